Source: an optimization exercise on an open RTL-to-GDS flow (aim: small area). Production flows keep margins and buffers that such runs may drop. Function was checked by simulation only, so behaviour that the tests miss may differ from the original. The runs stand in the order in which they began. Some may have run side by side, so a run need not build on the results above it, and the first need not be the original design. Not every run is shown, and edits may drop behaviour that the tests do not exercise. The flow treats the clock pin as an ideal source, which a real chip does not have. Power is estimated from default activity; no workload was simulated.

==> flow/design.v <==
package capture_pkg;
  localparam int LANES = 4;
  localparam int SAMPLE_WIDTH = 16;
  typedef logic [SAMPLE_WIDTH-1:0] sample_t;
  typedef logic [LANES-1:0][SAMPLE_WIDTH-1:0] lane_bus_t;
  typedef logic [$clog2(LANES+1)-1:0] lane_count_t;
  typedef logic [LANES-1:0] bank_mask_t;
  typedef logic [$clog2(LANES)-1:0] bank_index_t;
  typedef struct packed {
    logic valid;
    lane_bus_t data;
  } capture_in_t;
  typedef struct packed {
    lane_count_t lane_count;
    bank_mask_t full_mask;
    bank_mask_t init_mask;
  } capture_mode_t;
  typedef struct packed {
    sample_t data;
    logic last;
  } stream_beat_t;
endpackage
`timescale 1ns/1ps
module latency_pipe #(
  parameter int DEPTH = 2,
  parameter int WIDTH = 1
) (
  input logic capture_clk,
  input logic capture_reset,
  input logic advance,
  input logic in_valid,
  input logic [WIDTH-1:0] in_payload,
  output logic out_valid,
  output logic [WIDTH-1:0] out_payload
);
  logic [DEPTH-1:0] valid_q;
  logic [WIDTH-1:0] payload_q [DEPTH];
  always_ff @(posedge capture_clk) begin
    if (capture_reset) begin
      valid_q <= '0;
    end else if (advance) begin
      valid_q[0] <= in_valid;
      for (int i = 1; i < DEPTH; i++) begin
        valid_q[i] <= valid_q[i-1];
      end
    end
  end
  always_ff @(posedge capture_clk) begin
    if (advance) begin
      payload_q[0] <= in_payload;
      for (int i = 1; i < DEPTH; i++) begin
        payload_q[i] <= payload_q[i-1];
      end
    end
  end
  assign out_valid = valid_q[DEPTH-1];
  assign out_payload = payload_q[DEPTH-1];
endmodule
`timescale 1ns/1ps
module capture_control (
  input logic capture_clk,
  input logic capture_reset,
  input logic start,
  input logic stop,
  input logic sw_reset,
  input logic group_full_now,
  input capture_pkg::lane_count_t active_channels,
  output capture_pkg::capture_mode_t capture_mode,
  output logic start_edge,
  output logic active
);
  typedef enum logic {
    IDLE,
    CAPTURING
  } state_t;
  state_t state;
  logic start_q;
  logic stop_q;
  logic stop_edge;
  capture_pkg::capture_mode_t mode_next;
  always_ff @(posedge capture_clk) begin
    if (capture_reset) begin
      start_q <= 1'b0;
      stop_q <= 1'b0;
      start_edge <= 1'b0;
      stop_edge <= 1'b0;
    end else begin
      start_q <= start;
      stop_q <= stop;
      start_edge <= start & ~start_q & (state == IDLE);
      stop_edge <= stop & ~stop_q;
    end
  end
  always_comb begin
    mode_next.lane_count = active_channels;
    for (int b = 0; b < capture_pkg::LANES; b++) begin
      mode_next.init_mask[b] = b < int'(active_channels);
      mode_next.full_mask[b] = b >= capture_pkg::LANES - int'(active_channels);
    end
  end
  always_ff @(posedge capture_clk) begin
    if (capture_reset) begin
      capture_mode <= '0;
    end else if (start & ~start_q & (state == IDLE)) begin
      capture_mode <= mode_next;
    end
  end
  always_ff @(posedge capture_clk) begin
    if (capture_reset | sw_reset) begin
      state <= IDLE;
    end else begin
      case (state)
        IDLE: begin
          if (start_edge) begin
            state <= CAPTURING;
          end
        end
        CAPTURING: begin
          if (stop_edge | group_full_now) begin
            state <= IDLE;
          end
        end
        default: state <= IDLE;
      endcase
    end
  end
  assign active = (state == CAPTURING);
endmodule
`timescale 1ns/1ps
module bank_write_counter #(
  parameter int BUFFER_DEPTH = 16
) (
  input logic capture_clk,
  input logic capture_reset,
  input logic sw_reset,
  input logic readout_done,
  input capture_pkg::capture_mode_t capture_mode,
  input logic start_edge,
  input capture_pkg::bank_mask_t write_enable,
  output logic [capture_pkg::LANES-1:0][$clog2(BUFFER_DEPTH)-1:0] write_addr,
  output capture_pkg::bank_mask_t write_mask,
  output logic group_full_now,
  output logic full,
  output logic [capture_pkg::LANES-1:0][$clog2(BUFFER_DEPTH+1)-1:0] write_depth
);
  localparam int ADDR_WIDTH = $clog2(BUFFER_DEPTH);
  localparam int DEPTH_WIDTH = $clog2(BUFFER_DEPTH+1);
  capture_pkg::bank_mask_t last_write;
  capture_pkg::bank_mask_t bank_full;
  capture_pkg::bank_mask_t mask_next;
  always_comb begin
    for (int b = 0; b < capture_pkg::LANES; b++) begin
      last_write[b] = write_enable[b] & (write_addr[b] == ADDR_WIDTH'(BUFFER_DEPTH - 1));
    end
  end
  assign group_full_now = |(last_write & capture_mode.full_mask);
  always_ff @(posedge capture_clk) begin
    if (capture_reset | sw_reset | readout_done) begin
      write_addr <= '0;
      bank_full <= '0;
    end else begin
      for (int b = 0; b < capture_pkg::LANES; b++) begin
        if (last_write[b]) begin
          write_addr[b] <= '0;
          bank_full[b] <= 1'b1;
        end else if (write_enable[b]) begin
          write_addr[b] <= write_addr[b] + 1'b1;
        end
      end
    end
  end
  always_comb begin
    mask_next = write_mask;
    for (int b = 0; b < capture_pkg::LANES; b++) begin
      if (last_write[b]) begin
        mask_next[b] = 1'b0;
        if (b + int'(capture_mode.lane_count) < capture_pkg::LANES) begin
          mask_next[b + int'(capture_mode.lane_count)] = 1'b1;
        end
      end
    end
  end
  always_ff @(posedge capture_clk) begin
    if (capture_reset | sw_reset) begin
      write_mask <= '0;
    end else if (start_edge) begin
      write_mask <= capture_mode.init_mask;
    end else begin
      write_mask <= mask_next;
    end
  end
  always_ff @(posedge capture_clk) begin
    if (capture_reset) begin
      write_depth <= '0;
    end else begin
      for (int b = 0; b < capture_pkg::LANES; b++) begin
        if (bank_full[b]) begin
          write_depth[b] <= DEPTH_WIDTH'(BUFFER_DEPTH);
        end else begin
          write_depth[b] <= DEPTH_WIDTH'(write_addr[b]);
        end
      end
    end
  end
  assign full = |(bank_full & capture_mode.full_mask);
endmodule
`timescale 1ns/1ps
module bank_router #(
  parameter int BUFFER_DEPTH = 16
) (
  input logic capture_clk,
  input capture_pkg::capture_in_t capture_in,
  input capture_pkg::capture_mode_t capture_mode,
  input logic active,
  input capture_pkg::bank_mask_t write_mask,
  input logic [capture_pkg::LANES-1:0][$clog2(BUFFER_DEPTH)-1:0] write_addr,
  output capture_pkg::bank_mask_t write_enable,
  output capture_pkg::bank_mask_t bank_write,
  output logic [capture_pkg::LANES-1:0][$clog2(BUFFER_DEPTH)-1:0] bank_addr,
  output logic [capture_pkg::LANES-1:0][capture_pkg::SAMPLE_WIDTH-1:0] bank_data
);
  capture_pkg::capture_in_t capture_q;
  capture_pkg::bank_index_t lane_wrap;
  logic [capture_pkg::LANES-1:0][capture_pkg::SAMPLE_WIDTH-1:0] routed;
  logic [capture_pkg::LANES-1:0][capture_pkg::SAMPLE_WIDTH-1:0] q_data;
  always_ff @(posedge capture_clk) begin
    capture_q <= capture_in;
  end
  assign lane_wrap = capture_pkg::bank_index_t'(capture_mode.lane_count - 1'b1);
  assign q_data = capture_q.data;
  for (genvar b = 0; b < capture_pkg::LANES; b++) begin : g_route
    localparam capture_pkg::bank_index_t BANK = b;
    assign routed[b] = q_data[BANK & lane_wrap];
  end
  always_comb begin
    for (int b = 0; b < capture_pkg::LANES; b++) begin
      write_enable[b] = capture_q.valid & active & write_mask[b];
    end
  end
  always_ff @(posedge capture_clk) begin
    bank_write <= write_enable;
    bank_data <= routed;
    bank_addr <= write_addr;
  end
endmodule
`timescale 1ns/1ps
module sample_banks #(
  parameter int BUFFER_DEPTH = 16
) (
  input logic capture_clk,
  input capture_pkg::bank_mask_t bank_write,
  input logic [capture_pkg::LANES-1:0][$clog2(BUFFER_DEPTH)-1:0] bank_addr,
  input logic [capture_pkg::LANES-1:0][capture_pkg::SAMPLE_WIDTH-1:0] bank_data,
  input capture_pkg::bank_index_t read_bank,
  input logic [$clog2(BUFFER_DEPTH)-1:0] read_addr,
  input logic read_enable,
  output capture_pkg::sample_t read_data
);
  logic [capture_pkg::LANES-1:0][capture_pkg::SAMPLE_WIDTH-1:0] bank_rd;
  for (genvar b = 0; b < capture_pkg::LANES; b++) begin : g_bank
    capture_pkg::sample_t mem [BUFFER_DEPTH];
    capture_pkg::sample_t rd_q;
    always_ff @(posedge capture_clk) begin
      if (bank_write[b]) begin
        mem[bank_addr[b]] <= bank_data[b];
      end
    end
    always_ff @(posedge capture_clk) begin
      if (read_enable) begin
        rd_q <= mem[read_addr];
      end
    end
    assign bank_rd[b] = rd_q;
  end
  assign read_data = bank_rd[read_bank];
endmodule
`timescale 1ns/1ps
module readout_sequencer #(
  parameter int BUFFER_DEPTH = 16,
  parameter int READ_LATENCY = 3
) (
  input logic capture_clk,
  input logic capture_reset,
  input logic sw_reset,
  input logic readout_start,
  output capture_pkg::bank_index_t read_bank,
  output logic [$clog2(BUFFER_DEPTH)-1:0] read_addr,
  output logic read_enable,
  input capture_pkg::sample_t read_data,
  output capture_pkg::stream_beat_t readout_out,
  output logic readout_valid,
  input logic readout_ready,
  output logic readout_done
);
  localparam int ADDR_WIDTH = $clog2(BUFFER_DEPTH);
  typedef struct packed {
    capture_pkg::bank_index_t bank;
    logic last;
  } read_side_t;
  logic start_q;
  logic walking;
  logic advance;
  logic flush;
  logic issue_last;
  capture_pkg::bank_index_t walk_bank;
  read_side_t side_in;
  read_side_t side_out;
  logic side_valid;
  capture_pkg::stream_beat_t beat_in;
  capture_pkg::stream_beat_t beat_out;
  logic beat_valid;
  assign advance = readout_ready | ~readout_valid;
  assign flush = capture_reset | sw_reset;
  assign read_enable = advance;
  assign issue_last = (read_addr == ADDR_WIDTH'(BUFFER_DEPTH - 1)) &
                      (walk_bank == capture_pkg::bank_index_t'(capture_pkg::LANES - 1));
  always_ff @(posedge capture_clk) begin
    if (flush) begin
      start_q <= 1'b0;
      walking <= 1'b0;
      read_addr <= '0;
      walk_bank <= '0;
    end else begin
      start_q <= readout_start;
      if (readout_start & ~start_q) begin
        walking <= 1'b1;
        read_addr <= '0;
        walk_bank <= '0;
      end else if (walking & advance) begin
        if (issue_last) begin
          walking <= 1'b0;
          read_addr <= '0;
          walk_bank <= '0;
        end else if (read_addr == ADDR_WIDTH'(BUFFER_DEPTH - 1)) begin
          read_addr <= '0;
          walk_bank <= walk_bank + 1'b1;
        end else begin
          read_addr <= read_addr + 1'b1;
        end
      end
    end
  end
  assign side_in = {walk_bank, issue_last};
  latency_pipe #(
    .DEPTH(1),
    .WIDTH($clog2(capture_pkg::LANES) + 1)
  ) side_pipe_i (
    .capture_clk(capture_clk),
    .capture_reset(flush),
    .advance(advance),
    .in_valid(walking),
    .in_payload(side_in),
    .out_valid(side_valid),
    .out_payload(side_out)
  );
  assign read_bank = side_out.bank;
  assign beat_in = {read_data, side_out.last};
  latency_pipe #(
    .DEPTH(READ_LATENCY),
    .WIDTH(capture_pkg::SAMPLE_WIDTH + 1)
  ) beat_pipe_i (
    .capture_clk(capture_clk),
    .capture_reset(flush),
    .advance(advance),
    .in_valid(side_valid),
    .in_payload(beat_in),
    .out_valid(beat_valid),
    .out_payload(beat_out)
  );
  always_ff @(posedge capture_clk) begin
    if (flush) begin
      readout_valid <= 1'b0;
    end else if (advance) begin
      readout_valid <= beat_valid;
    end
  end
  always_ff @(posedge capture_clk) begin
    if (advance) begin
      readout_out <= beat_out;
    end
  end
  assign readout_done = readout_valid & readout_ready & readout_out.last;
endmodule
`timescale 1ns/1ps
module capture_buffer #(
  parameter int BUFFER_DEPTH = 16,
  parameter int READ_LATENCY = 3
) (
  input logic capture_clk,
  input logic capture_reset,
  input logic [64:0] capture_in,
  input logic [2:0] active_channels,
  input logic start,
  input logic stop,
  input logic sw_reset,
  input logic readout_start,
  output logic full,
  output logic [19:0] write_depth,
  output logic [16:0] readout_out,
  output logic readout_valid,
  input logic readout_ready
);
  localparam int ADDR_WIDTH = $clog2(BUFFER_DEPTH);
  capture_pkg::capture_in_t capture_in_s;
  capture_pkg::stream_beat_t readout_out_s;
  logic [capture_pkg::LANES-1:0][$clog2(BUFFER_DEPTH+1)-1:0] write_depth_s;
  assign capture_in_s = capture_in;
  assign readout_out = readout_out_s;
  assign write_depth = write_depth_s;
  capture_pkg::capture_mode_t capture_mode;
  logic start_edge;
  logic active;
  logic group_full_now;
  logic readout_done;
  capture_pkg::bank_mask_t write_enable;
  capture_pkg::bank_mask_t write_mask;
  capture_pkg::bank_mask_t bank_write;
  logic [capture_pkg::LANES-1:0][ADDR_WIDTH-1:0] write_addr;
  logic [capture_pkg::LANES-1:0][ADDR_WIDTH-1:0] bank_addr;
  logic [capture_pkg::LANES-1:0][capture_pkg::SAMPLE_WIDTH-1:0] bank_data;
  capture_pkg::bank_index_t read_bank;
  logic [ADDR_WIDTH-1:0] read_addr;
  logic read_enable;
  capture_pkg::sample_t read_data;
  capture_control capture_control_i (
    .capture_clk(capture_clk),
    .capture_reset(capture_reset),
    .start(start),
    .stop(stop),
    .sw_reset(sw_reset),
    .group_full_now(group_full_now),
    .active_channels(active_channels),
    .capture_mode(capture_mode),
    .start_edge(start_edge),
    .active(active)
  );
  bank_write_counter #(
    .BUFFER_DEPTH(BUFFER_DEPTH)
  ) bank_write_counter_i (
    .capture_clk(capture_clk),
    .capture_reset(capture_reset),
    .sw_reset(sw_reset),
    .readout_done(readout_done),
    .capture_mode(capture_mode),
    .start_edge(start_edge),
    .write_enable(write_enable),
    .write_addr(write_addr),
    .write_mask(write_mask),
    .group_full_now(group_full_now),
    .full(full),
    .write_depth(write_depth_s)
  );
  bank_router #(
    .BUFFER_DEPTH(BUFFER_DEPTH)
  ) bank_router_i (
    .capture_clk(capture_clk),
    .capture_in(capture_in_s),
    .capture_mode(capture_mode),
    .active(active),
    .write_mask(write_mask),
    .write_addr(write_addr),
    .write_enable(write_enable),
    .bank_write(bank_write),
    .bank_addr(bank_addr),
    .bank_data(bank_data)
  );
  sample_banks #(
    .BUFFER_DEPTH(BUFFER_DEPTH)
  ) sample_banks_i (
    .capture_clk(capture_clk),
    .bank_write(bank_write),
    .bank_addr(bank_addr),
    .bank_data(bank_data),
    .read_bank(read_bank),
    .read_addr(read_addr),
    .read_enable(read_enable),
    .read_data(read_data)
  );
  readout_sequencer #(
    .BUFFER_DEPTH(BUFFER_DEPTH),
    .READ_LATENCY(READ_LATENCY)
  ) readout_sequencer_i (
    .capture_clk(capture_clk),
    .capture_reset(capture_reset),
    .sw_reset(sw_reset),
    .readout_start(readout_start),
    .read_bank(read_bank),
    .read_addr(read_addr),
    .read_enable(read_enable),
    .read_data(read_data),
    .readout_out(readout_out_s),
    .readout_valid(readout_valid),
    .readout_ready(readout_ready),
    .readout_done(readout_done)
  );
endmodule
==> flow/run.sh <==
#!/bin/bash
# synth_recipe.tcl (not shown) runs the flow's synth.tcl, then flattens the netlist and writes it again
# the make line also repeats each setting of config.mk as NAME=value (left out here)
make -C /OpenROAD-flow-scripts/flow DESIGN_CONFIG=/design/flow/config.mk WORK_HOME=/design/flow/orfs CLKGATE_MAP_FILE= SYNTH_SCRIPT=/design/flow/synth_recipe.tcl finish
==> flow/config.mk <==
export PLATFORM = sky130hd
export DESIGN_NAME = capture_buffer
export DESIGN_NICKNAME = capture_buffer
export VERILOG_FILES = /design/flow/design.v
export SDC_FILE = /design/flow/constraint.sdc
export NUM_CORES = 4
export LEC_CHECK = 0
export CAP_MARGIN = 20
export CORE_MARGIN = 2
export CORE_UTILIZATION = 40
export SLEW_MARGIN = 20
==> flow/constraint.sdc <==
create_clock -name core_clock -period 5.0 [get_ports {capture_clk}]
set_input_delay 1.0000 -clock core_clock [delete_from_list [all_inputs] [get_ports {capture_clk}]]
set_output_delay 1.0000 -clock core_clock [all_outputs]
set_load 0.01 [all_outputs]
==> summary.txt, run 1 <==
row cnt -> 130
WS Path Type -> flip-flop to flip-flop
fillcell total -> 10,244
Vias -> 24,239
Synth async-reset ratio -> 0%
die height -> 359.4 um
commonest non-fill, non-tap cell in the layout -> edfxtp_1
pre-CTS setup slack -> 1.777 ns
fmax -> 304.1 MHz
post-cts sizing count -> 0
Top Family by Delay on Critical Path -> simple AND/OR/NAND/NOR gates
global placement routability congestion -> 0.8590
final WL -> 117,200 um
Routed Antenna Nets -> 0
Post-Syn Nets -> 2,562
FF+latch count, synth -> 1,380
Worst Path Max Fanout -> 51
CP Buf/Inv Count -> 3
Port Buf Inserts -> 113
critical hold path startpoint -> capture_control_i.stop_q
Hold Path Stages -> 1
clk sink count -> 1,380
Slew headroom -> 41.22%
R2R Path End -> bank_write_counter_i.write_mask[1]
maximum VDD drop -> 0.3399 mV
Final Instance Area -> 0.05864 sq mm
drt pass-1 iters -> 5
Final Cycle Share -> 65.76%
initial antenna violation count -> 15
Worst Reg-to-Reg Cells -> 10
Placed Area -> 0.05403 sq mm
critical path startpoint category -> flip-flop
power density cells -> 401.2 mW/mm^2
Num CTS Buffers -> 140
Worst Slack Setup Final -> 1.712 ns
grt total ovfl -> 0
commonest cells after routing, fill and taps aside -> 1,159 x edfxtp_1, 272 x mux4_2, 216 x dfxtp_1, 145 x clkbuf_16, 113 x clkdlybuf4s50_1
Starting Density -> 40.28%
Area Growth Syn to Fin -> 16.08%
post-DP HPWL -> 70,390 um
CTS tree -> built
Final Util -> 46.76%
Final Non-Filler Cells -> 4,458
EDFF count, synth -> 1,159
vias per cell -> 5.437
slowest library cell on the worst path -> buf_4
Iter 0 DRT Violations -> 2,517
Mapped Cells -> 2,463
cell chain of the critical path -> inv_1 > ha_2 > buf_4 > inv_1 > or3_4 > ha_1 > nor3_1 > nand3_1 > o32ai_1 > o221a_2
Synthesis Warnings -> 9
CP peak stage delay -> 0.46 ns
largest net degree at the start of global routing -> 118
Critical Path AT -> 3.99 ns
Worst path most repeated cell -> inv_1
share of cells above drive strength 1 -> 22.59%
number of global-route vias before repair -> 24,668
syn avg cell area -> 20.51 sq um
Die Width -> 359.4 um
Multi-input gate area -> 0.01074 sq mm
RSZ-0062 raised after global routing -> false
post-route setup TNS -> 0 ns
register area share after synthesis -> 77.66%
final hold vios -> 0
Post-Syn Area -> 0.05051 sq mm
H-tree depth -> 4
# DRC -> 0
io pins -> 114
total core area -> 0.1254 sq mm
WL/cell -> 26.28 um
Post-synth top flop -> edfxtp_1
Hold WC Path Type -> flip-flop to flip-flop
# setup viols final -> 0
Tot GR Track Use -> 18.12%
Die ar. -> 0.1291 sq mm
clock latency (worst-skew pair) -> 0.76 ns
first-pass GRT wire length -> 169,400 um
register area -> 0.03924 sq mm
root buf cell -> clkbuf_16
Leakage -> 0.01847 uW
crit end category -> flip-flop
cts hold-fix bufs -> 0
Slew @ Worst Pin -> 0.8817 ns
Final nets -> 2,791
postcts setup bufs -> 0
status -> no timing/DRC/antenna violations
RR Startpoint -> capture_control_i.capture_mode[9]
synth unique cells -> 51
final clock skew -> 0.03717 ns
Placed Cells -> 4,199
worst hold endpoint -> capture_control_i.stop_edge
largest buffer count on any clock path -> 3
Worst EP required -> 5.71 ns
CTS clk-pin slew, worst paths -> 0.06 ns
R2R Setup Slk -> 1.71 ns
final max-slew violation count -> 0
MaxCap Viol Count -> 0
Tmin final -> 3.288 ns
==> stage by stage <==
step	hold WS, ns	power (uW)
after floorplan	0.3407	13210
after global placement	0.3720	13450
after detailed placement	0.3770	13490
after CTS	0.3852	23720
after global routing	0.3936	24240
final	0.3898	23530
==> cell usage after synthesis (all sizes together) (2+ instances only) <==
library cell  count  share of area, %
nand3b            8              0.12
or2               2             0.025
a221oi            2             0.035
or3               3             0.047
a211oi           67               1.0
mux2i            83               1.6
and4              2             0.035
nand3            12              0.12
edfxtp         1159                69
ha               24              0.59
nand4             8             0.099
mux4            272                12
nand2b           12              0.15
nor2b            73              0.90
clkbuf           51              0.38
a21oi            85              0.84
dfxtp           221               8.8
and3              4             0.050
xnor2             5             0.087
xor2             10              0.17
a31oi             2             0.025
and2             22              0.27
inv              13             0.097
o21ai            22              0.22
nor2             92              0.68
a22oi             3             0.045
or3b              4             0.069
buf              64              0.77
nand2            63              0.47
nor3             24              0.24
mux2             32              0.71
nor4              4             0.050
==> registers in the layout (all words and copies together) (netlist names), 10 cells and up <==
| register | flops |
|---|---|
| sample_banks_i.g_bank.mem | 1024 |
| capture_control_i.capture_mode | 10 |
| readout_sequencer_i.readout_out | 17 |
| bank_router_i.bank_addr | 16 |
| bank_write_counter_i.write_depth | 20 |
| bank_router_i.bank_data | 64 |
| bank_write_counter_i.write_addr | 16 |
| sample_banks_i.g_bank.rd_q | 64 |
| readout_sequencer_i.beat_pipe_i.payload_q | 51 |
| bank_router_i.capture_q | 65 |
==> per-layer routing <==
metal  vias up  global-route usage (%)  wire length (um)
met5         -                       0                32
met3       190                   4.355              9955
met2       981                   27.22             52950
li1      10410                       -                 -
met1     12652                   26.13             51120
met4         6                   5.692              3094
==> area by class of cell <==
type | count | area share [%]
tap | 1650 | 3.521
multi-input combinational | 955 | 18.32
sequential | 1380 | 66.93
inverter | 13 | 0.09175
timing repair buffer | 202 | 3.316
clock buffer | 193 | 6.764
clock inverter | 63 | 1.056
antenna | 2 | 0.008535
==> report_power, final <==
part	switching [uW]	total, uW	leakage [uW]	internal, uW
clock	4290	10300	0.00226	6000
sequential	246	12900	0.0125	12700
combinational	181	338	0.00373	157
==> cells by family after synthesis <==
logic type      Yosys count  synth area share (%)
xor+xnor                 15                0.2601
mux                     387                 14.48
compound gates          193                 2.383
flops                  1380                 77.66
fa+ha+maj                24                0.5945
simple gates            336                 3.376
buf+inv                 128                 1.246
==> how the worst max path moves through the flow <==
stage	cells past startpoint	slack, ns	startpoint	to
after floorplan	6	0.17	readout_ready	readout_sequencer_i.read_addr[3]
after global placement	8	1.81	readout_ready	readout_sequencer_i.read_addr[0]
after detailed placement	8	1.78	readout_ready	readout_sequencer_i.read_addr[0]
after CTS	10	1.81	capture_control_i.capture_mode[9]	bank_write_counter_i.write_mask[1]
after global routing	10	1.58	capture_control_i.capture_mode[9]	bank_write_counter_i.write_mask[1]
final	10	1.71	capture_control_i.capture_mode[9]	bank_write_counter_i.write_mask[1]
==> run 2: changes to the inputs <==
==> flow/design.v (replaced) <==
package capture_pkg;
  localparam int LANES = 4;
  localparam int SAMPLE_WIDTH = 16;
  typedef logic [SAMPLE_WIDTH-1:0] sample_t;
  typedef logic [LANES-1:0][SAMPLE_WIDTH-1:0] lane_bus_t;
  typedef logic [$clog2(LANES+1)-1:0] lane_count_t;
  typedef logic [LANES-1:0] bank_mask_t;
  typedef logic [$clog2(LANES)-1:0] bank_index_t;
  typedef struct packed {
    logic valid;
    lane_bus_t data;
  } capture_in_t;
  typedef struct packed {
    lane_count_t lane_count;
    bank_mask_t full_mask;
    bank_mask_t init_mask;
  } capture_mode_t;
  typedef struct packed {
    sample_t data;
    logic last;
  } stream_beat_t;
endpackage
`timescale 1ns/1ps
module capture_buffer (
  input logic capture_clk,
  input logic capture_reset,
  input logic [64:0] capture_in,
  input logic [2:0] active_channels,
  input logic start,
  input logic stop,
  input logic sw_reset,
  input logic readout_start,
  output logic full,
  output logic [19:0] write_depth,
  output logic [16:0] readout_out,
  output logic readout_valid,
  input logic readout_ready
);
  logic start_q, stop_q, start_edge, stop_edge;
  logic active;
  logic ge2, is4;           
  logic valid_q;            
  logic [3:0] wmask;
  logic [3:0][3:0] waddr;
  logic [3:0] bfull;
  logic readout_done;
  logic start_rise;
  assign start_rise = start & ~start_q & ~active;
  always_ff @(posedge capture_clk) begin
    if (capture_reset) begin
      start_q <= 1'b0;
      stop_q <= 1'b0;
      start_edge <= 1'b0;
      stop_edge <= 1'b0;
    end else begin
      start_q <= start;
      stop_q <= stop;
      start_edge <= start_rise;
      stop_edge <= stop & ~stop_q;
    end
  end
  always_ff @(posedge capture_clk) begin
    if (start_rise) begin
      ge2 <= ~active_channels[0];
      is4 <= active_channels[2];
    end
  end
  always_ff @(posedge capture_clk) begin
    valid_q <= capture_in[64];
  end
  logic [3:0] full_mask, init_mask;
  assign full_mask = {1'b1, ge2, is4, is4};
  assign init_mask = {is4, is4, ge2, 1'b1};
  logic [3:0] wen, last_write;
  always_comb begin
    for (int b = 0; b < 4; b++) begin
      wen[b] = valid_q & active & wmask[b];
      last_write[b] = wen[b] & (&waddr[b]);
    end
  end
  logic group_full_now;
  assign group_full_now = |(last_write & full_mask);
  logic active_d;
  always_comb begin
    if (capture_reset | sw_reset) active_d = 1'b0;
    else if (active) active_d = ~(stop_edge | group_full_now);
    else active_d = start_edge;
  end
  always_ff @(posedge capture_clk) begin
    active <= active_d;
  end
  logic n1, n2;
  assign n1 = ~ge2;
  assign n2 = ge2 & ~is4;
  logic [3:0] set_mask, mask_d;
  assign set_mask[0] = 1'b0;
  assign set_mask[1] = n1 & last_write[0];
  assign set_mask[2] = (n1 & last_write[1]) | (n2 & last_write[0]);
  assign set_mask[3] = (n1 & last_write[2]) | (n2 & last_write[1]);
  always_comb begin
    if (capture_reset | sw_reset) mask_d = 4'b0;
    else if (start_edge) mask_d = init_mask;
    else mask_d = (wmask | set_mask) & ~last_write;
  end
  always_ff @(posedge capture_clk) begin
    wmask <= mask_d;
  end
  logic clr;
  assign clr = capture_reset | sw_reset | readout_done;
  logic [3:0][3:0] waddr_d;
  logic [3:0] bfull_d;
  always_comb begin
    for (int b = 0; b < 4; b++) begin
      if (clr) begin
        waddr_d[b] = 4'd0;
        bfull_d[b] = 1'b0;
      end else begin
        waddr_d[b] = waddr[b] + {3'd0, wen[b]};
        bfull_d[b] = bfull[b] | last_write[b];
      end
    end
  end
  always_ff @(posedge capture_clk) begin
    waddr <= waddr_d;
    bfull <= bfull_d;
  end
  always_ff @(posedge capture_clk) begin
    for (int b = 0; b < 4; b++) begin
      if (capture_reset) write_depth[5*b +: 5] <= 5'd0;
      else write_depth[5*b +: 5] <= bfull[b] ? 5'd16 : {1'b0, waddr[b]};
    end
  end
  assign full = |(bfull & full_mask);
  logic [3:0][15:0] din;
  logic [15:0] lane0, lane1, lane2, lane3;
  assign lane0 = capture_in[15:0];
  assign lane1 = capture_in[31:16];
  assign lane2 = capture_in[47:32];
  assign lane3 = capture_in[63:48];
  assign din[0] = lane0;
  assign din[1] = ge2 ? lane1 : lane0;
  assign din[2] = is4 ? lane2 : lane0;
  assign din[3] = is4 ? lane3 : (ge2 ? lane1 : lane0);
  logic [3:0] bank_we;
  always_comb begin
    for (int b = 0; b < 4; b++) begin
      bank_we[b] = capture_in[64] & active_d & mask_d[b];
    end
  end
  logic [1023:0] mem;
  for (genvar b = 0; b < 4; b++) begin : g_bank
    for (genvar a = 0; a < 16; a++) begin : g_word
      always_ff @(posedge capture_clk) begin
        if (bank_we[b] && waddr_d[b] == a) begin
          mem[(16*b+a)*16 +: 16] <= din[b];
        end
      end
    end
  end
  logic rs_q;
  logic [6:0] rd_cnt;
  logic flush;
  assign flush = capture_reset | sw_reset;
  logic rd_inc;
  assign rd_inc = rd_cnt[6] ? rd_cnt[5] : readout_ready;
  always_ff @(posedge capture_clk) begin
    if (flush) begin
      rs_q <= 1'b0;
      rd_cnt <= 7'd64;
    end else begin
      rs_q <= readout_start;
      if (readout_start & ~rs_q) rd_cnt <= 7'd123;
      else if (rd_inc) rd_cnt <= rd_cnt + 7'd1;
    end
  end
  assign readout_valid = ~rd_cnt[6];
  assign readout_done = ~rd_cnt[6] & readout_ready & (&rd_cnt[5:0]);
  assign readout_out = {mem[rd_cnt[5:0]*16 +: 16], &rd_cnt[5:0]};
endmodule
==> summary.txt, run 2 <==
status -> no timing/DRC/antenna violations (unchanged)
# DRC -> 0 (unchanged)
commonest non-fill, non-tap cell in the layout -> edfxtp_1 (unchanged)
commonest cells after routing, fill and taps aside -> 1,026 x edfxtp_1, 232 x mux4_2, 140 x buf_4, 112 x clkbuf_16, 112 x clkdlybuf4s50_1 (was 1,159 x edfxtp_1, 272 x mux4_2, 216 x dfxtp_1, 145 x clkbuf_16, 113 x clkdlybuf4s50_1)
Synthesis Warnings -> 1 (was 9)
crit end category -> output port (was flip-flop)
number of flip-flops in the largest register -> 1,024 (unchanged)
grt total ovfl -> 0 (unchanged)
Mapped Cells -> 2,213 (was 2,463)
top cells by area, synth -> edfxtp_1 72%, mux4_2 12%, dfxtp_1 2.7% (was edfxtp_1 69%, mux4_2 12%, dfxtp_1 8.8%)
post-synth top area cell -> edfxtp_1 (unchanged)
row cnt -> 120 (was 130)
MaxCap Viol Count -> 0 (unchanged)
syn avg cell area -> 19.43 sq um (was 20.51 sq um)
Slew headroom -> 29.12% (was 41.22%)
fmax -> 201.3 MHz (was 304.1 MHz)
post-DP HPWL -> 72,950 um (was 70,390 um)
total core area -> 0.1069 sq mm (was 0.1254 sq mm)
CTS clk-pin slew, worst paths -> 0.06 ns (about the same)
Tmin final -> 4.969 ns (was 3.288 ns)
cts hold-fix bufs -> 0 (unchanged)
Final Non-Filler Cells -> 3,956 (was 4,458)
Tot GR Track Use -> 20.47% (was 18.12%)
WL/cell -> 28.66 um (was 26.28 um)
post-route setup TNS -> 0 ns (unchanged)
Leakage -> 0.01542 uW (was 0.01847 uW)
Critical Path AT -> 3.97 ns (was 3.99 ns)
fillcell total -> 8,908 (was 10,244)
most frequent cell after synthesis -> edfxtp_1 (unchanged)
Slew @ Worst Pin -> 1.059 ns (was 0.8817 ns)
Post-synth top cells -> 1,026 x edfxtp_1, 232 x mux4_2, 92 x nor2_1 (was 1,159 x edfxtp_1, 272 x mux4_2, 221 x dfxtp_1)
register area share after synthesis -> 74.36% (was 77.66%)
Hold WC Path Type -> flip-flop to flip-flop (unchanged)
share of cells above drive strength 1 -> 27.43% (was 22.59%)
Die Width -> 331.8 um (was 359.4 um)
final hold vios -> 0 (unchanged)
FF+latch count, synth -> 1,084 (was 1,380)
Placed Area -> 0.04681 sq mm (was 0.05403 sq mm)
final WL -> 113,400 um (was 117,200 um)
Die ar. -> 0.1101 sq mm (was 0.1291 sq mm)
Routed Antenna Nets -> 0 (unchanged)
number of global-route vias before repair -> 23,218 (was 24,668)
Synth async-reset ratio -> 0% (unchanged)
# setup viols final -> 0 (unchanged)
Worst Path Max Fanout -> 17 (was 51)
power density cells -> 374.0 mW/mm^2 (was 401.2 mW/mm^2)
clk sink count -> 1,084 (was 1,380)
largest net degree at the start of global routing -> 46 (was 118)
Post-Syn Area -> 0.04299 sq mm (was 0.05051 sq mm)
Starting Density -> 40.22% (was 40.28%)
final clock skew -> 0.03591 ns (was 0.03717 ns)
Total Power -> 18,830 uW (was 23,530 uW)
critical path startpoint category -> flip-flop (unchanged)
Final Instance Area -> 0.05035 sq mm (was 0.05864 sq mm)
CTS tree -> built (unchanged)
largest buffer count on any clock path -> 3 (unchanged)
first-pass GRT wire length -> 163,100 um (was 169,400 um)
die height -> 331.8 um (was 359.4 um)
H-tree depth -> 3 (was 4)
Placed Cells -> 3,746 (was 4,199)
Worst EP required -> 4.00 ns (was 5.71 ns)
global placement routability congestion -> 0.8354 (was 0.8590)
Iter 0 DRT Violations -> 2,556 (was 2,517)
final max-slew violation count -> 0 (unchanged)
Num CTS Buffers -> 110 (was 140)
Final nets -> 2,542 (was 2,791)
hold slack -> 0.3841 ns (was 0.3898 ns)
synth unique cells -> 65 (was 51)
RSZ-0062 raised after global routing -> false (unchanged)
Port Buf Inserts -> 112 (was 113)
EDFF count, synth -> 1,026 (was 1,159)
Vias -> 23,050 (was 24,239)
initial antenna violation count -> 9 (was 15)
Final Cycle Share -> 99.38% (was 65.76%)
Post-Syn Nets -> 2,297 (was 2,562)
Area Growth Syn to Fin -> 17.12% (was 16.08%)
vias per cell -> 5.827 (was 5.437)
maximum VDD drop -> 0.2793 mV (was 0.3399 mV)
Yosys top cell area share -> 71.66% (was 68.90%)
Post-synth top flop -> edfxtp_1 (unchanged)
root buf cell -> clkbuf_16 (unchanged)
drt pass-1 iters -> 5 (unchanged)
clock latency (worst-skew pair) -> 0.70 ns (was 0.76 ns)
io pins -> 114 (unchanged)
WS Path Type -> flip-flop to output port (was flip-flop to flip-flop)
[run 2: cell types whose count changed after synthesis, moves of 20 or more]
cell,previous run,this run
dfxtp_1,221,58
edfxtp_1,1159,1026
mux2i_1,83,15
a211oi_1,67,12
mux2_2,32,85
nor3_1,24,74
a21oi_1,85,38
mux4_2,272,232
o22ai_1,0,37
nor2b_1,73,42
o41ai_1,0,24
buf_2,35,58
nor4_1,4,24
[run 2: cell families after synthesis]
group,synth area share (%)
compound gates,3.783
mux,14.73
xor+xnor,0.3463
flops,74.36
fa+ha+maj,0.2619
simple gates,4.828
buf+inv,1.688
[run 2: what timing repair did]
| item | CTS | global route |
|---|---|---|
| setup endpoints to repair | 16 | 5 |
| gates resized for setup | 8 | 5 |
| setup buffers | 3 | 0 |
[run 2: path summary, 6_finish.rpt]
path	start	to	slack, ns	cells past startpoint
min	stop_q	stop_edge	0.38	1
max	rd_cnt[0]	readout_out[13]	0.03	6
max reg2reg	rd_cnt[2]	mem[751]	1.37	9
min reg2reg	stop_q	stop_edge	0.38	1
[run 2: power breakdown]
| part | internal (uW) | switching (uW) |
|---|---|---|
| Combinational | 389 | 622 |
| Sequential | 9990 | 26.6 |
| Clock | 4410 | 3390 |
[run 2: layout make-up]
type	instances	area, sq um	area share [%]
diodes	1	2.502	0.004970
inverters	16	60.06	0.1193
clock inverters	60	451.7	0.8970
multi-input cells	979	10680	21.21
clock buffers	146	2960	5.879
well taps	1403	1755	3.486
flip-flops and latches	1084	31990	63.53
repair buffers	267	2454	4.873
[run 2: per-stage QoR]
step / setup WS, ns / util [%]
3_3_place_gp: 0.4642 / 43.79
6_report: 0.03116 / 47.10
3_5_place_dp: 0.4745 / 43.79
5_1_grt: 0.002881 / 47.10
4_1_cts: -0.0001519 / 47.08
2_1_floorplan: 0.9660 / -
[run 2: critical path: stages (launching register included)]
cell and delay [ns]:
dfxtp_4 0.61, buf_4 0.39, mux4_2 0.55, mux2_2 0.31, a21oi_1 0.49, o31ai_1 0.34
clkdlybuf4s50_1 0.56
[run 2: per-layer routing]
metal	up-vias	global-route usage, %	wire, um
met4	0	5.116	2163
met2	1085	30.85	51570
met5	-	0	0
li1	9650	-	-
met3	121	4.151	10760
met1	12194	30.55	48880
==> run 3: changes to the inputs <==
--- a/flow/design.v
+++ b/flow/design.v
@@ -176,4 +176,11 @@
   assign readout_valid = ~rd_cnt[6];
   assign readout_done = ~rd_cnt[6] & readout_ready & (&rd_cnt[5:0]);
-  assign readout_out = {mem[rd_cnt[5:0]*16 +: 16], &rd_cnt[5:0]};
+  logic [63:0] rsel;
+  logic [15:0] rdata;
+  always_comb begin
+    for (int w = 0; w < 64; w++) rsel[w] = (rd_cnt[5:0] == w);
+    rdata = '0;
+    for (int w = 0; w < 64; w++) rdata = rdata | (mem[w*16 +: 16] & {16{rsel[w]}});
+  end
+  assign readout_out = {rdata, &rd_cnt[5:0]};
 endmodule
--- a/flow/config.mk
+++ b/flow/config.mk
@@ -8,4 +8,6 @@
 export CAP_MARGIN = 20
 export CORE_MARGIN = 2
-export CORE_UTILIZATION = 40
+export CORE_UTILIZATION = 65
+export CTS_BUF_LIST = sky130_fd_sc_hd__clkbuf_4 sky130_fd_sc_hd__clkbuf_8
+export CTS_CLUSTER_SIZE = 30
 export SLEW_MARGIN = 20
==> summary.txt, run 3 <==
Critical Path AT -> 4.05 ns (was 3.97 ns)
clk sink count -> 1,084 (unchanged)
Starting Density -> 65.94% (was 40.22%)
Synthesis Warnings -> 1 (unchanged)
Placed Area -> 0.04492 sq mm (was 0.04681 sq mm)
FF+latch count, synth -> 1,084 (unchanged)
power density cells -> 370.9 mW/mm^2 (was 374.0 mW/mm^2)
commonest non-fill, non-tap cell in the layout -> edfxtp_1 (unchanged)
Post-Syn Nets -> 2,557 (was 2,297)
largest buffer count on any clock path -> 3 (unchanged)
vias per cell -> 7.735 (was 5.827)
CTS clk-pin slew, worst paths -> 0.06 ns (about the same)
EDFF count, synth -> 1,026 (unchanged)
Worst Path Max Fanout -> 16 (was 17)
Tot GR Track Use -> 53.84% (was 20.47%)
initial antenna violation count -> 12 (was 9)
io pins -> 114 (unchanged)
Mapped Cells -> 2,470 (was 2,213)
most frequent cell after synthesis -> edfxtp_1 (unchanged)
Area Growth Syn to Fin -> 18.75% (was 17.12%)
critical hold path startpoint -> stop_q (unchanged)
row cnt -> 91 (was 120)
number of global-route vias before repair -> 27,724 (was 23,218)
post-route setup TNS -> -0.1976 ns (was 0 ns)
Final Util -> 78.30% (was 47.10%)
WS Path Type -> flip-flop to output port (unchanged)
Yosys top cell area share -> 75.57% (was 71.66%)
Post-synth top cells -> 1,026 x edfxtp_1, 412 x a22oi_1, 139 x nand2_1 (was 1,026 x edfxtp_1, 232 x mux4_2, 92 x nor2_1)
hold slack -> 0.3879 ns (was 0.3841 ns)
Slew headroom -> 31.05% (was 29.12%)
Die ar. -> 0.06474 sq mm (was 0.1101 sq mm)
WL met2 -> 68,860 um (was 51,570 um)
synth unique cells -> 60 (was 65)
global placement routability congestion -> 1.029 (was 0.8354)
critical path startpoint category -> flip-flop (unchanged)
Layout Check Fails -> negative setup slack
Iter 0 DRT Violations -> 5,980 (was 2,556)
final WL -> 172,100 um (was 113,400 um)
# setup viols final -> 5 (was 0)
maximum VDD drop -> 0.3071 mV (was 0.2793 mV)
Hold Path Stages -> 1 (unchanged)
Num CTS Buffers -> 163 (was 110)
RR Startpoint -> rd_cnt[1] (was rd_cnt[2])
Final nets -> 2,983 (was 2,542)
Routed Antenna Nets -> 0 (unchanged)
MaxCap Viol Count -> 0 (unchanged)
# DRC -> 0 (unchanged)
Worst Reg-to-Reg Cells -> 10 (was 9)
Total Power -> 17,950 uW (was 18,830 uW)
Met1 Wirelength -> 50,760 um (was 48,880 um)
fmax -> 197.9 MHz (was 201.3 MHz)
R2R Setup Slk -> 1.24 ns (was 1.37 ns)
Worst Slack Setup Final -> -0.05198 ns (was 0.03116 ns)
final clock skew -> 0.03470 ns (was 0.03591 ns)
first-pass GRT wire length -> 226,300 um (was 163,100 um)
Final Instance Area -> 0.04841 sq mm (was 0.05035 sq mm)
register area share after synthesis -> 78.42% (was 74.36%)
WL/cell -> 44.41 um (was 28.66 um)
Synth async-reset ratio -> 0% (unchanged)
top routing layer in use -> met5 (was met4)
worst hold endpoint -> stop_edge (unchanged)
Die Width -> 254.4 um (was 331.8 um)
H-tree depth -> 4 (was 3)
largest net degree at the start of global routing -> 34 (was 46)
Final Cycle Share -> 101.0% (was 99.38%)
Slew @ Worst Pin -> 1.031 ns (was 1.059 ns)
share of cells above drive strength 1 -> 24.17% (was 27.43%)
Vias -> 29,966 (was 23,050)
grt total ovfl -> 0 (unchanged)
Leakage -> 0.01608 uW (was 0.01542 uW)
number of flip-flops in the largest register -> 1,024 (unchanged)
Post-Syn Area -> 0.04077 sq mm (was 0.04299 sq mm)
post-synth top area cell -> edfxtp_1 (unchanged)
R2R Path End -> mem[125] (was mem[751])
crit end category -> output port (unchanged)
final max-slew violation count -> 0 (unchanged)
die height -> 254.4 um (was 331.8 um)
root buf cell -> clkbuf_8 (was clkbuf_16)
Tmin final -> 5.052 ns (was 4.969 ns)
total core area -> 0.06183 sq mm (was 0.1069 sq mm)
Hold WC Path Type -> flip-flop to flip-flop (unchanged)
drt pass-1 iters -> 7 (was 5)
syn avg cell area -> 16.51 sq um (was 19.43 sq um)
status -> finished with violations (was no timing/DRC/antenna violations)
Worst EP required -> 4.00 ns (about the same)
clock latency (worst-skew pair) -> 0.84 ns (was 0.70 ns)
CTS tree -> built (unchanged)
Post-synth top flop -> edfxtp_1 (unchanged)
metal3 WL -> 34,910 um (was 10,760 um)
Port Buf Inserts -> 112 (unchanged)
post-DP HPWL -> 104,500 um (was 72,950 um)
commonest cells after routing, fill and taps aside -> 1,026 x edfxtp_1, 412 x a22oi_1, 254 x buf_4, 167 x clkbuf_8, 139 x nand2_1 (was 1,026 x edfxtp_1, 232 x mux4_2, 140 x buf_4, 112 x clkbuf_16, 112 x clkdlybuf4s50_1)
final hold vios -> 0 (unchanged)
top cells by area, synth -> edfxtp_1 76%, a22oi_1 7.6%, dfxtp_1 2.8% (was edfxtp_1 72%, mux4_2 12%, dfxtp_1 2.7%)
[run 3: per-stage QoR]
stage | setup slack [ns] | std cells
6_report | -0.05198 | 3874
5_1_grt | -0.01608 | 3862
4_1_cts | -0.01418 | 3857
3_5_place_dp | 0.3850 | 3559
3_3_place_gp | 0.4388 | 3559
2_1_floorplan | 0.6662 | 2470
[run 3: critical path, stage by stage, from the launching register on]
cell and delay [ns]:
dfxtp_2 0.59, buf_4 0.22, nand3b_1 0.15, nor2_2 0.75, buf_4 0.35, buf_4 0.19, a22oi_1 0.07, nand2_1 0.11
nor4_1 0.05, nand3_1 0.15, clkdlybuf4s50_1 0.57
[run 3: layout make-up]
type,count,area [sq um]
fill,3575,13410
sequential,1084,31980
multi-input combinational,1252,8846
inverter,17,63.81
timing repair buffer,378,3241
antenna,13,32.53
clock inverter,66,454.2
clock buffer,227,2749
tap,837,1047
[run 3: cells by family (layout without fill, tap and decap cells)]
family | count (synthesis) | in the layout | share of synthesized area (%)
compound gates | 543 | 543 | 10.09
xor+xnor | 15 | 15 | 0.3222
fa+ha+maj | 12 | 12 | 0.3683
buf+inv | 134 | 688 | 1.347
flops | 1084 | 1084 | 78.42
mux | 68 | 68 | 1.838
other cells | 0 | 13 | 0
simple gates | 614 | 614 | 7.608
[run 3: worst max-delay path by stage]
stage / startpoint / end / cells after the start
after floorplan: sw_reset / mem[672] / 7
after detailed placement: rd_cnt[4] / readout_out[15] / 9
after global placement: rd_cnt[1] / readout_out[12] / 9
after global routing: rd_cnt[1] / readout_out[7] / 10
after CTS: rd_cnt[0] / readout_out[4] / 10
final: rd_cnt[4] / readout_out[12] / 10
[run 3: report_power, final]
group	leakage, uW	switching [uW]	total (uW)	internal, uW
clock network	0.00168	3440	7210	3770
registers	0.00969	15.1	10000	10000
logic	0.00471	510	730	219
total	0.0161	3960	18000	14000
[run 3: what timing repair did]
| action | in CTS | in global routing |
|---|---|---|
| resized for setup | 37 | 15 |
| gates cloned | 0 | 0 |
| pin swaps | 2 | 3 |
| hold buffers | 0 | 0 |
| setup endpoints to repair | 16 | 13 |
| setup buffers | 5 | 4 |
[run 3: routing by layer]
| layer | global-route usage (%) | vias up |
|---|---|---|
| met1 | 66.03 | 14331 |
| met4 | 41.39 | 10 |
| met3 | 26.96 | 1051 |
| met2 | 72.87 | 3654 |
| met5 | 0 | - |
| li1 | - | 10920 |
==> run 4: changes to the inputs <==
--- a/flow/config.mk
+++ b/flow/config.mk
@@ -9,5 +9,3 @@
 export CORE_MARGIN = 2
 export CORE_UTILIZATION = 65
-export CTS_BUF_LIST = sky130_fd_sc_hd__clkbuf_4 sky130_fd_sc_hd__clkbuf_8
-export CTS_CLUSTER_SIZE = 30
 export SLEW_MARGIN = 20
==> summary.txt, run 4 <==
status -> finished with violations (unchanged)
Layout Check Fails -> negative setup slack (unchanged)
grt total ovfl -> 0 (unchanged)
Top Family by Delay on Critical Path -> simple AND/OR/NAND/NOR gates (was buffers and inverters)
CP startpoint -> rd_cnt[0] (was rd_cnt[4])
RR Startpoint -> rd_cnt[0] (was rd_cnt[1])
Vias -> 29,550 (was 29,966)
MaxCap Viol Count -> 0 (unchanged)
Worst EP required -> 4.00 ns (about the same)
FF+latch count, synth -> 1,084 (unchanged)
most frequent cell after synthesis -> edfxtp_1 (unchanged)
Iter 0 DRT Violations -> 5,968 (was 5,980)
post-DP HPWL -> 104,500 um (unchanged)
number of flip-flops in the largest register -> 1,024 (unchanged)
Placed Cells -> 3,559 (unchanged)
Final nets -> 2,918 (was 2,983)
# DRC -> 0 (unchanged)
cell chain of the critical path -> ha_2 > or3b_2 > nor2_4 > buf_4 > a32oi_1 > nand4_1 > nor2_1 > nand3_1 > clkdlybuf4s50_1 (was buf_4 > nand3b_1 > nor2_2 > buf_4 > buf_4 > a22oi_1 > nand2_1 > nor4_1 > nand3_1 > clkdlybuf4s50_1)
largest net degree at the start of global routing -> 34 (unchanged)
Tot GR Track Use -> 53.78% (was 53.84%)
CP Buf/Inv Count -> 2 (was 4)
WS Path Type -> flip-flop to output port (unchanged)
EDFF count, synth -> 1,026 (unchanged)
Synth async-reset ratio -> 0% (unchanged)
total core area -> 0.06183 sq mm (unchanged)
final hold vios -> 0 (unchanged)
maximum VDD drop -> 0.3230 mV (was 0.3071 mV)
commonest non-fill, non-tap cell in the layout -> edfxtp_1 (unchanged)
Yosys top cell area share -> 75.57% (unchanged)
Post-synth top flop -> edfxtp_1 (unchanged)
row cnt -> 91 (unchanged)
Final Non-Filler Cells -> 3,762 (was 3,874)
first-pass GRT wire length -> 226,700 um (was 226,300 um)
critical hold path startpoint -> stop_q (unchanged)
Routed Antenna Nets -> 0 (unchanged)
H-tree depth -> 3 (was 4)
pre-CTS setup slack -> 0.3850 ns (unchanged)
crit end category -> output port (unchanged)
Starting Density -> 65.94% (unchanged)
Slew headroom -> 27.61% (was 31.05%)
Area Growth Syn to Fin -> 18.55% (was 18.75%)
Num CTS Buffers -> 102 (was 163)
hold slack -> 0.3831 ns (was 0.3879 ns)
final clock skew -> 0.03669 ns (was 0.03470 ns)
Post-Syn Nets -> 2,557 (unchanged)
final max-slew violation count -> 0 (unchanged)
clock latency (worst-skew pair) -> 0.69 ns (was 0.84 ns)
Post-Syn Area -> 0.04077 sq mm (unchanged)
CP peak stage delay -> 0.62 ns (was 0.75 ns)
Slew @ Worst Pin -> 1.082 ns (was 1.031 ns)
global placement routability congestion -> 1.029 (unchanged)
Tmin final -> 5.018 ns (was 5.052 ns)
vias per cell -> 7.855 (was 7.735)
io pins -> 114 (unchanged)
power density cells -> 380.0 mW/mm^2 (was 370.9 mW/mm^2)
share of cells above drive strength 1 -> 20.77% (was 24.17%)
Hold WC Path Type -> flip-flop to flip-flop (unchanged)
critical path startpoint category -> flip-flop (unchanged)
post-synth top area cell -> edfxtp_1 (unchanged)
CTS clk-pin slew, worst paths -> 0.06 ns (about the same)
register area share after synthesis -> 78.42% (unchanged)
Leakage -> 0.01596 uW (was 0.01608 uW)
CTS tree -> built (unchanged)
drt pass-1 iters -> 7 (unchanged)
Critical Path AT -> 4.02 ns (was 4.05 ns)
WL/cell -> 45.51 um (was 44.41 um)
Worst Path Max Fanout -> 10 (was 16)
RSZ-0062 raised after global routing -> false
Post-synth top cells -> 1,026 x edfxtp_1, 412 x a22oi_1, 139 x nand2_1 (unchanged)
Final Cycle Share -> 100.4% (was 101.0%)
Worst Slack Setup Final -> -0.01826 ns (was -0.05198 ns)
Synthesis Warnings -> 1 (unchanged)
Die ar. -> 0.06474 sq mm (unchanged)
Die Width -> 254.4 um (unchanged)
slowest library cell on the worst path -> or3b_2 (was nor2_2)
Port Buf Inserts -> 112 (unchanged)
Mapped Cells -> 2,470 (unchanged)
root buf cell -> clkbuf_16 (was clkbuf_8)
number of global-route vias before repair -> 27,810 (was 27,724)
final WL -> 171,200 um (was 172,100 um)
largest buffer count on any clock path -> 3 (unchanged)
clk sink count -> 1,084 (unchanged)
syn avg cell area -> 16.51 sq um (unchanged)
commonest cells after routing, fill and taps aside -> 1,026 x edfxtp_1, 412 x a22oi_1, 252 x buf_4, 139 x nand2_1, 111 x clkdlybuf4s50_1 (was 1,026 x edfxtp_1, 412 x a22oi_1, 254 x buf_4, 167 x clkbuf_8, 139 x nand2_1)
fmax -> 199.3 MHz (was 197.9 MHz)
die height -> 254.4 um (unchanged)
synth unique cells -> 60 (unchanged)
# setup viols final -> 7 (was 5)
Final Util -> 78.17% (was 78.30%)
Total Power -> 18,360 uW (was 17,950 uW)
top cells by area, synth -> edfxtp_1 76%, a22oi_1 7.6%, dfxtp_1 2.8% (unchanged)
initial antenna violation count -> 8 (was 12)
## run 4: cell type report
| type | instances | area [sq um] |
|---|---|---|
| Fill cell | 3524 | 13490 |
| Inverter | 17 | 63.81 |
| Antenna cell | 12 | 30.03 |
| Multi-Input combinational cell | 1252 | 8755 |
| Timing Repair Buffer | 374 | 3207 |
| Clock inverter | 59 | 540.5 |
| Tap cell | 837 | 1047 |
| Clock buffer | 127 | 2709 |
| Sequential cell | 1084 | 31980 |
## run 4: per-layer routing
metal / global-route usage [%] / part of all wire, %
met1: 66.24 / 29
met2: 73.07 / 40
met3: 25.47 / 20
met4: 42.32 / 10
met5: 1.053 / 0.059
## run 4: power by group
group	leakage [uW]	internal, uW	total (uW)	switching [uW]
clock	0.00160	4260	7630	3370
combinational	0.00467	218	725	507
sequential	0.00969	9990	10000	14.5
## run 4: repair_timing
| action | 4_1_cts | 5_1_grt |
|---|---|---|
| hold buffers | 0 | 0 |
| resized for setup | 15 | 13 |
| pin swaps | 2 | 0 |
| hold endpoints to repair | 0 | 0 |
| setup buffers | 5 | 0 |
| endpoints found under the setup margin | 15 | 10 |
## run 4: worst reg2reg max path, delay by kind of cell (launching register included)
kind                       cells  cell delay (ns)
and+or+nand+nor                5             1.52
adders and majority gates      1             0.32
DFF                            1             0.34
buffers and inverters          3             0.99
AOI/OAI and AO/OA              1             0.29
## run 4: worst paths after layout
kind | cells after the start | endpoint | slack, ns
setup / recovery | 9 | readout_out[12] | -0.02
hold / removal | 1 | stop_edge | 0.38
setup reg to reg | 10 | mem[108] | 1.17
hold reg to reg | 1 | stop_edge | 0.38
## run 4: kinds of logic (layout without fill, tap and decap cells)
group,count (synthesis),after routing,synth area share [%]
compound gates,543,543,10.09
xor+xnor,15,15,0.3222
fa+ha+maj,12,12,0.3683
buf+inv,134,577,1.347
flops,1084,1084,78.42
mux,68,68,1.838
other cells,0,12,0
simple gates,614,614,7.608
## run 4: stage by stage
stage / instance area [sq um] / TNS, ns
3_3_place_gp: 44920 / 0
4_1_cts: 48260 / 0
2_1_floorplan: 40770 / 0
3_5_place_dp: 44920 / 0
5_1_grt: 48300 / 0
6_report: 48330 / -0.08295
==> run 5: changes to the inputs <==
--- a/flow/config.mk
+++ b/flow/config.mk
@@ -6,6 +6,7 @@
 export NUM_CORES = 4
 export LEC_CHECK = 0
-export CAP_MARGIN = 20
+export CAP_MARGIN = 0
 export CORE_MARGIN = 2
-export CORE_UTILIZATION = 65
-export SLEW_MARGIN = 20
+export CORE_UTILIZATION = 55
+export SETUP_SLACK_MARGIN = 0.15
+export SLEW_MARGIN = 0
==> summary.txt, run 5 <==
FF+latch count, synth -> 1,084 (unchanged)
Iter 0 DRT Violations -> 5,345 (was 5,968)
WS Path Type -> flip-flop to output port (unchanged)
crit end category -> output port (unchanged)
fmax -> 204.1 MHz (was 199.3 MHz)
final clock skew -> 0.02576 ns (was 0.03669 ns)
number of flip-flops in the largest register -> 1,024 (unchanged)
syn avg cell area -> 16.51 sq um (unchanged)
maximum VDD drop -> 0.2853 mV (was 0.3230 mV)
root buf cell -> clkbuf_16 (unchanged)
Port Buf Inserts -> 112 (unchanged)
Placed Area -> 0.04517 sq mm (was 0.04492 sq mm)
top cells by area, synth -> edfxtp_1 76%, a22oi_1 7.6%, dfxtp_1 2.8% (unchanged)
total core area -> 0.07321 sq mm (was 0.06183 sq mm)
Placed Cells -> 3,668 (was 3,559)
Area Growth Syn to Fin -> 20.56% (was 18.55%)
H-tree depth -> 3 (unchanged)
io pins -> 114 (unchanged)
critical path startpoint category -> flip-flop (unchanged)
Final Non-Filler Cells -> 3,884 (was 3,762)
final WL -> 177,900 um (was 171,200 um)
largest net degree at the start of global routing -> 26 (was 34)
register area share after synthesis -> 78.42% (unchanged)
Synth async-reset ratio -> 0% (unchanged)
clk sink count -> 1,084 (unchanged)
share of cells above drive strength 1 -> 21.56% (was 20.77%)
post-synth top area cell -> edfxtp_1 (unchanged)
CTS tree -> built (unchanged)
synth unique cells -> 60 (unchanged)
grt total ovfl -> 0 (unchanged)
row cnt -> 99 (was 91)
Tmin final -> 4.901 ns (was 5.018 ns)
Die Width -> 276.3 um (was 254.4 um)
Vias -> 29,119 (was 29,550)
CTS clk-pin slew, worst paths -> 0.06 ns (about the same)
global placement routability congestion -> 0.9702 (was 1.029)
post-route setup TNS -> 0 ns (was -0.08295 ns)
Leakage -> 0.01624 uW (was 0.01596 uW)
EDFF count, synth -> 1,026 (unchanged)
Final Cycle Share -> 98.01% (was 100.4%)
final max-slew violation count -> 0 (unchanged)
commonest cells after routing, fill and taps aside -> 1,026 x edfxtp_1, 410 x a22oi_1, 227 x buf_4, 138 x nand2_1, 108 x clkdlybuf4s50_1 (was 1,026 x edfxtp_1, 412 x a22oi_1, 252 x buf_4, 139 x nand2_1, 111 x clkdlybuf4s50_1)
Multi-input gate area -> 0.009039 sq mm (was 0.008755 sq mm)
commonest non-fill, non-tap cell in the layout -> edfxtp_1 (unchanged)
Hold WC Path Type -> flip-flop to flip-flop (unchanged)
Yosys top cell area share -> 75.57% (unchanged)
Starting Density -> 55.69% (was 65.94%)
status -> no timing/DRC/antenna violations (was finished with violations)
Mapped Cells -> 2,470 (unchanged)
die height -> 276.3 um (was 254.4 um)
largest buffer count on any clock path -> 3 (unchanged)
Worst Path Max Fanout -> 17 (was 10)
Worst EP required -> 4.00 ns (about the same)
drt pass-1 iters -> 8 (was 7)
register area -> 0.03198 sq mm (about the same)
Post-synth top cells -> 1,026 x edfxtp_1, 412 x a22oi_1, 139 x nand2_1 (unchanged)
# setup viols final -> 0 (was 7)
Final nets -> 2,915 (was 2,918)
Synthesis Warnings -> 1 (unchanged)
MaxCap Viol Count -> 0 (unchanged)
Tot GR Track Use -> 46.48% (was 53.78%)
Slew headroom -> 29.88% (was 27.61%)
Final Instance Area -> 0.04915 sq mm (was 0.04833 sq mm)
WL/cell -> 45.81 um (was 45.51 um)
vias per cell -> 7.497 (was 7.855)
post-DP HPWL -> 107,000 um (was 104,500 um)
Post-Syn Area -> 0.04077 sq mm (unchanged)
Post-Syn Nets -> 2,557 (unchanged)
initial antenna violation count -> 5 (was 8)
clock latency (worst-skew pair) -> 0.69 ns (about the same)
power density cells -> 384.7 mW/mm^2 (was 380.0 mW/mm^2)
most frequent cell after synthesis -> edfxtp_1 (unchanged)
Slew @ Worst Pin -> 1.048 ns (was 1.082 ns)
Critical Path AT -> 3.90 ns (was 4.02 ns)
# DRC -> 0 (unchanged)
Die ar. -> 0.07632 sq mm (was 0.06474 sq mm)
hold slack -> 0.3846 ns (was 0.3831 ns)
final hold vios -> 0 (unchanged)
first-pass GRT wire length -> 234,600 um (was 226,700 um)
Routed Antenna Nets -> 0 (unchanged)
fillcell total -> 5,055 (was 3,524)
Post-synth top flop -> edfxtp_1 (unchanged)
RSZ-0062 raised after global routing -> true (was false)
Num CTS Buffers -> 106 (was 102)
number of global-route vias before repair -> 26,641 (was 27,810)
[run 5: worst paths after layout]
| path | startpoint | end | slack, ns | cells past startpoint |
|---|---|---|---|---|
| worst min-delay path | stop_q | stop_edge | 0.38 | 1 |
| worst max-delay path | rd_cnt[5] | readout_out[14] | 0.1 | 10 |
| worst max register to register | rd_cnt[5] | mem[525] | 1.19 | 10 |
| worst min register to register | stop_q | stop_edge | 0.38 | 1 |
[run 5: area by class of cell]
cell class,count,area share [%]
Antenna cell,8,0.04073
Timing Repair Buffer,367,6.787
Inverter,17,0.1298
Multi-Input combinational cell,1252,18.39
Clock inverter,69,1.538
Sequential cell,1084,65.06
Clock buffer,128,5.608
Tap cell,959,2.441
[run 5: power breakdown]
group          switching [uW]  internal [uW]
registers                11.4           9990
clock network            3470           4700
logic                     516            221
[run 5: cell families (layout without fill, tap and decap cells)]
logic type,count (synthesis),after routing,share of synthesized area (%)
DFF,1084,1084,78.42
and+or+nand+nor,614,614,7.608
AOI/OAI and AO/OA,543,543,10.09
buffers and inverters,134,581,1.347
muxes,68,68,1.838
xor gates and xnor gates,15,15,0.3222
adders and majority gates,12,12,0.3683
other,0,8,0
[run 5: metal layers]
layer	global-route usage, %	share of wire (%)	vias up
met1	61.22	33	14539
met3	16.12	17	732
met2	66.62	42	3053
met5	0	0.052	-
li1	-	-	10791
met4	29.02	7.9	4
[run 5: timing repair]
action | CTS | global route
hold endpoints to repair | 0 | 0
endpoints found under the setup margin | 16 | 16
setup buffers | 5 | 6
pin swaps | 5 | 7
hold buffers | 0 | 0
gates resized for setup | 38 | 37
[run 5: stage by stage]
| stage | util (%) | power, uW | setup WS, ns |
|---|---|---|---|
| after floorplan | - | 10470 | 0.6662 |
| after global placement | 61.70 | 10890 | 0.1445 |
| after detailed placement | 61.70 | 10890 | 0.1841 |
| after CTS | 66.76 | 18840 | 0.08979 |
| after global routing | 67.11 | 19240 | 0.1052 |
| final | 67.14 | 18910 | 0.09931 |
[run 5: critical path, cell delays in order (launching register included)]
cell	delay [ns]
dfxtp_2	0.55
buf_4	0.22
nand2b_1	0.15
buf_12	0.20
nor2_2	0.16
buf_4	0.23
a22oi_1	0.37
nand2_1	0.09
nor4_1	0.50
nand4_1	0.20
clkdlybuf4s50_1	0.52
==> run 6: changes to the inputs <==
--- a/flow/config.mk
+++ b/flow/config.mk
@@ -6,7 +6,7 @@
 export NUM_CORES = 4
 export LEC_CHECK = 0
-export CAP_MARGIN = 0
+export CAP_MARGIN = 10
 export CORE_MARGIN = 2
-export CORE_UTILIZATION = 55
+export CORE_UTILIZATION = 50
 export SETUP_SLACK_MARGIN = 0.15
-export SLEW_MARGIN = 0
+export SLEW_MARGIN = 10
==> summary.txt, run 6 <==
Hold Path Stages -> 1 (unchanged)
EDFF count, synth -> 1,026 (unchanged)
Synthesis Warnings -> 1 (unchanged)
cell chain of the critical path -> inv_1 > ha_2 > buf_4 > nand3b_1 > buf_4 > nor2_4 > buf_4 > a22oi_1 > nand4_1 > nor3_1 > nand4_1 > clkdlybuf4s50_1 (was buf_4 > nand2b_1 > buf_12 > nor2_2 > buf_4 > a22oi_1 > nand2_1 > nor4_1 > nand4_1 > clkdlybuf4s50_1)
syn avg cell area -> 16.51 sq um (unchanged)
io pins -> 114 (unchanged)
die height -> 289.5 um (was 276.3 um)
vias per cell -> 7.220 (was 7.497)
total core area -> 0.08068 sq mm (was 0.07321 sq mm)
synth unique cells -> 60 (unchanged)
Hold WC Path Type -> flip-flop to flip-flop (unchanged)
Tmin final -> 4.846 ns (was 4.901 ns)
commonest cells after routing, fill and taps aside -> 1,026 x edfxtp_1, 411 x a22oi_1, 249 x buf_4, 139 x nand2_1, 111 x clkbuf_16 (was 1,026 x edfxtp_1, 410 x a22oi_1, 227 x buf_4, 138 x nand2_1, 108 x clkdlybuf4s50_1)
worst hold endpoint -> stop_edge (unchanged)
first-pass GRT wire length -> 238,000 um (was 234,600 um)
# setup viols final -> 0 (unchanged)
initial antenna violation count -> 6 (was 5)
Post-Syn Area -> 0.04077 sq mm (unchanged)
largest buffer count on any clock path -> 3 (unchanged)
post-route setup TNS -> 0 ns (unchanged)
Die ar. -> 0.08384 sq mm (was 0.07632 sq mm)
met1 Resource Use GR -> 56.48% (was 61.22%)
busiest grt layer -> met2 (unchanged)
Worst path most repeated cell -> buf_4 (unchanged)
Iter 0 DRT Violations -> 4,964 (was 5,345)
Num CTS Buffers -> 108 (was 106)
cts hold-fix bufs -> 0 (unchanged)
R2R Setup Slk -> 1.26 ns (was 1.19 ns)
WL/cell -> 45.13 um (was 45.81 um)
Final Cycle Share -> 96.91% (was 98.01%)
register area share after synthesis -> 78.42% (unchanged)
Tot GR Track Use -> 43.35% (was 46.48%)
CP peak stage delay -> 0.55 ns (about the same)
global routing usage on met2 -> 63.60% (was 66.62%)
CP Buf/Inv Count -> 5 (was 4)
row cnt -> 104 (was 99)
Worst Slack Setup Final -> 0.1544 ns (was 0.09931 ns)
Mapped Cells -> 2,470 (unchanged)
Yosys top cell area share -> 75.57% (unchanged)
CTS clk-pin slew, worst paths -> 0.06 ns (about the same)
pre-CTS setup slack -> 0.1748 ns (was 0.1841 ns)
critical hold path startpoint -> stop_q (unchanged)
Starting Density -> 50.53% (was 55.69%)
root buf cell -> clkbuf_16 (unchanged)
Vias -> 28,888 (was 29,119)
post-DP HPWL -> 111,600 um (was 107,000 um)
largest net degree at the start of global routing -> 41 (was 26)
maximum VDD drop -> 0.2821 mV (was 0.2853 mV)
R2R Path End -> mem[1023] (was mem[525])
Port Buf Inserts -> 112 (unchanged)
Final nets -> 2,931 (was 2,915)
Worst Path Max Fanout -> 10 (was 17)
Routed Antenna Nets -> 0 (unchanged)
Area Growth Syn to Fin -> 20.42% (was 20.56%)
critical path startpoint category -> flip-flop (unchanged)
Leakage -> 0.01617 uW (was 0.01624 uW)
top cells by area, synth -> edfxtp_1 76%, a22oi_1 7.6%, dfxtp_1 2.8% (unchanged)
met3 Use GR -> 14.00% (was 16.12%)
Post-synth top cells -> 1,026 x edfxtp_1, 412 x a22oi_1, 139 x nand2_1 (unchanged)
# DRC -> 0 (unchanged)
global placement routability congestion -> 1.003 (was 0.9702)
crit end category -> output port (unchanged)
slowest library cell on the worst path -> clkdlybuf4s50_1 (was dfxtp_2)
Worst EP required -> 4.00 ns (about the same)
RSZ-0062 raised after global routing -> true (unchanged)
MaxCap Viol Count -> 0 (unchanged)
number of flip-flops in the largest register -> 1,024 (unchanged)
final max-slew violation count -> 0 (unchanged)
clk sink count -> 1,084 (unchanged)
CTS tree -> built (unchanged)
drt pass-1 iters -> 6 (was 8)
Post-synth top flop -> edfxtp_1 (unchanged)
clock latency (worst-skew pair) -> 0.69 ns (about the same)
commonest non-fill, non-tap cell in the layout -> edfxtp_1 (unchanged)
Slew headroom -> 31.93% (was 29.88%)
Synth async-reset ratio -> 0% (unchanged)
status -> no timing/DRC/antenna violations (unchanged)
Critical Path AT -> 3.85 ns (was 3.90 ns)
WS Path Type -> flip-flop to output port (unchanged)
share of cells above drive strength 1 -> 21.71% (was 21.56%)
final clock skew -> 0.03041 ns (was 0.02576 ns)
Worst Reg-to-Reg Cells -> 6 (was 10)
final hold vios -> 0 (unchanged)
RR Startpoint -> is4 (was rd_cnt[5])
post-synth top area cell -> edfxtp_1 (unchanged)
grt total ovfl -> 0 (unchanged)
Slew @ Worst Pin -> 1.018 ns (was 1.048 ns)
Post-Syn Nets -> 2,557 (unchanged)
number of global-route vias before repair -> 26,831 (was 26,641)
H-tree depth -> 3 (unchanged)
FF+latch count, synth -> 1,084 (unchanged)
final WL -> 180,600 um (was 177,900 um)
Die Width -> 289.5 um (was 276.3 um)
Top Family by Delay on Critical Path -> buffers and inverters (unchanged)
most frequent cell after synthesis -> edfxtp_1 (unchanged)
power density cells -> 381.4 mW/mm^2 (was 384.7 mW/mm^2)
fmax -> 206.4 MHz (was 204.1 MHz)
==> run 6: repair_timing <==
item | 4_1_cts | 5_1_grt
resized for setup | 49 | 21
setup endpoints to repair | 16 | 10
setup buffers | 7 | 4
pin swaps | 2 | 3
==> run 6: layout make-up <==
type	count	area [sq um]
Antenna cell	7	17.52
Multi-Input combinational cell	1252	8962
Clock buffer	134	2864
Clock inverter	66	543.0
Sequential cell	1084	31980
Tap cell	1060	1326
Inverter	17	63.81
Timing Repair Buffer	381	3337
Fill cell	6005	31580
==> run 6: how the worst max path moves through the flow <==
stage	cells after the start	end	slack [ns]	startpoint
3_5_place_dp	8	readout_out[15]	0.17	rd_cnt[5]
5_1_grt	13	readout_out[16]	0.06	rd_cnt[0]
3_3_place_gp	10	readout_out[2]	0.14	rd_cnt[5]
2_1_floorplan	7	mem[672]	0.67	sw_reset
6_report	12	readout_out[13]	0.15	rd_cnt[0]
4_1_cts	10	readout_out[14]	0.12	rd_cnt[0]
==> run 6: cells by family after synthesis <==
family,Yosys count,share of synthesized area [%]
AO/OA/AOI/OAI,543,10.09
XOR/XNOR,15,0.3222
adder cells (fa/ha/maj),12,0.3683
buffers and inverters,134,1.347
flip-flops,1084,78.42
multiplexers,68,1.838
AND/OR/NAND/NOR,614,7.608
==> run 6: power breakdown <==
group / total (uW) / internal [uW] / switching, uW
registers: 10000 / 9990 / 15.9
logic: 740 / 221 / 519
clock network: 7970 / 4470 / 3510
total: 18700 / 14700 / 4040
==> run 6: worst register-to-register path, stage by stage (launching register included) <==
cell,delay [ns]
edfxtp_1,0.92
buf_4,0.59
nand2_1,0.14
o31ai_1,0.11
nand2_1,0.55
nor3_2,0.56
buf_4,0.50
==> run 6: through the flow <==
step	total power (uW)	hold slack [ns]	area [sq um]	util, %	instances
3_3_place_gp	10900	0.3744	45290	56.14	3783
4_1_cts	18670	0.3902	48940	60.67	3990
2_1_floorplan	10470	0.3674	40770	-	2470
5_1_grt	19070	0.4012	49080	60.83	3994
6_report	18720	0.3845	49090	60.85	4001
3_5_place_dp	10910	0.3816	45290	56.14	3783
==> run 6: metal layers <==
metal,vias to the layer above,share of wire [%],routed length [um]
met5,-,0.066,119
met4,4,7.3,13190
met3,675,15,27760
met2,2887,43,77950
met1,14505,34,61570
li1,10817,-,-
==> run 7: changes to the inputs <==
==> flow/flow/run.sh (new file) <==
#!/bin/bash
# standard layout, with plain buffers on the ports instead of ORFS's default
# delay-buffer choice; every tool's log stays under orfs/logs, and the make
# output goes to standard.log
set -euo pipefail
export BUFFER_PORTS_ARGS="-buffer_cell sky130_fd_sc_hd__buf_2"
bash standard.sh > standard.log 2>&1
==> flow/standard.sh (new file) <==
#!/bin/bash
# synth_recipe.tcl (not shown) runs the flow's synth.tcl, then flattens the netlist and writes it again
# the make line also repeats each setting of config.mk as NAME=value (left out here)
make -C /OpenROAD-flow-scripts/flow DESIGN_CONFIG=/design/flow/config.mk WORK_HOME=/design/flow/orfs CLKGATE_MAP_FILE= SYNTH_SCRIPT=/design/flow/synth_recipe.tcl "${@:-finish}"
--- a/flow/config.mk
+++ b/flow/config.mk
@@ -9,4 +9,6 @@
 export CORE_MARGIN = 2
 export CORE_UTILIZATION = 50
+export CTS_CLUSTER_DIAMETER = 80
+export CTS_CLUSTER_SIZE = 30
 export SETUP_SLACK_MARGIN = 0.15
 export SLEW_MARGIN = 10
removed: flow/run.sh
==> summary.txt, run 7 <==
final hold vios -> 0 (unchanged)
syn avg cell area -> 16.51 sq um (unchanged)
synth unique cells -> 60 (unchanged)
root buf cell -> clkbuf_16 (unchanged)
clock latency (worst-skew pair) -> 0.66 ns (was 0.69 ns)
first-pass GRT wire length -> 233,300 um (was 238,000 um)
Mapped Cells -> 2,470 (unchanged)
Final Cycle Share -> 97.66% (was 96.91%)
# setup viols final -> 0 (unchanged)
register area share after synthesis -> 78.42% (unchanged)
Worst Path Max Fanout -> 17 (was 10)
drt pass-1 iters -> 6 (unchanged)
Final Instance Area -> 0.04618 sq mm (was 0.04909 sq mm)
FF+latch count, synth -> 1,084 (unchanged)
Tmin final -> 4.883 ns (was 4.846 ns)
Iter 0 DRT Violations -> 6,043 (was 4,964)
vias per cell -> 7.485 (was 7.220)
largest net degree at the start of global routing -> 34 (was 41)
power density cells -> 339.1 mW/mm^2 (was 381.4 mW/mm^2)
CTS tree -> built (unchanged)
Port Buf Inserts -> 112 (unchanged)
fillcell total -> 6,311 (was 6,005)
Synthesis Warnings -> 1 (unchanged)
commonest non-fill, non-tap cell in the layout -> edfxtp_1 (unchanged)
commonest cells after routing, fill and taps aside -> 1,026 x edfxtp_1, 412 x a22oi_1, 215 x buf_4, 139 x nand2_1, 112 x buf_2 (was 1,026 x edfxtp_1, 411 x a22oi_1, 249 x buf_4, 139 x nand2_1, 111 x clkbuf_16)
CP peak stage delay -> 0.65 ns (was 0.55 ns)
post-synth top area cell -> edfxtp_1 (unchanged)
# DRC -> 0 (unchanged)
cell chain of the critical path -> nand2b_1 > buf_4 > nor2_2 > buf_4 > a2111oi_0 > nand3_1 > nor4_1 > nand3_1 > buf_2 (was inv_1 > ha_2 > buf_4 > nand3b_1 > buf_4 > nor2_4 > buf_4 > a22oi_1 > nand4_1 > nor3_1 > nand4_1 > clkdlybuf4s50_1)
Slew headroom -> 8.694% (was 31.93%)
number of flip-flops in the largest register -> 1,024 (unchanged)
Placed Area -> 0.04438 sq mm (was 0.04529 sq mm)
Num CTS Buffers -> 47 (was 108)
CP Buf/Inv Count -> 3 (was 5)
WS Path Type -> flip-flop to output port (unchanged)
Leakage -> 0.01502 uW (was 0.01617 uW)
EDFF count, synth -> 1,026 (unchanged)
crit end category -> output port (unchanged)
Final nets -> 2,829 (was 2,931)
RSZ-0062 raised after global routing -> false (was true)
die height -> 289.5 um (unchanged)
Routed Antenna Nets -> 0 (unchanged)
Hold WC Path Type -> flip-flop to flip-flop (unchanged)
Post-Syn Nets -> 2,557 (unchanged)
global placement routability congestion -> 0.9904 (was 1.003)
most frequent cell after synthesis -> edfxtp_1 (unchanged)
row cnt -> 104 (unchanged)
fmax -> 204.8 MHz (was 206.4 MHz)
CTS clk-pin slew, worst paths -> 0.11 ns (was 0.06 ns)
share of cells above drive strength 1 -> 22.25% (was 21.71%)
largest buffer count on any clock path -> 3 (unchanged)
total core area -> 0.08068 sq mm (unchanged)
critical path startpoint category -> flip-flop (unchanged)
Starting Density -> 50.53% (unchanged)
Tot GR Track Use -> 42.56% (was 43.35%)
cts hold-fix bufs -> 0 (unchanged)
Die Width -> 289.5 um (unchanged)
Slew @ Worst Pin -> 1.367 ns (was 1.018 ns)
Synth async-reset ratio -> 0% (unchanged)
final clock skew -> 0.02450 ns (was 0.03041 ns)
Worst EP required -> 4.00 ns (about the same)
post-DP HPWL -> 108,200 um (was 111,600 um)
H-tree depth -> 2 (was 3)
Critical Path AT -> 3.88 ns (was 3.85 ns)
status -> no timing/DRC/antenna violations (unchanged)
Vias -> 28,706 (was 28,888)
top cells by area, synth -> edfxtp_1 76%, a22oi_1 7.6%, dfxtp_1 2.8% (unchanged)
final WL -> 177,800 um (was 180,600 um)
Yosys top cell area share -> 75.57% (unchanged)
maximum VDD drop -> 0.2852 mV (was 0.2821 mV)
Post-synth top cells -> 1,026 x edfxtp_1, 412 x a22oi_1, 139 x nand2_1 (unchanged)
clk sink count -> 1,084 (unchanged)
grt total ovfl -> 0 (unchanged)
io pins -> 114 (unchanged)
MaxCap Viol Count -> 0 (unchanged)
final max-slew violation count -> 0 (unchanged)
slowest library cell on the worst path -> dfxtp_2 (was clkdlybuf4s50_1)
WL/cell -> 46.37 um (was 45.13 um)
number of global-route vias before repair -> 26,289 (was 26,831)
Post-Syn Area -> 0.04077 sq mm (unchanged)
initial antenna violation count -> 6 (unchanged)
Area Growth Syn to Fin -> 13.29% (was 20.42%)
post-route setup TNS -> 0 ns (unchanged)
Post-synth top flop -> edfxtp_1 (unchanged)
Top Family by Delay on Critical Path -> simple AND/OR/NAND/NOR gates (was buffers and inverters)
Die ar. -> 0.08384 sq mm (unchanged)
## run 7: cell counts after synthesis
Identical to the previous run, type by type.
## run 7: timing repair
| item | CTS | global route |
|---|---|---|
| setup buffers | 5 | 9 |
| pin swaps | 1 | 3 |
| endpoints found under the setup margin | 15 | 14 |
| gates resized for setup | 13 | 10 |
## run 7: layout make-up
type	count	area (sq um)	area share, %
Tap cell	1060	1326	2.872
Clock buffer	50	1230	2.663
Clock inverter	25	336.6	0.7288
Inverter	17	63.81	0.1382
Antenna cell	7	17.52	0.03793
Sequential cell	1084	31970	69.23
Timing Repair Buffer	340	2435	5.272
Multi-Input combinational cell	1252	8801	19.06
## run 7: worst register-to-register path: stages, from the launching register on
cell      delay, ns
dfxtp_1        0.52
nand3_1        0.19
nor2_1         0.42
a221oi_1       0.19
o31ai_1        0.32
nand2_1        0.56
nor3_4         0.93
buf_12         0.29
## run 7: worst paths after layout
check	from	endpoint	slack, ns	cells past startpoint
worst max-delay path	rd_cnt[5]	readout_out[2]	0.12	9
worst min register to register	stop_q	stop_edge	0.40	1
worst min-delay path	stop_q	stop_edge	0.40	1
worst max register to register	active	mem[820]	1.27	7
## run 7: power breakdown
group | internal [uW] | total (uW) | switching [uW]
Sequential | 9980 | 9990 | 12.3
Clock | 2070 | 5000 | 2930
Combinational | 159 | 673 | 513
## run 7: metal layers
metal	vias to the layer above	wire, um	GRT usage, %
li1	10525	-	-
met1	14510	58900	55.71
met2	2954	75580	61.19
met3	713	29120	14.27
met4	4	14200	27.40
met5	-	23	0
## run 7: per-stage QoR
stage	power (uW)	utilization [%]	hold WS, ns	setup slack, ns	std cells
detailed placement	10840	55.00	0.3847	0.6575	3739
global route	15940	57.22	0.4081	0.1616	3828
finish	15660	57.25	0.3971	0.1168	3835
floorplan	10470	-	0.3674	0.6662	2470
CTS	15610	57.09	0.4000	0.1779	3819
global placement	10830	55.00	0.3768	0.6659	3739
## run 7: cells by family after synthesis
group / Yosys count / share of synthesized area, %
simple gates: 614 / 7.608
flops: 1084 / 78.42
fa+ha+maj: 12 / 0.3683
compound gates: 543 / 10.09
xor+xnor: 15 / 0.3222
mux: 68 / 1.838
buf+inv: 134 / 1.347
==> run 8: changes to the inputs <==
--- a/flow/flow/run.sh
+++ b/flow/flow/run.sh
@@ -4,4 +4,4 @@
 # output goes to standard.log
 set -euo pipefail
-export BUFFER_PORTS_ARGS="-buffer_cell sky130_fd_sc_hd__buf_2"
+export BUFFER_PORTS_ARGS="-buffer_cell sky130_fd_sc_hd__buf_1"
 bash standard.sh > standard.log 2>&1
--- a/flow/config.mk
+++ b/flow/config.mk
@@ -8,7 +8,7 @@
 export CAP_MARGIN = 10
 export CORE_MARGIN = 2
-export CORE_UTILIZATION = 50
+export CORE_UTILIZATION = 60
 export CTS_CLUSTER_DIAMETER = 80
 export CTS_CLUSTER_SIZE = 30
-export SETUP_SLACK_MARGIN = 0.15
+export SETUP_SLACK_MARGIN = 0.35
 export SLEW_MARGIN = 10
==> summary.txt, run 8 <==
Post-Syn Area -> 0.04077 sq mm (unchanged)
drt pass-1 iters -> 6 (unchanged)
Post-Syn Nets -> 2,557 (unchanged)
cts hold-fix bufs -> 0 (unchanged)
status -> no timing/DRC/antenna violations (unchanged)
Post-synth top cells -> 1,026 x edfxtp_1, 412 x a22oi_1, 139 x nand2_1 (unchanged)
register area share after synthesis -> 78.42% (unchanged)
row cnt -> 95 (was 104)
Yosys top cell area share -> 75.57% (unchanged)
Die ar. -> 0.07005 sq mm (was 0.08384 sq mm)
Leakage -> 0.01459 uW (was 0.01502 uW)
die height -> 264.7 um (was 289.5 um)
largest net degree at the start of global routing -> 35 (was 34)
post-synth top area cell -> edfxtp_1 (unchanged)
R2R Setup Slk -> 1.17 ns (was 1.27 ns)
largest buffer count on any clock path -> 3 (unchanged)
CTS clk-pin slew, worst paths -> 0.11 ns (about the same)
H-tree depth -> 2 (unchanged)
io pins -> 114 (unchanged)
Slew @ Worst Pin -> 1.143 ns (was 1.367 ns)
Hold WC Path Type -> flip-flop to flip-flop (unchanged)
final clock skew -> 0.02865 ns (was 0.02450 ns)
critical path startpoint category -> flip-flop (unchanged)
maximum VDD drop -> 0.2873 mV (was 0.2852 mV)
top cells by area, synth -> edfxtp_1 76%, a22oi_1 7.6%, dfxtp_1 2.8% (unchanged)
clk sink count -> 1,084 (unchanged)
commonest non-fill, non-tap cell in the layout -> edfxtp_1 (unchanged)
Vias -> 28,676 (was 28,706)
Psw -> 3289 uW (was 3452 uW)
Pint -> 11,910 uW (was 12,210 uW)
Worst EP required -> 4.00 ns (about the same)
Tmin final -> 4.689 ns (was 4.883 ns)
crit end category -> output port (unchanged)
Post-synth top flop -> edfxtp_1 (unchanged)
initial antenna violation count -> 5 (was 6)
Critical Path AT -> 3.69 ns (was 3.88 ns)
vias per cell -> 7.841 (was 7.485)
Comb pwr share -> 4.5% (was 4.3%)
slowest library cell on the worst path -> nor2_2 (was dfxtp_2)
MaxCap Viol Count -> 0 (unchanged)
final hold vios -> 0 (unchanged)
post-route setup TNS -> 0 ns (unchanged)
Top Family by Delay on Critical Path -> simple AND/OR/NAND/NOR gates (unchanged)
Slew headroom -> 23.77% (was 8.694%)
power density cells -> 332.5 mW/mm^2 (was 339.1 mW/mm^2)
Iter 0 DRT Violations -> 5,660 (was 6,043)
syn avg cell area -> 16.51 sq um (unchanged)
most frequent cell after synthesis -> edfxtp_1 (unchanged)
Worst Path Max Fanout -> 17 (unchanged)
CP peak stage delay -> 0.81 ns (was 0.65 ns)
commonest cells after routing, fill and taps aside -> 1,026 x edfxtp_1, 412 x a22oi_1, 226 x buf_4, 139 x nand2_1, 112 x buf_1 (was 1,026 x edfxtp_1, 412 x a22oi_1, 215 x buf_4, 139 x nand2_1, 112 x buf_2)
# DRC -> 0 (unchanged)
FF+latch count, synth -> 1,084 (unchanged)
Final nets -> 2,836 (was 2,829)
Worst Slack Setup Final -> 0.3108 ns (was 0.1168 ns)
global placement routability congestion -> 1.024 (was 0.9904)
total core area -> 0.06728 sq mm (was 0.08068 sq mm)
Synth async-reset ratio -> 0% (unchanged)
WS Path Type -> flip-flop to output port (unchanged)
Final Util -> 67.94% (was 57.25%)
Final Cycle Share -> 93.78% (was 97.66%)
grt total ovfl -> 0 (unchanged)
cell chain of the critical path -> ha_1 > buf_4 > nand3b_1 > nor2_2 > buf_4 > a22oi_1 > nand2_1 > nor3_1 > nand4_1 > buf_1 (was nand2b_1 > buf_4 > nor2_2 > buf_4 > a2111oi_0 > nand3_1 > nor4_1 > nand3_1 > buf_2)
final WL -> 172,400 um (was 177,800 um)
CP Buf/Inv Count -> 3 (unchanged)
final max-slew violation count -> 0 (unchanged)
number of global-route vias before repair -> 26,183 (was 26,289)
share of cells above drive strength 1 -> 18.35% (was 22.25%)
post-DP HPWL -> 105,000 um (was 108,200 um)
Die Width -> 264.7 um (was 289.5 um)
Starting Density -> 60.60% (was 50.53%)
WL/cell -> 47.14 um (was 46.37 um)
clock latency (worst-skew pair) -> 0.65 ns (was 0.66 ns)
first-pass GRT wire length -> 226,700 um (was 233,300 um)
synth unique cells -> 60 (unchanged)
fmax -> 213.3 MHz (was 204.8 MHz)
Area Growth Syn to Fin -> 12.11% (was 13.29%)
register share of total power -> 65.8% (was 63.8%)
EDFF count, synth -> 1,026 (unchanged)
hold slack -> 0.3905 ns (was 0.3971 ns)
Mapped Cells -> 2,470 (unchanged)
Routed Antenna Nets -> 0 (unchanged)
Clock power frac -> 29.8% (was 31.9%)
Tot GR Track Use -> 49.34% (was 42.56%)
Worst path most repeated cell -> buf_4
CTS tree -> built (unchanged)
RSZ-0062 raised after global routing -> true (was false)
number of flip-flops in the largest register -> 1,024 (unchanged)
# setup viols final -> 0 (unchanged)
Synthesis Warnings -> 1 (unchanged)
Num CTS Buffers -> 44 (was 47)
root buf cell -> clkbuf_16 (unchanged)
Port Buf Inserts -> 112 (unchanged)
pre-CTS setup slack -> 0.4244 ns (was 0.6575 ns)
Switching Share -> 21.64% (was 22.04%)
run 8: changes by cell type in the layout (fill, tap and decap cells not counted), moves of 5 or more:
cell and delta:
clkinvlp_4 -6, clkbuf_16 -5, diode_2 +9, buf_2 -112
buf_4 +11, buf_1 +112
run 8: path summary, 6_finish.rpt:
check | start | cells after the start | endpoint
worst min-delay path | stop_q | 1 | stop_edge
worst max register to register | rd_cnt[3] | 10 | mem[120]
worst max-delay path | rd_cnt[1] | 10 | readout_out[6]
worst min register to register | stop_q | 1 | stop_edge
run 8: power groups by stage:
stage               Combinational, uW  Sequential [uW]  Clock (uW)
floorplan                         278            10200           0
global placement                  622            10200           0
detailed placement                633            10200           0
CTS                               642             9990        4470
global route                      688            10000        4760
finish                            677             9990        4530
run 8: cell families after synthesis:
group / share of synthesized area [%]
DFF: 78.42
and+or+nand+nor: 7.608
AOI/OAI and AO/OA: 10.09
buffers and inverters: 1.347
muxes: 1.838
xor gates and xnor gates: 0.3222
adders and majority gates: 0.3683
run 8: worst reg2reg max path, cell delays in order (launching register included):
cell and delay, ns:
dfxtp_2 0.47, buf_4 0.21, nand2_1 0.09, buf_4 0.35
nor2_4 0.18, buf_4 0.22, a21o_1 0.31, nor2_1 0.47
nand4_1 0.39, nor3_2 0.26, buf_4 0.50
run 8: repair_timing:
| action | in CTS | in global routing |
|---|---|---|
| pin swaps | 2 | 2 |
| gates resized for setup | 30 | 13 |
| setup endpoints to repair | 16 | 15 |
| setup buffers | 3 | 4 |
run 8: metal layers:
layer	GRT usage, %	routed length (um)	vias to the layer above
met5	0.4158	51	-
met4	32.75	14620	4
met3	17.99	30050	777
met2	69.20	71320	3144
met1	65.16	56370	14212
li1	-	-	10539
run 8: cell type report:
| cell class | count | area (sq um) |
|---|---|---|
| antenna | 16 | 40.04 |
| clock buffer | 49 | 1120 |
| clock inverter | 16 | 186.4 |
| fill | 4611 | 21570 |
| tap | 873 | 1092 |
| inverter | 17 | 63.81 |
| sequential | 1084 | 31980 |
| timing repair buffer | 350 | 2349 |
| multi-input combinational | 1252 | 8872 |
run 8: through the flow:
stage | power (uW) | instances | area, sq um
after floorplan | 10470 | 2470 | 40770
after global placement | 10820 | 3569 | 44130
after detailed placement | 10830 | 3569 | 44130
after CTS | 15110 | 3637 | 45560
after global routing | 15450 | 3641 | 45670
final | 15200 | 3657 | 45710
==> run 9: changes to the inputs <==
--- a/flow/flow/run.sh
+++ b/flow/flow/run.sh
@@ -4,4 +4,4 @@
 # output goes to standard.log
 set -euo pipefail
-export BUFFER_PORTS_ARGS="-buffer_cell sky130_fd_sc_hd__buf_1"
+export BUFFER_PORTS_ARGS="-buffer_cell sky130_fd_sc_hd__buf_2"
 bash standard.sh > standard.log 2>&1
==> summary.txt, run 9 <==
status -> no timing/DRC/antenna violations (unchanged)
Final nets -> 2,817 (was 2,836)
register area share after synthesis -> 78.42% (unchanged)
Crit path depth -> 9 (was 10)
Area Growth Syn to Fin -> 12.30% (was 12.11%)
number of global-route vias before repair -> 26,412 (was 26,183)
Port Buf Inserts -> 112 (unchanged)
CP Buf/Inv Count -> 2 (was 3)
post-DP HPWL -> 104,100 um (was 105,000 um)
Post-Syn Area -> 0.04077 sq mm (unchanged)
Comb pwr share -> 4.4% (was 4.5%)
Die Width -> 264.7 um (unchanged)
global routing usage on met2 -> 70.41% (was 69.20%)
Final Util -> 68.05% (was 67.94%)
Hold Path Stages -> 1 (unchanged)
row cnt -> 95 (unchanged)
Worst Reg-to-Reg Cells -> 9 (was 10)
Clock power frac -> 30.5% (was 29.8%)
EDFF count, synth -> 1,026 (unchanged)
largest net degree at the start of global routing -> 35 (unchanged)
fmax -> 209.3 MHz (was 213.3 MHz)
Leakage -> 0.01489 uW (was 0.01459 uW)
Top Family by Delay on Critical Path -> simple AND/OR/NAND/NOR gates (unchanged)
MaxCap Viol Count -> 0 (unchanged)
Critical Path AT -> 3.78 ns (was 3.69 ns)
die height -> 264.7 um (unchanged)
Num CTS Buffers -> 45 (was 44)
largest buffer count on any clock path -> 3 (unchanged)
final hold vios -> 0 (unchanged)
vias per cell -> 7.937 (was 7.841)
Psw -> 3342 uW (was 3289 uW)
Switching Share -> 21.77% (was 21.64%)
hold slack -> 0.3866 ns (was 0.3905 ns)
most frequent cell after synthesis -> edfxtp_1 (unchanged)
CTS clk-pin slew, worst paths -> 0.11 ns (about the same)
clock latency (worst-skew pair) -> 0.67 ns (was 0.65 ns)
final max-slew violation count -> 0 (unchanged)
Iter 0 DRT Violations -> 5,862 (was 5,660)
Slew headroom -> 8.182% (was 23.77%)
syn avg cell area -> 16.51 sq um (unchanged)
WL/cell -> 48.04 um (was 47.14 um)
drt pass-1 iters -> 14 (was 6)
# setup viols final -> 0 (unchanged)
WS Path Type -> flip-flop to output port (unchanged)
global placement routability congestion -> 1.005 (was 1.024)
Slew @ Worst Pin -> 1.372 ns (was 1.143 ns)
power density cells -> 335.3 mW/mm^2 (was 332.5 mW/mm^2)
Synth async-reset ratio -> 0% (unchanged)
root buf cell -> clkbuf_16 (unchanged)
CTS tree -> built (unchanged)
Post-Syn Nets -> 2,557 (unchanged)
Worst Path Max Fanout -> 16 (was 17)
Post-synth top flop -> edfxtp_1 (unchanged)
Yosys top cell area share -> 75.57% (unchanged)
total core area -> 0.06728 sq mm (unchanged)
io pins -> 114 (unchanged)
Starting Density -> 60.60% (unchanged)
grt total ovfl -> 0 (unchanged)
Hold WC Path Type -> flip-flop to flip-flop (unchanged)
first-pass GRT wire length -> 229,100 um (was 226,700 um)
busiest grt layer -> met2 (unchanged)
final WL -> 174,300 um (was 172,400 um)
critical path startpoint category -> flip-flop (unchanged)
post-route setup TNS -> 0 ns (unchanged)
CP peak stage delay -> 0.56 ns (was 0.81 ns)
initial antenna violation count -> 13 (was 5)
Placed Cells -> 3,546 (was 3,569)
register share of total power -> 65.1% (was 65.8%)
Routed Antenna Nets -> 0 (unchanged)
Final Cycle Share -> 95.58% (was 93.78%)
post-synth top area cell -> edfxtp_1 (unchanged)
H-tree depth -> 2 (unchanged)
clk sink count -> 1,084 (unchanged)
Die ar. -> 0.07005 sq mm (unchanged)
maximum VDD drop -> 0.2849 mV (was 0.2873 mV)
Tot GR Track Use -> 49.87% (was 49.34%)
Vias -> 28,794 (was 28,676)
commonest cells after routing, fill and taps aside -> 1,026 x edfxtp_1, 412 x a22oi_1, 206 x buf_4, 139 x nand2_1, 112 x buf_2 (was 1,026 x edfxtp_1, 412 x a22oi_1, 226 x buf_4, 139 x nand2_1, 112 x buf_1)
R2R Setup Slk -> 0.89 ns (was 1.17 ns)
slowest library cell on the worst path -> or4_1 (was nor2_2)
share of cells above drive strength 1 -> 21.87% (was 18.35%)
Synthesis Warnings -> 1 (unchanged)
met1 Resource Use GR -> 63.90% (was 65.16%)
fillcell total -> 4,564 (was 4,611)
RSZ-0062 raised after global routing -> true (unchanged)
met3 Use GR -> 19.10% (was 17.99%)
Worst EP required -> 4.00 ns (about the same)
Pint -> 12,010 uW (was 11,910 uW)
Post-synth top cells -> 1,026 x edfxtp_1, 412 x a22oi_1, 139 x nand2_1 (unchanged)
Mapped Cells -> 2,470 (unchanged)
final clock skew -> 0.02561 ns (was 0.02865 ns)
commonest non-fill, non-tap cell in the layout -> edfxtp_1 (unchanged)
cell chain of the critical path -> ha_1 > buf_4 > and3_1 > and3_1 > a2111oi_4 > nand3_1 > or4_1 > or4_1 > buf_2 (was ha_1 > buf_4 > nand3b_1 > nor2_2 > buf_4 > a22oi_1 > nand2_1 > nor3_1 > nand4_1 > buf_1)
FF+latch count, synth -> 1,084 (unchanged)
synth unique cells -> 60 (unchanged)
Final Non-Filler Cells -> 3,628 (was 3,657)
Tmin final -> 4.779 ns (was 4.689 ns)
crit end category -> output port (unchanged)
# DRC -> 0 (unchanged)
number of flip-flops in the largest register -> 1,024 (unchanged)
top cells by area, synth -> edfxtp_1 76%, a22oi_1 7.6%, dfxtp_1 2.8% (unchanged)
## run 9: cell counts after synthesis
No cell type changed its count.
## run 9: worst register-to-register path: cells and delay by family, from the launching register on
kind                     cells  cell delay [ns]
adder cells (fa/ha/maj)      1             0.28
AO/OA/AOI/OAI                1             0.23
AND/OR/NAND/NOR              5             2.07
flip-flops                   1             0.37
buffers and inverters        2             0.80
## run 9: routing by layer
layer	wire length (um)	part of all wire [%]
met1	54990	32
met2	72160	41
met3	30800	18
met4	16090	9.2
met5	253	0.15
## run 9: cell families after synthesis
| logic type | Yosys count | share of synthesized area [%] |
|---|---|---|
| flip-flops | 1084 | 78.42 |
| AO/OA/AOI/OAI | 543 | 10.09 |
| XOR/XNOR | 15 | 0.3222 |
| buffers and inverters | 134 | 1.347 |
| adder cells (fa/ha/maj) | 12 | 0.3683 |
| AND/OR/NAND/NOR | 614 | 7.608 |
| multiplexers | 68 | 1.838 |
## run 9: final cells by class
class / instances / area [sq um] / share of cell area [%]
tap: 873 / 1092 / 2.386
sequential: 1084 / 31980 / 69.84
timing repair buffer: 330 / 2338 / 5.108
inverter: 17 / 63.81 / 0.1394
clock inverter: 13 / 219.0 / 0.4783
multi-input combinational: 1252 / 8919 / 19.48
antenna: 11 / 27.53 / 0.06012
clock buffer: 48 / 1147 / 2.506
## run 9: worst paths after layout
path | start | end
min reg2reg | stop_q | stop_edge
max | rd_cnt[0] | readout_out[11]
max reg2reg | rd_cnt[0] | mem[1023]
min | stop_q | stop_edge
## run 9: metrics by stage
stage          total power, uW  area (sq um)  worst slack [ns]
3_3_place_gp             10820         44070           0.01846
3_5_place_dp             10830         44070            0.2725
5_1_grt                  15560         45760            0.2453
4_1_cts                  15240         45630            0.3234
2_1_floorplan            10470         40770            0.6662
6_report                 15350         45780            0.2212
## run 9: repair_timing
item	4_1_cts	5_1_grt
resized for setup	31	16
setup endpoints to repair	16	13
setup buffers	7	3
hold buffers	0	0
pin swaps	3	2
## run 9: power groups by stage
| stage | logic (uW) | registers (uW) | clock network, uW |
|---|---|---|---|
| finish | 675 | 9990 | 4690 |
| floorplan | 278 | 10200 | 0 |
| detailed placement | 629 | 10200 | 0 |
| CTS | 639 | 9990 | 4610 |
| global route | 682 | 9990 | 4890 |
| global placement | 620 | 10200 | 0 |
==> run 10: changes to the inputs <==
==> flow/flow/run.sh (replaced) <==
#!/bin/bash
# standard layout with plain port buffers, plus a cell-downsizing pass
# (repair_timing -recover_power) between clock tree synthesis and routing.
# Each tool writes its own log: make output in standard_*.log, ORFS step
# logs under orfs/logs, the downsizing pass in recover.log.
set -euo pipefail
export BUFFER_PORTS_ARGS="-buffer_cell sky130_fd_sc_hd__buf_2"
bash standard.sh cts > standard_cts.log 2>&1
R=orfs/results/${FLOW_PLATFORM}/capture_buffer/base
openroad -no_init -exit flow/recover.tcl > recover.log 2>&1
bash standard.sh > standard_finish.log 2>&1
==> flow/flow/recover.tcl (new file) <==
# downsize cells that have timing slack to spare, then re-legalise
set P $::env(FLOW_HOME)/platforms/sky130hd
set R orfs/results/sky130hd/capture_buffer/base
read_lef $P/lef/sky130_fd_sc_hd.tlef
read_lef $P/lef/sky130_fd_sc_hd_merged.lef
read_liberty $P/lib/sky130_fd_sc_hd__tt_025C_1v80.lib
read_db $R/4_cts.odb
read_sdc $R/4_cts.sdc
source $P/setRC.tcl
set_dont_use [list sky130_fd_sc_hd__probe_p_8 sky130_fd_sc_hd__probec_p_8 sky130_fd_sc_hd__lpflow_*]
estimate_parasitics -placement
report_worst_slack -max
report_design_area
# keep a slack reserve for the tight readout path
repair_timing -recover_power 100 -setup_margin 0.2 -verbose
estimate_parasitics -placement
# downsizing must not leave slew or capacitance violations behind
repair_design -slew_margin 10 -cap_margin 10 -verbose
estimate_parasitics -placement
report_worst_slack -max
report_design_area
detailed_placement
check_placement
write_db $R/4_cts.odb
--- a/flow/config.mk
+++ b/flow/config.mk
@@ -8,5 +8,5 @@
 export CAP_MARGIN = 10
 export CORE_MARGIN = 2
-export CORE_UTILIZATION = 60
+export CORE_UTILIZATION = 70
 export CTS_CLUSTER_DIAMETER = 80
 export CTS_CLUSTER_SIZE = 30
==> summary.txt, run 10 <==
# DRC -> 0 (unchanged)
grt total ovfl -> 0 (unchanged)
commonest cells after routing, fill and taps aside -> 1,026 x edfxtp_1, 412 x a22oi_1, 138 x nand2_1, 133 x buf_4, 71 x buf_2 (was 1,026 x edfxtp_1, 412 x a22oi_1, 206 x buf_4, 139 x nand2_1, 112 x buf_2)
Layout Check Fails -> max-capacitance violations, max-slew violations
Tmin final -> 4.742 ns (was 4.779 ns)
hold slack -> 0.3820 ns (was 0.3866 ns)
Final nets -> 2,835 (was 2,817)
Tot GR Track Use -> 56.27% (was 49.87%)
Final Util -> 78.84% (was 68.05%)
Post-synth top cells -> 1,026 x edfxtp_1, 412 x a22oi_1, 139 x nand2_1 (unchanged)
critical path startpoint category -> flip-flop (unchanged)
Post-Syn Area -> 0.04077 sq mm (unchanged)
Hold WC Path Type -> flip-flop to flip-flop (unchanged)
Slew headroom -> -1.242% (was 8.182%)
xor/xnor share of the synthesized area -> 0.3223% (unchanged)
synth unique cells -> 60 (unchanged)
EDFF count, synth -> 1,026 (unchanged)
first-pass GRT wire length -> 221,700 um (was 229,100 um)
register area share after synthesis -> 78.42% (unchanged)
global placement routability congestion -> 1.013 (was 1.005)
Iter 0 DRT Violations -> 6,506 (was 5,862)
Critical Path AT -> 3.74 ns (was 3.78 ns)
Post-synth top flop -> edfxtp_1 (unchanged)
H-tree depth -> 2 (unchanged)
vias per cell -> 8.299 (was 7.937)
Mapped Cells -> 2,470 (unchanged)
most frequent cell after synthesis -> edfxtp_1 (unchanged)
Post-Syn Nets -> 2,557 (unchanged)
io pins -> 114 (unchanged)
initial antenna violation count -> 7 (was 13)
post-synthesis simple-gate area fraction -> 7.608% (unchanged)
Slew @ Worst Pin -> 1.519 ns (was 1.372 ns)
# setup viols final -> 0 (unchanged)
Port Buf Inserts -> 112 (unchanged)
die height -> 245.3 um (was 264.7 um)
mux share of post-synthesis cell area -> 1.838% (unchanged)
Die ar. -> 0.06019 sq mm (was 0.07005 sq mm)
CTS clk-pin slew, worst paths -> 0.11 ns (about the same)
RSZ-0062 raised after global routing -> true (unchanged)
Synth async-reset ratio -> 0% (unchanged)
Worst Path Max Fanout -> 16 (unchanged)
commonest non-fill, non-tap cell in the layout -> edfxtp_1 (unchanged)
number of global-route vias before repair -> 27,446 (was 26,412)
largest net degree at the start of global routing -> 39 (was 35)
Num CTS Buffers -> 44 (was 45)
Die Width -> 245.3 um (was 264.7 um)
clk sink count -> 1,084 (unchanged)
Worst EP required -> 4.00 ns (about the same)
power density cells -> 332.8 mW/mm^2 (was 335.3 mW/mm^2)
final hold vios -> 0 (unchanged)
Starting Density -> 70.80% (was 60.60%)
syn avg cell area -> 16.51 sq um (unchanged)
crit end category -> output port (unchanged)
CP peak stage delay -> 0.50 ns (was 0.56 ns)
Final Cycle Share -> 94.83% (was 95.58%)
number of flip-flops in the largest register -> 1,024 (unchanged)
post-synth top area cell -> edfxtp_1 (unchanged)
top cells by area, synth -> edfxtp_1 76%, a22oi_1 7.6%, dfxtp_1 2.8% (unchanged)
post-DP HPWL -> 100,700 um (was 104,100 um)
post-synthesis compound-gate area fraction -> 10.09% (unchanged)
root buf cell -> clkbuf_16 (unchanged)
fillcell total -> 3,184 (was 4,564)
drt pass-1 iters -> 9 (was 14)
WL/cell -> 47.16 um (was 48.04 um)
post-route setup TNS -> 0 ns (unchanged)
WS Path Type -> flip-flop to output port (unchanged)
row cnt -> 88 (was 95)
final max-slew violation count -> 11 (was 0)
FF+latch count, synth -> 1,084 (unchanged)
largest family of logic cells by synthesized area -> compound AO/OA/AOI/OAI gates (unchanged)
Routed Antenna Nets -> 0 (unchanged)
Vias -> 29,395 (was 28,794)
Yosys top cell area share -> 75.57% (unchanged)
total core area -> 0.05759 sq mm (was 0.06728 sq mm)
Total Power -> 15,110 uW (was 15,350 uW)
Area Growth Syn to Fin -> 11.36% (was 12.30%)
largest buffer count on any clock path -> 3 (unchanged)
MaxCap Viol Count -> 1 (was 0)
status -> finished with violations (was no timing/DRC/antenna violations)
clock latency (worst-skew pair) -> 0.65 ns (was 0.67 ns)
final clock skew -> 0.03579 ns (was 0.02561 ns)
slowest library cell on the worst path -> nor4_1 (was or4_1)
cell chain of the critical path -> ha_1 > buf_4 > nand3_1 > buf_4 > nor2_2 > clkbuf_1 > a22oi_1 > nand2_1 > nor4_1 > nand4_1 > clkbuf_1 (was ha_1 > buf_4 > and3_1 > and3_1 > a2111oi_4 > nand3_1 > or4_1 > or4_1 > buf_2)
adder-cell share of the synthesized area -> 0.3683% (unchanged)
CTS tree -> built (unchanged)
Leakage -> 0.01470 uW (was 0.01489 uW)
fmax -> 210.9 MHz (was 209.3 MHz)
maximum VDD drop -> 0.3624 mV (was 0.2849 mV)
final WL -> 167,000 um (was 174,300 um)
Synthesis Warnings -> 1 (unchanged)
share of cells above drive strength 1 -> 16.94% (was 21.87%)
==> run 10: cell counts after synthesis <==
Identical to the previous run, type by type.
==> run 10: critical path, delay by kind of cell (launching register included) <==
kind | cells | cell delay, ns
adders and majority gates | 1 | 0.22
AOI/OAI and AO/OA | 1 | 0.37
buffers and inverters | 4 | 1.04
and+or+nand+nor | 5 | 1.07
DFF | 1 | 0.37
==> run 10: power breakdown <==
group,internal [uW],leakage (uW),switching [uW]
logic,147,0.00437,512
clock network,1770,0.000635,2680
registers,9980,0.00969,9.78
==> run 10: worst paths after layout <==
check,from,to,slack [ns],depth (start not counted)
min reg2reg,stop_q,stop_edge,0.38,1
min,stop_q,stop_edge,0.38,1
max reg2reg,rd_cnt[0],mem[770],0.45,11
max,rd_cnt[0],readout_out[14],0.26,11
==> run 10: area by class of cell <==
| type | instances | area [sq um] | area share (%) |
|---|---|---|---|
| sequential | 1084 | 31980 | 70.44 |
| clock buffer | 52 | 1174 | 2.585 |
| timing repair buffer | 349 | 2355 | 5.187 |
| clock inverter | 9 | 122.6 | 0.2701 |
| tap | 765 | 957.2 | 2.108 |
| inverter | 17 | 63.81 | 0.1406 |
| antenna | 14 | 35.03 | 0.07717 |
| multi-input combinational | 1252 | 8711 | 19.19 |
==> run 10: per-layer routing <==
layer / vias up / GRT usage (%) / wire, um
met5: - / 0 / 157
met4: 4 / 44.49 / 18100
met3: 1124 / 28.29 / 35610
met2: 3910 / 75.06 / 66190
met1: 13817 / 69.61 / 46980
li1: 10540 / - / -
==> run 10: timing repair <==
item                                    in CTS  in global routing
endpoints found under the setup margin      16                107
resized for setup                           33                 36
hold buffers                                 0                  0
pin swaps                                    2                  3
setup buffers                                5                  6
==> run 10: metrics by stage <==
stage / setup slack, ns / cell area, sq um / cells
after floorplan: 0.6662 / 40770 / 2470
after global placement: 0.4937 / 43870 / 3440
after detailed placement: 0.5712 / 43870 / 3440
after CTS: 0.3340 / 45340 / 3506
after global routing: 0.2974 / 45370 / 3530
final: 0.2585 / 45400 / 3542
==> run 10: logic make-up after synthesis <==
logic type | count (synthesis)
flip-flops | 1084
XOR/XNOR | 15
AO/OA/AOI/OAI | 543
AND/OR/NAND/NOR | 614
adder cells (fa/ha/maj) | 12
buffers and inverters | 134
multiplexers | 68
==> run 11: changes to the inputs <==
==> flow/flow/run.sh (replaced) <==
#!/bin/bash
# standard layout, with plain buffers on the ports instead of ORFS's default
# delay-buffer choice; every tool's log stays under orfs/logs, and the make
# output goes to standard.log
set -euo pipefail
export BUFFER_PORTS_ARGS="-buffer_cell sky130_fd_sc_hd__buf_2"
bash standard.sh > standard.log 2>&1
removed: flow/flow/recover.tcl
==> summary.txt, run 11 <==
Iter 0 DRT Violations -> 6,582 (was 6,506)
RSZ-0062 raised after global routing -> false (was true)
Total Power -> 15,130 uW (was 15,110 uW)
Tot GR Track Use -> 56.05% (was 56.27%)
register area share after synthesis -> 78.42% (unchanged)
drt pass-1 iters -> 9 (unchanged)
grt total ovfl -> 0 (unchanged)
row cnt -> 88 (unchanged)
CTS clk-pin slew, worst paths -> 0.11 ns (about the same)
final max-slew violation count -> 0 (was 11)
# setup viols final -> 0 (unchanged)
Critical Path AT -> 3.75 ns (was 3.74 ns)
Synth async-reset ratio -> 0% (unchanged)
CTS tree -> built (unchanged)
Final Cycle Share -> 94.94% (was 94.83%)
FF+latch count, synth -> 1,084 (unchanged)
number of global-route vias before repair -> 27,309 (was 27,446)
initial antenna violation count -> 8 (was 7)
top cells by area, synth -> edfxtp_1 76%, a22oi_1 7.6%, dfxtp_1 2.8% (unchanged)
Slew headroom -> 29.29% (was -1.242%)
metal3 WL -> 35,650 um (was 35,610 um)
Num CTS Buffers -> 44 (unchanged)
Post-Syn Nets -> 2,557 (unchanged)
MaxCap Viol Count -> 0 (was 1)
io pins -> 114 (unchanged)
Yosys top cell area share -> 75.57% (unchanged)
hold slack -> 0.3839 ns (was 0.3820 ns)
Hold WC Path Type -> flip-flop to flip-flop (unchanged)
vias per cell -> 8.351 (was 8.299)
cts hold-fix bufs -> 0 (unchanged)
fillcell total -> 3,113 (was 3,184)
Port Buf Inserts -> 112 (unchanged)
WS Path Type -> flip-flop to output port (unchanged)
crit end category -> output port (unchanged)
Final nets -> 2,815 (was 2,835)
WL/cell -> 47.42 um (was 47.16 um)
Mapped Cells -> 2,470 (unchanged)
clock latency (worst-skew pair) -> 0.65 ns (about the same)
global placement routability congestion -> 1.013 (unchanged)
CP peak stage delay -> 0.81 ns (was 0.50 ns)
Synthesis Warnings -> 1 (unchanged)
number of flip-flops in the largest register -> 1,024 (unchanged)
fmax -> 210.7 MHz (was 210.9 MHz)
root buf cell -> clkbuf_16 (unchanged)
final clock skew -> 0.03259 ns (was 0.03579 ns)
Tmin final -> 4.747 ns (was 4.742 ns)
power density cells -> 332.6 mW/mm^2 (was 332.8 mW/mm^2)
share of cells above drive strength 1 -> 21.73% (was 16.94%)
Worst EP required -> 4.00 ns (about the same)
WL met2 -> 66,080 um (was 66,190 um)
most frequent cell after synthesis -> edfxtp_1 (unchanged)
synth unique cells -> 60 (unchanged)
Multi-input gate area -> 0.008914 sq mm (was 0.008711 sq mm)
commonest non-fill, non-tap cell in the layout -> edfxtp_1 (unchanged)
post-route setup TNS -> 0 ns (unchanged)
Placed Area -> 0.04387 sq mm (unchanged)
Area Growth Syn to Fin -> 11.60% (was 11.36%)
slowest library cell on the worst path -> nor2_2 (was nor4_1)
Met1 Wirelength -> 47,330 um (was 46,980 um)
Worst Path Max Fanout -> 16 (unchanged)
critical path startpoint category -> flip-flop (unchanged)
# DRC -> 0 (unchanged)
Die Width -> 245.3 um (unchanged)
clk sink count -> 1,084 (unchanged)
maximum VDD drop -> 0.3535 mV (was 0.3624 mV)
register area -> 0.03198 sq mm (unchanged)
first-pass GRT wire length -> 220,800 um (was 221,700 um)
Post-synth top flop -> edfxtp_1 (unchanged)
status -> no timing/DRC/antenna violations (was finished with violations)
cell chain of the critical path -> ha_1 > buf_4 > nand3b_1 > nor2_2 > buf_4 > a22oi_1 > nand4_1 > nor3_1 > nand4_1 > buf_2 (was ha_1 > buf_4 > nand3_1 > buf_4 > nor2_2 > clkbuf_1 > a22oi_1 > nand2_1 > nor4_1 > nand4_1 > clkbuf_1)
post-DP HPWL -> 100,700 um (unchanged)
EDFF count, synth -> 1,026 (unchanged)
commonest cells after routing, fill and taps aside -> 1,026 x edfxtp_1, 412 x a22oi_1, 209 x buf_4, 138 x nand2_1, 112 x buf_2 (was 1,026 x edfxtp_1, 412 x a22oi_1, 138 x nand2_1, 133 x buf_4, 71 x buf_2)
Leakage -> 0.01488 uW (was 0.01470 uW)
Slew @ Worst Pin -> 1.057 ns (was 1.519 ns)
syn avg cell area -> 16.51 sq um (unchanged)
Starting Density -> 70.80% (unchanged)
largest net degree at the start of global routing -> 39 (unchanged)
Post-synth top cells -> 1,026 x edfxtp_1, 412 x a22oi_1, 139 x nand2_1 (unchanged)
die height -> 245.3 um (unchanged)
Die ar. -> 0.06019 sq mm (unchanged)
H-tree depth -> 2 (unchanged)
top routing layer in use -> met5 (unchanged)
Post-Syn Area -> 0.04077 sq mm (unchanged)
largest buffer count on any clock path -> 3 (unchanged)
final WL -> 166,800 um (was 167,000 um)
Final Instance Area -> 0.04550 sq mm (was 0.04540 sq mm)
total core area -> 0.05759 sq mm (unchanged)
Vias -> 29,378 (was 29,395)
Routed Antenna Nets -> 0 (unchanged)
final hold vios -> 0 (unchanged)
post-synth top area cell -> edfxtp_1 (unchanged)
run 11: cell counts after synthesis:
No cell type changed its count.
run 11: final cells by class:
type	count	area share, %
timing repair buffer	329	4.975
antenna	10	0.05500
clock inverter	9	0.2695
multi-input combinational	1252	19.59
clock buffer	52	2.579
inverter	17	0.1402
sequential	1084	70.29
tap	765	2.104
run 11: path summary, 6_finish.rpt:
check / from / to / slack (ns) / depth (start not counted)
setup reg to reg: rd_cnt[0] / mem[180] / 1.02 / 11
hold reg to reg: stop_q / stop_edge / 0.38 / 1
setup / recovery: rd_cnt[1] / readout_out[3] / 0.25 / 10
hold / removal: stop_q / stop_edge / 0.38 / 1
run 11: kinds of logic (layout without fill, tap and decap cells):
family                     Yosys count  after routing  share of synthesized area, %
AOI/OAI and AO/OA                  543            543                         10.09
DFF                               1084           1084                         78.42
muxes                               68             68                         1.838
other                                0             10                             0
buffers and inverters              134            407                         1.347
and+or+nand+nor                    614            614                         7.608
xor gates and xnor gates            15             15                        0.3222
adders and majority gates           12             12                        0.3683
run 11: through the flow:
step	setup slack (ns)	utilization, %	std cells
global route	0.3471	78.97	3508
global placement	0.4937	76.18	3440
detailed placement	0.5712	76.18	3440
floorplan	0.6662	-	2470
CTS	0.3340	78.74	3506
finish	0.2531	79.01	3518
run 11: routing by layer:
layer / up-vias / GRT usage [%]
met3: 1135 / 28.18
met2: 3885 / 74.79
met1: 13860 / 69.70
met4: 6 / 43.48
li1: 10492 / -
met5: - / 0
run 11: what timing repair did:
item / in CTS / in global routing
gates resized for setup: 33 / 21
pin swaps: 2 / 1
setup buffers: 5 / 2
endpoints found under the setup margin: 16 / 13
run 11: critical path: cells and delay by family (launching register included):
family	cells	cell delay, ns
buffers and inverters	3	0.89
AOI/OAI and AO/OA	1	0.11
DFF	1	0.40
adders and majority gates	1	0.18
and+or+nand+nor	5	1.48
run 11: power breakdown:
group	switching, uW	internal, uW
Sequential	10.2	9980
Clock	2700	1770
Combinational	513	161
==> run 12: changes to the inputs <==
--- a/flow/flow/run.sh
+++ b/flow/flow/run.sh
@@ -4,4 +4,4 @@
 # output goes to standard.log
 set -euo pipefail
-export BUFFER_PORTS_ARGS="-buffer_cell sky130_fd_sc_hd__buf_2"
+export BUFFER_PORTS_ARGS="-buffer_cell sky130_fd_sc_hd__buf_1"
 bash standard.sh > standard.log 2>&1
==> summary.txt, run 12 <==
Num CTS Buffers -> 44 (unchanged)
drt pass-1 iters -> 9 (unchanged)
Area Growth Syn to Fin -> 11.24% (was 11.60%)
commonest non-fill, non-tap cell in the layout -> edfxtp_1 (unchanged)
Total Power -> 15,080 uW (was 15,130 uW)
final hold vios -> 0 (unchanged)
CTS clk-pin slew, worst paths -> 0.12 ns (was 0.11 ns)
RSZ-0062 raised after global routing -> true (was false)
critical path startpoint category -> flip-flop (unchanged)
fillcell total -> 3,155 (was 3,113)
WS Path Type -> flip-flop to output port (unchanged)
io pins -> 114 (unchanged)
root buf cell -> clkbuf_16 (unchanged)
grt total ovfl -> 0 (unchanged)
Final nets -> 2,824 (was 2,815)
largest buffer count on any clock path -> 3 (unchanged)
Iter 0 DRT Violations -> 5,921 (was 6,582)
Yosys top cell area share -> 75.57% (unchanged)
Tmin final -> 4.883 ns (was 4.747 ns)
maximum VDD drop -> 0.4135 mV (was 0.3535 mV)
Final Cycle Share -> 97.65% (was 94.94%)
Port Buf Inserts -> 112 (unchanged)
Worst Reg-to-Reg Cells -> 8 (was 11)
top cells by area, synth -> edfxtp_1 76%, a22oi_1 7.6%, dfxtp_1 2.8% (unchanged)
final max-slew violation count -> 0 (unchanged)
clock latency (worst-skew pair) -> 0.64 ns (was 0.65 ns)
syn avg cell area -> 16.51 sq um (unchanged)
Worst EP required -> 4.00 ns (about the same)
status -> no timing/DRC/antenna violations (unchanged)
FF+latch count, synth -> 1,084 (unchanged)
H-tree depth -> 2 (unchanged)
initial antenna violation count -> 12 (was 8)
Slew headroom -> 17.57% (was 29.29%)
share of cells above drive strength 1 -> 17.78% (was 21.73%)
# setup viols final -> 0 (unchanged)
row cnt -> 88 (unchanged)
final WL -> 164,700 um (was 166,800 um)
Comb pwr share -> 4.3% (was 4.5%)
Die ar. -> 0.06019 sq mm (unchanged)
Hold WC Path Type -> flip-flop to flip-flop (unchanged)
WL/cell -> 46.65 um (was 47.42 um)
vias per cell -> 8.220 (was 8.351)
final clock skew -> 0.03205 ns (was 0.03259 ns)
die height -> 245.3 um (unchanged)
largest net degree at the start of global routing -> 34 (was 39)
Starting Density -> 70.80% (unchanged)
CTS tree -> built (unchanged)
synth unique cells -> 60 (unchanged)
Post-Syn Nets -> 2,557 (unchanged)
cts hold-fix bufs -> 0 (unchanged)
# DRC -> 0 (unchanged)
register share of total power -> 66.3% (was 66.0%)
EDFF count, synth -> 1,026 (unchanged)
Switching Share -> 21.31% (was 21.27%)
global placement routability congestion -> 1.035 (was 1.013)
Die Width -> 245.3 um (unchanged)
crit end category -> output port (unchanged)
post-synth top area cell -> edfxtp_1 (unchanged)
post-DP HPWL -> 100,900 um (was 100,700 um)
Slew @ Worst Pin -> 1.231 ns (was 1.057 ns)
Post-synth top flop -> edfxtp_1 (unchanged)
Hold Path Stages -> 1 (unchanged)
commonest cells after routing, fill and taps aside -> 1,026 x edfxtp_1, 412 x a22oi_1, 221 x buf_4, 138 x nand2_1, 112 x buf_1 (was 1,026 x edfxtp_1, 412 x a22oi_1, 209 x buf_4, 138 x nand2_1, 112 x buf_2)
Vias -> 29,015 (was 29,378)
fmax -> 204.8 MHz (was 210.7 MHz)
Routed Antenna Nets -> 0 (unchanged)
MaxCap Viol Count -> 0 (unchanged)
Leakage -> 0.01454 uW (was 0.01488 uW)
hold slack -> 0.3790 ns (was 0.3839 ns)
first-pass GRT wire length -> 219,000 um (was 220,800 um)
Worst Path Max Fanout -> 19 (was 16)
Synth async-reset ratio -> 0% (unchanged)
power density cells -> 332.5 mW/mm^2 (was 332.6 mW/mm^2)
Post-synth top cells -> 1,026 x edfxtp_1, 412 x a22oi_1, 139 x nand2_1 (unchanged)
post-route setup TNS -> 0 ns (unchanged)
number of global-route vias before repair -> 27,043 (was 27,309)
Pint -> 11,870 uW (was 11,920 uW)
Critical Path AT -> 3.88 ns (was 3.75 ns)
Synthesis Warnings -> 1 (unchanged)
register area share after synthesis -> 78.42% (unchanged)
Clock power frac -> 29.4% (was 29.5%)
Psw -> 3213 uW (was 3220 uW)
Mapped Cells -> 2,470 (unchanged)
most frequent cell after synthesis -> edfxtp_1 (unchanged)
Tot GR Track Use -> 55.42% (was 56.05%)
Post-Syn Area -> 0.04077 sq mm (unchanged)
total core area -> 0.05759 sq mm (unchanged)
number of flip-flops in the largest register -> 1,024 (unchanged)
clk sink count -> 1,084 (unchanged)
## run 12: changes by cell type in the layout (fill, tap and decap cells not counted), moves of 4 or more
cell | before | now
buf_1 | 0 | 112
buf_2 | 112 | 0
buf_4 | 209 | 221
diode_2 | 10 | 14
nor4_1 | 13 | 17
nor4_2 | 18 | 14
## run 12: worst max-delay path: stages (launching register included)
cell	delay (ns)
dfxtp_2	0.50
buf_4	0.30
nand3b_1	0.28
nor2_2	0.88
buf_4	0.48
a22oi_1	0.18
nand4_1	0.16
nor2_1	0.07
nand4_1	0.17
buf_1	0.19
## run 12: power groups by stage
stage	combinational (uW)	sequential, uW	clock, uW
2_1_floorplan	278	10200	0
3_3_place_gp	585	10200	0
3_5_place_dp	601	10200	0
4_1_cts	610	9990	4350
5_1_grt	653	9990	4630
6_report	648	9990	4440
## run 12: through the flow
stage | worst slack, ns | cells | util, % | area [sq um]
floorplan | 0.6662 | 2470 | - | 40770
global placement | 0.5746 | 3444 | 76.00 | 43770
detailed placement | 0.5193 | 3444 | 76.00 | 43770
CTS | 0.3315 | 3513 | 78.53 | 45220
global route | 0.3228 | 3517 | 78.69 | 45320
finish | 0.1173 | 3530 | 78.75 | 45350
## run 12: worst paths after layout
kind / start / to / slack [ns]
max: rd_cnt[4] / readout_out[4] / 0.12
min: stop_q / stop_edge / 0.38
max reg2reg: rd_cnt[0] / mem[138] / 0.77
min reg2reg: stop_q / stop_edge / 0.38
## run 12: cells by family after synthesis
group / synth area share (%)
compound gates: 10.09
fa+ha+maj: 0.3683
simple gates: 7.608
xor+xnor: 0.3222
buf+inv: 1.347
flops: 78.42
mux: 1.838
## run 12: area by class of cell
cell class | count | area [sq um] | area share [%]
Clock inverter | 10 | 128.9 | 0.2842
Inverter | 17 | 63.81 | 0.1407
Multi-Input combinational cell | 1252 | 8865 | 19.55
Tap cell | 765 | 957.2 | 2.111
Timing Repair Buffer | 338 | 2171 | 4.787
Antenna cell | 14 | 35.03 | 0.07725
Sequential cell | 1084 | 31980 | 70.53
Clock buffer | 50 | 1145 | 2.525
## run 12: routing by layer
metal  vias to the layer above  routed length (um)  part of all wire, %  global-route usage (%)
met3                      1153               33660                   20                   28.77
met5                         -                  88                0.053                       0
met2                      3681               66290                   40                   74.53
li1                      10498                   -                    -                       -
met4                        12               17390                   11                   43.96
met1                     13671               47260                   29                   67.22
## run 12: repair_timing
item                       4_1_cts  5_1_grt
setup endpoints to repair       16       16
resized for setup               30       17
pin swaps                        1        1
setup buffers                    9        3
gates cloned                     0        0
==> run 13: changes to the inputs <==
--- a/flow/config.mk
+++ b/flow/config.mk
@@ -8,5 +8,5 @@
 export CAP_MARGIN = 10
 export CORE_MARGIN = 2
-export CORE_UTILIZATION = 70
+export CORE_UTILIZATION = 76
 export CTS_CLUSTER_DIAMETER = 80
 export CTS_CLUSTER_SIZE = 30
==> summary.txt, run 13 <==
status -> no timing/DRC/antenna violations (unchanged)
final max-slew violation count -> 0 (unchanged)
clk sink count -> 1,084 (unchanged)
grt total ovfl -> 0 (unchanged)
Vias -> 30,890 (was 29,015)
RSZ-0062 raised after global routing -> true (unchanged)
Slew @ Worst Pin -> 1.215 ns (was 1.231 ns)
Final Util -> 85.97% (was 78.75%)
total core area -> 0.05276 sq mm (was 0.05759 sq mm)
critical hold path startpoint -> stop_q (unchanged)
root buf cell -> clkbuf_16 (unchanged)
commonest non-fill, non-tap cell in the layout -> edfxtp_1 (unchanged)
EDFF count, synth -> 1,026 (unchanged)
synth unique cells -> 60 (unchanged)
Leakage -> 0.01456 uW (was 0.01454 uW)
Post-synth top flop -> edfxtp_1 (unchanged)
final hold vios -> 0 (unchanged)
top cells by area, synth -> edfxtp_1 76%, a22oi_1 7.6%, dfxtp_1 2.8% (unchanged)
Placed Cells -> 3,371 (was 3,444)
Starting Density -> 77.27% (was 70.80%)
share of cells above drive strength 1 -> 18.28% (was 17.78%)
most frequent cell after synthesis -> edfxtp_1 (unchanged)
Total Power -> 15,010 uW (was 15,080 uW)
syn avg cell area -> 16.51 sq um (unchanged)
Final Cycle Share -> 95.67% (was 97.65%)
final clock skew -> 0.04242 ns (was 0.03205 ns)
Critical Path AT -> 3.78 ns (was 3.88 ns)
die height -> 235.6 um (was 245.3 um)
Yosys top cell area share -> 75.57% (unchanged)
io pins -> 114 (unchanged)
post-DP HPWL -> 101,100 um (was 100,900 um)
WS Path Type -> flip-flop to output port (unchanged)
fillcell total -> 2,291 (was 3,155)
Tmin final -> 4.783 ns (was 4.883 ns)
RR Startpoint -> rd_cnt[1] (was rd_cnt[0])
Port Buf Inserts -> 112 (unchanged)
first-pass GRT wire length -> 226,500 um (was 219,000 um)
power density cells -> 331.0 mW/mm^2 (was 332.5 mW/mm^2)
number of flip-flops in the largest register -> 1,024 (unchanged)
Routed Antenna Nets -> 0 (unchanged)
post-route setup TNS -> 0 ns (unchanged)
number of global-route vias before repair -> 28,885 (was 27,043)
register area share after synthesis -> 78.42% (unchanged)
Synth async-reset ratio -> 0% (unchanged)
Final nets -> 2,833 (was 2,824)
Post-Syn Nets -> 2,557 (unchanged)
Worst Path Max Fanout -> 9 (was 19)
Worst Reg-to-Reg Cells -> 9 (was 8)
largest buffer count on any clock path -> 3 (unchanged)
Post-synth top cells -> 1,026 x edfxtp_1, 412 x a22oi_1, 139 x nand2_1 (unchanged)
Tot GR Track Use -> 61.64% (was 55.42%)
# DRC -> 0 (unchanged)
final WL -> 170,500 um (was 164,700 um)
Slew headroom -> 18.68% (was 17.57%)
Area Growth Syn to Fin -> 11.26% (was 11.24%)
# setup viols final -> 0 (unchanged)
Placed Area -> 0.04370 sq mm (was 0.04377 sq mm)
Post-Syn Area -> 0.04077 sq mm (unchanged)
MaxCap Viol Count -> 0 (unchanged)
Final Instance Area -> 0.04536 sq mm (was 0.04535 sq mm)
R2R Path End -> mem[517] (was mem[138])
fmax -> 209.1 MHz (was 204.8 MHz)
vias per cell -> 8.925 (was 8.220)
largest net degree at the start of global routing -> 32 (was 34)
drt pass-1 iters -> 13 (was 9)
Hold WC Path Type -> flip-flop to flip-flop (unchanged)
FF+latch count, synth -> 1,084 (unchanged)
CTS tree -> built (unchanged)
post-synth top area cell -> edfxtp_1 (unchanged)
clock latency (worst-skew pair) -> 0.69 ns (was 0.64 ns)
CP startpoint -> rd_cnt[1] (was rd_cnt[4])
commonest cells after routing, fill and taps aside -> 1,026 x edfxtp_1, 411 x a22oi_1, 225 x buf_4, 138 x nand2_1, 112 x buf_1 (was 1,026 x edfxtp_1, 412 x a22oi_1, 221 x buf_4, 138 x nand2_1, 112 x buf_1)
WL/cell -> 49.28 um (was 46.65 um)
worst hold endpoint -> stop_edge (unchanged)
initial antenna violation count -> 10 (was 12)
row cnt -> 84 (was 88)
CTS clk-pin slew, worst paths -> 0.10 ns (was 0.12 ns)
R2R Setup Slk -> 0.99 ns (was 0.77 ns)
Iter 0 DRT Violations -> 8,181 (was 5,921)
Die Width -> 235.6 um (was 245.3 um)
Hold Path Stages -> 1 (unchanged)
maximum VDD drop -> 0.3113 mV (was 0.4135 mV)
Synthesis Warnings -> 1 (unchanged)
Num CTS Buffers -> 43 (was 44)
global placement routability congestion -> 1.028 (was 1.035)
Final Non-Filler Cells -> 3,461 (was 3,530)
critical path startpoint category -> flip-flop (unchanged)
Die ar. -> 0.05551 sq mm (was 0.06019 sq mm)
H-tree depth -> 2 (unchanged)
Worst EP required -> 4.00 ns (about the same)
crit end category -> output port (unchanged)
Mapped Cells -> 2,470 (unchanged)
[run 13: changes by cell type in the layout (fill, tap and decap cells not counted), sizes merged]
cell | previous run | this run
clkbuf | 50 | 54
buf | 338 | 348
clkinvlp | 0 | 1
clkinv | 6 | 3
diode | 14 | 11
bufinv | 1 | 0
[run 13: layer usage]
metal	global-route usage [%]	routed length, um	vias up	part of all wire (%)
li1	-	-	10508	-
met1	70.47	44710	14153	26
met2	79.50	64320	4548	38
met3	42.04	39550	1647	23
met4	49.47	21330	34	13
met5	1.818	625	-	0.37
[run 13: logic make-up (layout without fill, tap and decap cells)]
logic type / count (synthesis) / count (layout) / synth area share [%]
buffers and inverters: 134 / 426 / 1.347
adders and majority gates: 12 / 12 / 0.3683
other: 0 / 11 / 0
xor gates and xnor gates: 15 / 15 / 0.3222
muxes: 68 / 68 / 1.838
and+or+nand+nor: 614 / 614 / 7.608
AOI/OAI and AO/OA: 543 / 543 / 10.09
DFF: 1084 / 1084 / 78.42
[run 13: per-stage QoR]
stage,hold slack [ns],setup WS [ns]
floorplan,0.3674,0.6662
global placement,0.3735,0.4952
detailed placement,0.3772,0.4232
CTS,0.4050,0.2528
global route,0.4385,0.2454
finish,0.4134,0.2166
[run 13: worst max-delay path by stage]
| stage | cells after the start | endpoint | slack [ns] |
|---|---|---|---|
| after floorplan | 7 | mem[672] | 0.67 |
| after global placement | 8 | readout_out[7] | 0.50 |
| after CTS | 10 | readout_out[3] | 0.25 |
| final | 9 | readout_out[9] | 0.22 |
| after detailed placement | 8 | readout_out[7] | 0.42 |
| after global routing | 10 | readout_out[15] | 0.25 |
[run 13: final cells by class]
class	instances	area, sq um	share of cell area (%)
clock inverter	7	95.09	0.2096
antenna	11	27.53	0.06069
tap	688	860.8	1.898
inverter	17	63.81	0.1407
multi-input combinational	1252	8902	19.63
timing repair buffer	348	2286	5.040
clock buffer	54	1139	2.510
sequential	1084	31980	70.51
[run 13: what timing repair did]
item                                    CTS  global route
cloned                                    0             0
endpoints found under the hold margin     0             0
endpoints found under the setup margin   16            16
hold buffers                              0             0
pin swaps                                 3             4
setup buffers                            11             7
gates resized for setup                  32            27
[run 13: worst max-delay path, stage by stage (launching register included)]
cell and delay (ns):
dfxtp_1 0.41, ha_2 0.42, or3b_2 0.61, nor2_2 0.63, buf_4 0.39, a22oi_1 0.11, nand3_1 0.16, nor4_1 0.08
nand4_1 0.12, buf_1 0.17
[run 13: power breakdown]
group / switching, uW / internal, uW
registers: 17.0 / 9980
clock network: 2690 / 1660
logic: 509 / 158
total: 3210 / 11800

separate check: timing with driven ports:
No port has a modelled driver above. Below, the same layouts with a new extraction and two added sets of constraints. Step 1 assumes that a clkbuf_16 drives the clock port and a buf_2 every other input. Step 2 moves the port delays by t, midway between the first and last clock arrival at a register: inputs arrive t later, outputs are due t later. That takes back most of the time a late clock gives input paths. Slacks: ideal / step 1 / step 2; pairs: ideal / step 1.
| run | t, ns | slack for setup (ns) | slew at the worst register clock pin (ns) | pins driven straight from the clock port |
|---|---|---|---|---|
| run 1 | 0.813 | 1.712 / 1.712 / 1.712 | 0.07 / 0.07 | 1 |
| run 2 | 0.756 | 0.031 / -0.040 / 0.716 | 0.06 / 0.06 | 1 |
| run 3 | 0.892 | -0.052 / -0.117 / 0.775 | 0.07 / 0.07 | 1 |
| run 4 | 0.736 | -0.018 / -0.084 / 0.652 | 0.07 / 0.07 | 1 |
| run 5 | 0.748 | 0.099 / 0.027 / 0.614 | 0.07 / 0.07 | 1 |
| run 6 | 0.746 | 0.154 / 0.089 / 0.653 | 0.07 / 0.07 | 1 |
| run 7 | 0.724 | 0.117 / 0.040 / 0.764 | 0.12 / 0.12 | 1 |
| run 8 | 0.706 | 0.311 / 0.241 / 0.947 | 0.12 / 0.12 | 1 |
| run 9 | 0.726 | 0.221 / 0.149 / 0.497 | 0.12 / 0.12 | 1 |
| run 10 | 0.702 | 0.258 / 0.190 / -0.173 | 0.12 / 0.12 | 1 |
| run 11 | 0.706 | 0.253 / 0.184 / 0.485 | 0.12 / 0.12 | 1 |
| run 12 | 0.695 | 0.117 / 0.052 / 0.250 | 0.12 / 0.12 | 1 |
| run 13 | 0.732 | 0.217 / 0.148 / 0.875 | 0.12 / 0.12 | 1 |
For run 10, which loses most, drivers alone change the setup slack by -0.068 ns; drivers and shift together by -0.431 ns.
